Background: an optimization exercise with open tools, aiming at small area, a short achievable clock period and few clock cycles per item. Do not read the settings as production practice. In this exercise RTL edits were held to simulation tests only and were not proved equivalent to the original. The runs stand in the order in which they began. Some may have run side by side, so a run need not build on the results above it, and the first need not be the original design. Some runs may be left out. An edit can pass the tests and still lose a function that they never use.

<file path="design/flow/design.v">
package gakf_pkg;
    localparam int FRAC_BITS = 24;
    localparam logic signed [31:0] ANGLE_RESET   = 32'sd5898240;
    localparam logic [30:0]        ANGLE_NOISE_RESET = 31'd16777;
    localparam logic [30:0]        BIAS_NOISE_RESET  = 31'd50332;
    localparam logic [30:0]        MEAS_NOISE_RESET  = 31'd503316;
    localparam logic [1:0] REG_ANGLE_NOISE = 2'd0;
    localparam logic [1:0] REG_BIAS_NOISE  = 2'd1;
    localparam logic [1:0] REG_MEAS_NOISE  = 2'd2;
    localparam logic OP_PREDICT = 1'b0;
    localparam logic OP_UPDATE  = 1'b1;
    typedef struct packed {
        logic               opcode;
        logic signed [31:0] gyro_rate;
        logic [24:0]        time_step;
        logic signed [31:0] measured_angle;
    } t_in_word;
    typedef struct packed {
        logic signed [31:0] angle_estimate;
        logic signed [31:0] bias_estimate;
        logic               divide_fault;
    } t_out_word;
    function automatic logic [32:0] mag34(input logic signed [33:0] v);
        logic [33:0] t;
        t = v[33] ? 34'(-v) : 34'(v);
        mag34 = t[32:0];
    endfunction
    function automatic logic signed [31:0] sat32(input logic signed [44:0] v);
        logic signed [31:0] r;
        if (v > 45'sd2147483647)       r = 32'sh7FFFFFFF;
        else if (v < -45'sd2147483648) r = 32'sh80000000;
        else                           r = v[31:0];
        sat32 = r;
    endfunction
endpackage
module gyro_angle_kalman_filter (
    input  logic                 i_clk,
    input  logic                 i_rst_n,
    input  logic                 i_in_valid,
    output logic                 o_in_stall,
    input  logic [89:0]          i_in_word,
    output logic                 o_out_valid,
    input  logic                 i_out_stall,
    output logic [64:0]          o_out_word,
    input  logic                 i_cfg_valid,
    output logic                 o_cfg_ready,
    input  logic [1:0]           i_cfg_index,
    input  logic [30:0]          i_cfg_data
);
    typedef enum logic [2:0] {S_IDLE, S_DIV, S_DEND, S_MUL, S_ACC, S_OUT} t_state;
    typedef enum logic [2:0] {D_ANG, D_BIAS, D_AA, D_AB, D_BA, D_BB} t_dest;
    t_state r_state;
    logic signed [31:0] r_angle, r_bias, r_aa, r_ab, r_ba, r_bb;
    logic [30:0]        r_apn, r_bpn, r_mn;
    logic [24:0]        r_dt;
    logic signed [32:0] r_x;      
    logic signed [32:0] r_z;      
    logic signed [31:0] r_k0, r_k1;
    logic               r_fault;
    logic [55:0] r_dvd;
    logic [32:0] r_rem;
    logic [32:0] r_dmag;
    logic [31:0] r_q;
    logic        r_ovf;
    logic        r_dneg;
    logic        r_sneg;
    logic        r_dsel;
    logic [5:0]  r_cnt;
    logic [3:0]         r_pi;
    logic [65:0]        r_prod;
    logic               r_neg;
    logic signed [44:0] r_acc;
    logic      r_out_valid;
    gakf_pkg::t_out_word r_out_word;
    gakf_pkg::t_in_word w_in;
    assign w_in = i_in_word;
    logic in_acc;
    assign in_acc = i_in_valid && !o_in_stall;
    logic signed [33:0] w_a, w_b;
    logic w_sub, w_first, w_last;
    t_dest w_dest;
    always_comb begin
        w_a = 34'(signed'({1'b0, r_dt}));
        w_b = 34'(r_x);
        w_sub = 1'b0;
        w_first = 1'b1;
        w_last = 1'b1;
        w_dest = D_ANG;
        case (r_pi)
            4'd0: begin
                w_b = 34'(r_x);
            end
            4'd1: begin
                w_b = 34'(r_z); w_sub = 1'b1; w_last = 1'b0; w_dest = D_AA;
            end
            4'd2: begin
                w_a = 34'(signed'({1'b0, r_apn})); w_b = 34'(signed'({1'b0, r_dt}));
                w_first = 1'b0; w_dest = D_AA;
            end
            4'd3: begin
                w_b = 34'(r_bb); w_sub = 1'b1; w_dest = D_AB;
            end
            4'd4: begin
                w_b = 34'(r_bb); w_sub = 1'b1; w_dest = D_BA;
            end
            4'd5: begin
                w_a = 34'(signed'({1'b0, r_bpn})); w_b = 34'(signed'({1'b0, r_dt}));
                w_dest = D_BB;
            end
            4'd6: begin
                w_a = 34'(r_k0); w_b = 34'(r_x);
            end
            4'd7: begin
                w_a = 34'(r_k1); w_b = 34'(r_x); w_dest = D_BIAS;
            end
            4'd8: begin
                w_a = 34'(r_k1); w_b = 34'(r_aa); w_sub = 1'b1; w_dest = D_BA;
            end
            4'd9: begin
                w_a = 34'(r_k1); w_b = 34'(r_ab); w_sub = 1'b1; w_dest = D_BB;
            end
            4'd10: begin
                w_a = 34'(r_k0); w_b = 34'(r_aa); w_sub = 1'b1; w_dest = D_AA;
            end
            4'd11: begin
                w_a = 34'(r_k0); w_b = 34'(r_ab); w_sub = 1'b1; w_dest = D_AB;
            end
            default: begin
                w_a = '0; w_b = '0;
            end
        endcase
    end
    logic [41:0]        w_round;
    logic signed [44:0] w_term, w_base, w_sum;
    logic signed [31:0] w_sat;
    logic [65:0]        w_rsum;
    always_comb begin
        w_rsum  = r_prod + 66'd8388608;
        w_round = w_rsum[65:24];
        w_term  = r_neg ? -signed'({3'b000, w_round}) : signed'({3'b000, w_round});
        case (w_dest)
            D_ANG:   w_base = 45'(r_angle);
            D_BIAS:  w_base = 45'(r_bias);
            D_AA:    w_base = 45'(r_aa);
            D_AB:    w_base = 45'(r_ab);
            D_BA:    w_base = 45'(r_ba);
            D_BB:    w_base = 45'(r_bb);
            default: w_base = '0;
        endcase
        w_sum = (w_first ? w_base : r_acc) + w_term;
        w_sat = gakf_pkg::sat32(w_sum);
    end
    logic signed [33:0] w_s;
    assign w_s = 34'(r_aa) + 34'(signed'({1'b0, r_mn}));
    logic [33:0] w_rsh;
    logic        w_ge;
    assign w_rsh = {r_rem, r_dvd[55]};
    assign w_ge  = w_rsh >= {1'b0, r_dmag};
    logic signed [31:0] w_gain;
    always_comb begin
        if (r_ovf || r_q[31]) w_gain = r_dneg ? 32'sh80000000 : 32'sh7FFFFFFF;
        else                  w_gain = r_dneg ? -signed'(r_q) : signed'(r_q);
    end
    logic [32:0] w_mag_aa, w_mag_ba;
    assign w_mag_aa = gakf_pkg::mag34(34'(r_aa));
    assign w_mag_ba = gakf_pkg::mag34(34'(r_ba));
    always_ff @(posedge i_clk) begin
        if (!i_rst_n) begin
            r_state     <= S_IDLE;
            r_angle     <= gakf_pkg::ANGLE_RESET;
            r_bias      <= '0;
            r_aa        <= '0;
            r_ab        <= '0;
            r_ba        <= '0;
            r_bb        <= '0;
            r_apn       <= gakf_pkg::ANGLE_NOISE_RESET;
            r_bpn       <= gakf_pkg::BIAS_NOISE_RESET;
            r_mn        <= gakf_pkg::MEAS_NOISE_RESET;
            r_out_valid <= 1'b0;
            r_pi        <= '0;
            r_cnt       <= '0;
            r_dsel      <= 1'b0;
            r_fault     <= 1'b0;
        end else begin
            if (i_cfg_valid) begin
                case (i_cfg_index)
                    gakf_pkg::REG_ANGLE_NOISE: r_apn <= i_cfg_data;
                    gakf_pkg::REG_BIAS_NOISE:  r_bpn <= i_cfg_data;
                    gakf_pkg::REG_MEAS_NOISE:  r_mn  <= i_cfg_data;
                    default: ;
                endcase
            end
            if (r_out_valid && !i_out_stall && r_state != S_OUT) r_out_valid <= 1'b0;
            case (r_state)
                S_IDLE: begin
                    if (in_acc) begin
                        r_dt    <= w_in.time_step;
                        r_fault <= 1'b0;
                        r_pi    <= '0;
                        if (w_in.opcode == gakf_pkg::OP_PREDICT) begin
                            r_x     <= 33'(w_in.gyro_rate) - 33'(r_bias);
                            r_z     <= 33'(r_ba) + 33'(r_ab);
                            r_state <= S_MUL;
                        end else if (w_s == '0) begin
                            r_fault <= 1'b1;
                            r_state <= S_OUT;
                        end else begin
                            r_x     <= 33'(w_in.measured_angle) - 33'(r_angle);
                            r_dmag  <= gakf_pkg::mag34(w_s);
                            r_sneg  <= w_s[33];
                            r_dneg  <= r_aa[31] ^ w_s[33];
                            r_dvd   <= {w_mag_aa[31:0], 24'b0};
                            r_rem   <= '0;
                            r_q     <= '0;
                            r_ovf   <= 1'b0;
                            r_cnt   <= '0;
                            r_dsel  <= 1'b0;
                            r_state <= S_DIV;
                        end
                    end
                end
                S_DIV: begin
                    r_rem <= w_ge ? 33'(w_rsh - {1'b0, r_dmag}) : w_rsh[32:0];
                    r_q   <= {r_q[30:0], w_ge};
                    r_ovf <= r_ovf | r_q[31];
                    r_dvd <= {r_dvd[54:0], 1'b0};
                    r_cnt <= r_cnt + 6'd1;
                    if (r_cnt == 6'd55) r_state <= S_DEND;
                end
                S_DEND: begin
                    if (!r_dsel) begin
                        r_k0    <= w_gain;
                        r_dsel  <= 1'b1;
                        r_dneg  <= r_ba[31] ^ r_sneg;
                        r_dvd   <= {w_mag_ba[31:0], 24'b0};
                        r_rem   <= '0;
                        r_q     <= '0;
                        r_ovf   <= 1'b0;
                        r_cnt   <= '0;
                        r_state <= S_DIV;
                    end else begin
                        r_k1    <= w_gain;
                        r_pi    <= 4'd6;
                        r_state <= S_MUL;
                    end
                end
                S_MUL: begin
                    r_prod  <= {33'b0, gakf_pkg::mag34(w_a)} * {33'b0, gakf_pkg::mag34(w_b)};
                    r_neg   <= w_a[33] ^ w_b[33] ^ w_sub;
                    r_state <= S_ACC;
                end
                S_ACC: begin
                    r_acc <= w_sum;
                    if (w_last) begin
                        case (w_dest)
                            D_ANG:   r_angle <= w_sat;
                            D_BIAS:  r_bias  <= w_sat;
                            D_AA:    r_aa    <= w_sat;
                            D_AB:    r_ab    <= w_sat;
                            D_BA:    r_ba    <= w_sat;
                            D_BB:    r_bb    <= w_sat;
                            default: ;
                        endcase
                    end
                    r_pi <= r_pi + 4'd1;
                    if (r_pi == 4'd5 || r_pi == 4'd11) r_state <= S_OUT;
                    else                               r_state <= S_MUL;
                end
                S_OUT: begin
                    if (!r_out_valid || !i_out_stall) begin
                        r_out_word.angle_estimate <= r_angle;
                        r_out_word.bias_estimate  <= r_bias;
                        r_out_word.divide_fault   <= r_fault;
                        r_out_valid <= 1'b1;
                        r_state     <= S_IDLE;
                    end
                end
                default: r_state <= S_IDLE;
            endcase
        end
    end
    assign o_in_stall  = (r_state != S_IDLE);
    assign o_out_valid = r_out_valid;
    assign o_out_word  = r_out_word;
    assign o_cfg_ready = 1'b1;
endmodule
</file>
<file path="design/flow/run.sh">
#!/bin/bash
# synth_recipe.tcl (not shown) runs the flow's synth.tcl, then flattens the netlist and writes it again
# the make line also repeats each setting of config.mk as NAME=value (left out here)
make -C /OpenROAD-flow-scripts/flow DESIGN_CONFIG=/design/flow/config.mk WORK_HOME=/design/flow/orfs CLKGATE_MAP_FILE= SYNTH_SCRIPT=/design/flow/synth_recipe.tcl finish
</file>
<file path="design/flow/constraint.sdc">
create_clock -name core_clock -period 12.5 [get_ports {i_clk}]
set_input_delay 2.5000 -clock core_clock [delete_from_list [all_inputs] [get_ports {i_clk}]]
set_output_delay 2.5000 -clock core_clock [all_outputs]
set_load 0.01 [all_outputs]
</file>
<file path="design/flow/config.mk">
export PLATFORM = sky130hd
export DESIGN_NAME = gyro_angle_kalman_filter
export DESIGN_NICKNAME = gyro_angle_kalman_filter
export VERILOG_FILES = /design/flow/design.v
export SDC_FILE = /design/flow/constraint.sdc
export NUM_CORES = 4
export LEC_CHECK = 0
export CAP_MARGIN = 20
export CORE_MARGIN = 2
export CORE_UTILIZATION = 40
export SLEW_MARGIN = 20
</file>
==> notes.md, run 1 <==
CTS Buf Count 87; first-pass GRT wire length 434000 um; I/O Buffers 194; Slew @ Worst Pin 1120 ps; final WL 289000 um; Die ar. around 200000 um^2; #FFs+latches synth between 700 and 800; Die Height about 450 um; Vias/cell 5.71; Slew Viols, Final 0; antenna-violating nets left 0; met3 wire length 27500 um; nets@finish 10600; clk sinks around 740; worst stage delay on the critical path 630 ps; gr ovfl total 0; commonest cells after routing, fill and taps aside inv_1, nand2_1, fa_1; hpwl dp between 200000 and 250000 um; wire per inst 24.6 um; Hold Vio Cnt, Final 0; number of flops mapped to enable cells by yosys 442; CP max FO 16; Worst Clk Skew 56.4 ps; Crit path depth 39; Buf+Inv Stages, Crit Path 8; gr usage total 0.283; # IOs about 200; ratio of final minimum period to clock period 0.963; Top FF cell, synth edfxtp_1; Fin Setup TNS 0 ps; Site Rows 163; metal1 wirelength 119000 um; largest net degree at the start of global routing 110; Fmax 83.1 MHz; Worst Setup End Kind flip-flop; area fraction of the dominant cell type after synthesis 0.243; max cap viols 0; synthesized area between 70000 and 80000 um^2; vias in the first global route 66700; FF-to-FF path depth 39; residual DRC count 0; most common cell after layout, fill and taps aside inv_1; Hold WS around 460 ps; Root Buffer clkbuf_16; core area 197000 um^2; top cell type by total area after synthesis fa_1; H-tree depth 3; worst-skew pair later-pin latency between 700 and 800 ps; synth warn 1; CP max-delay cell xnor2_2; crit path DAT about 13000 ps; Slew HR 0.255; CP Class reg -> reg; worst hold path type reg -> reg; hold path depth 2; register area ~19000 um^2; post-synthesis sequential area ratio 0.244; top cell family by delay on the critical path adder cells; via count 67000; outcome complete, no violations; Final min period between 10000 and 15000 ps; Routability Congestion 1.00; Syn Area/Cell roughly 8.9 um^2; DR top layer met5; fraction of layout cells with a size suffix above 1 0.0679; CTS Buffer Depth 3; CTS clk-pin slew, worst paths 60 ps; CTS tree built; crit start category flip-flop; # setup viols final 0; Detailed Routing Iterations Pass 1 10; Area Overhead vs Synth 11.8%; Distinct cells, synth around 100; # fillers 19100; Req. time, crit path 12990 ps; antenna violations before repair 6; chip width roughly 450 um; Met2 Wirelength 128000 um; Post-Syn Instances 8891; initial core utilization 0.402; initial drt markers 6843; area of the multi-input gates 54400 um^2; most frequent CP cell fa_1; asr flop ratio synth 0; ranking of synthesized cells by area fa_1, edfxtp_1, dfxtp_1, ha_1, inv_1
cells by family after synthesis:
group / count (synthesis) / synth area share
simple gates: 2701 / 0.152
fa+ha+maj: 1442 / 0.319
flops: 743 / 0.244
buf+inv: 1669 / 0.0812
compound gates: 1790 / 0.144
xor+xnor: 521 / 0.0576
mux: 23 / 0.00292
other cells: 2 / 0.0000948
cells in the mapped netlist (45+ instances only):
master	number
a21oi_1	590
and3_1	49
and2_1	98
fa_1	963
o31ai_1	45
dfxtp_1	301
clkbuf_1	373
nand2b_1	63
nand2_1	1072
a21o_1	119
a222oi_1	70
a31oi_1	73
inv_1	1202
o21ai_0	400
xor2_1	228
ha_1	479
xnor2_1	293
edfxtp_1	442
a22oi_1	109
nor2_1	871
nor3_1	101
nand3_1	149
nand4_1	46
stage by stage:
step,std cells,util,setup slack (ps),cell area (um^2)
3_3_place_gp,11600,0.433,329,85300
6_report,11700,0.450,460,88600
2_1_floorplan,8923,-,1120,79400
5_1_grt,11700,0.450,-70.4,88600
3_5_place_dp,11600,0.433,199,85300
4_1_cts,11700,0.448,161,88300
worst paths after layout:
kind | end | from | slack, ps
setup reg to reg | r_prod[61] | r_pi[0] | 460
setup / recovery | r_prod[61] | r_pi[0] | 460
hold reg to reg | r_apn[10] | r_apn[10] | 460
hold / removal | r_apn[10] | r_apn[10] | 460
sequential cells by signal, summed over array words and instances, names as in the netlist, 32 cells and up:
register / cells
r_prod: 43
r_z: 33
r_acc: 45
r_out_word: 65
r_q: 32
r_rem: 33
r_x: 33
r_bb: 32
r_k1: 32
r_angle: 32
r_aa: 32
r_bias: 32
r_ba: 32
r_ab: 32
r_dmag: 33
r_dvd: 32
r_k0: 32
worst reg2reg max path, delay by kind of cell, from the launching register on:
family / cells / cell delay, ps
DFF: 1 / 440
and+or+nand+nor: 12 / 2980
buffers and inverters: 8 / 1250
AOI/OAI and AO/OA: 7 / 1550
adders and majority gates: 10 / 4870
xor gates and xnor gates: 2 / 740
cell type report:
| cell class | instances | share of cell area |
|---|---|---|
| Antenna cell | 4 | 0.000113 |
| Timing Repair Buffer | 466 | 0.0456 |
| Sequential cell | 743 | 0.218 |
| Tap cell | 2640 | 0.0373 |
| Clock inverter | 43 | 0.00574 |
| Multi-Input combinational cell | 6511 | 0.614 |
| Clock buffer | 121 | 0.0284 |
| Inverter | 1203 | 0.0510 |
layer usage:
metal | track usage | vias up
met2 | 0.439 | 3280
met4 | 0.115 | 12
met5 | 0 | -
met3 | 0.0614 | 562
li1 | - | 29700
met1 | 0.385 | 33400
repair_timing:
action	CTS	global route
gates resized for setup	0	31
setup buffers	0	3
endpoints found under the setup margin	0	36
hold buffers	0	0
Testbench counts, summed over its fixed seeds: cycles 201,558, items 3,200.
Power of run 1 is left out: the tool's default activity adds up to more than one toggle a clock period on the data nets, which glitch-free logic cannot reach.
==> run 2: changes to the inputs <==
==> design/flow/design.v (replaced) <==
package gakf_pkg;
    localparam int FRAC_BITS = 24;
    localparam logic signed [31:0] ANGLE_RESET   = 32'sd5898240;
    localparam logic [30:0]        ANGLE_NOISE_RESET = 31'd16777;
    localparam logic [30:0]        BIAS_NOISE_RESET  = 31'd50332;
    localparam logic [30:0]        MEAS_NOISE_RESET  = 31'd503316;
    localparam logic [1:0] REG_ANGLE_NOISE = 2'd0;
    localparam logic [1:0] REG_BIAS_NOISE  = 2'd1;
    localparam logic [1:0] REG_MEAS_NOISE  = 2'd2;
    localparam logic OP_PREDICT = 1'b0;
    localparam logic OP_UPDATE  = 1'b1;
    typedef struct packed {
        logic               opcode;
        logic signed [31:0] gyro_rate;
        logic [24:0]        time_step;
        logic signed [31:0] measured_angle;
    } t_in_word;
    typedef struct packed {
        logic signed [31:0] angle_estimate;
        logic signed [31:0] bias_estimate;
        logic               divide_fault;
    } t_out_word;
    function automatic logic [32:0] mag34(input logic signed [33:0] v);
        logic [33:0] t;
        t = v[33] ? 34'(-v) : 34'(v);
        mag34 = t[32:0];
    endfunction
    function automatic logic signed [31:0] sat32(input logic signed [44:0] v);
        logic signed [31:0] r;
        if (v > 45'sd2147483647)       r = 32'sh7FFFFFFF;
        else if (v < -45'sd2147483648) r = 32'sh80000000;
        else                           r = v[31:0];
        sat32 = r;
    endfunction
endpackage
module gyro_angle_kalman_filter (
    input  logic                 i_clk,
    input  logic                 i_rst_n,
    input  logic                 i_in_valid,
    output logic                 o_in_stall,
    input  logic [89:0]          i_in_word,
    output logic                 o_out_valid,
    input  logic                 i_out_stall,
    output logic [64:0]          o_out_word,
    input  logic                 i_cfg_valid,
    output logic                 o_cfg_ready,
    input  logic [1:0]           i_cfg_index,
    input  logic [30:0]          i_cfg_data
);
    typedef enum logic [2:0] {S_IDLE, S_DIV, S_LOAD, S_MUL, S_FAULT} t_state;
    typedef enum logic [3:0] {
        W_TMP,     
        W_PAA_T,   
        W_PAB2,    
        W_PBA,     
        W_PBB,     
        W_APRED,   
        W_PAA,     
        W_PAB,     
        W_TMPB,    
        W_AUPD,    
        W_FLT      
    } t_wop;
    t_state r_st;
    logic [3:0] r_cnt;
    logic [2:0] r_pi;
    logic       r_dg;
    logic signed [31:0] r_angle, r_bias, r_aa, r_ab, r_ba, r_bb;
    logic [30:0]        r_apn, r_bpn, r_mn;
    logic               r_op;
    logic [24:0]        r_dt;
    logic signed [31:0] r_src;
    logic [31:0] r_d;
    logic [31:0] r_rem0, r_rem1, r_q0, r_q1;
    logic        r_neg0, r_neg1, r_fz;
    logic signed [32:0] r_x;
    logic [15:0]        r_yd;
    logic signed [33:0] r_acc;
    logic signed [41:0] r_t;
    logic               r_wv;
    t_wop               r_wop;
    logic               r_wneg;    
    logic signed [33:0] r_tmp;
    logic r_out_valid, r_fault;
    logic w_last, w_ready, in_acc, w_wcomp, w_frz;
    assign w_last  = r_op ? (r_pi == 3'd5) : (r_pi == 3'd4);
    assign w_ready = (r_st == S_IDLE) || (r_st == S_MUL && r_dg && w_last);
    assign in_acc  = i_in_valid && w_ready;
    assign w_wcomp = r_wv && (r_wop == W_APRED || r_wop == W_AUPD || r_wop == W_FLT);
    assign w_frz   = w_wcomp && r_out_valid && i_out_stall;
    logic [31:0] w_k0, w_k1;
    assign w_k0 = r_q0[31] ? {r_neg0, {31{!r_neg0}}} : {1'b0, r_q0[30:0]};
    assign w_k1 = r_q1[31] ? {r_neg1, {31{!r_neg1}}} : {1'b0, r_q1[30:0]};
    function automatic logic [63:0] dstep(input logic [31:0] rem, input logic [31:0] q,
                                          input logic [31:0] d);
        logic [32:0] r2;
        logic [33:0] df;
        logic        qb;
        r2 = {rem, q[31]};
        df = {1'b0, r2} - {2'b0, d};
        qb = !df[33];
        dstep = {qb ? df[31:0] : r2[31:0], q[30:0], qb};
    endfunction
    logic [63:0] w_s0a, w_s0b, w_s1a, w_s1b;
    assign w_s0a = dstep(r_rem0, r_q0, r_d);
    assign w_s0b = dstep(w_s0a[63:32], w_s0a[31:0], r_d);
    assign w_s1a = dstep(r_rem1, r_q1, r_d);
    assign w_s1b = dstep(w_s1a[63:32], w_s1a[31:0], r_d);
    logic signed [33:0] w_s;
    logic [31:0]        w_dmag, w_n0, w_n1;
    assign w_s    = 34'(r_aa) + 34'(signed'({1'b0, r_mn}));
    assign w_dmag = w_s[33] ? 32'(-w_s) : w_s[31:0];
    assign w_n0   = r_aa[31] ? 32'(-r_aa) : r_aa;
    assign w_n1   = r_ba[31] ? 32'(-r_ba) : r_ba;
    logic signed [49:0] w_add, w_ms;
    assign w_add = r_dg ? 50'(r_acc) : 50'(24'sd8388608 - 24'(r_x[32]));
    assign w_ms  = w_add + r_x * signed'({1'b0, r_yd});
    logic [2:0]         w_npi;
    logic signed [32:0] w_nx;
    logic [31:0]        w_ny;
    logic signed [32:0] w_srcd;
    assign w_npi  = r_pi + 3'd1;
    assign w_srcd = 33'(r_src) - 33'(r_op ? r_angle : r_bias);
    always_comb begin
        w_nx = w_srcd;
        w_ny = {7'b0, r_dt};
        if (!r_op) begin
            case (w_npi)
                3'd1:    w_nx = 33'(r_ba) + 33'(r_ab);
                3'd2:    w_nx = 33'(r_bb);
                3'd3:    w_nx = 33'(signed'({1'b0, r_bpn}));
                default: w_nx = w_srcd;
            endcase
        end else begin
            case (w_npi)
                3'd1:    begin w_nx = 33'(r_ab);  w_ny = w_k1; end
                3'd2:    begin w_nx = 33'(r_aa);  w_ny = w_k0; end
                3'd3:    begin w_nx = 33'(r_ab);  w_ny = w_k0; end
                3'd4:    begin w_nx = w_srcd;     w_ny = w_k1; end
                default: begin w_nx = w_srcd;     w_ny = w_k0; end
            endcase
        end
    end
    logic [15:0] w_yhi;
    always_comb begin
        if (!r_op)                                          w_yhi = {7'b0, r_dt[24:16]};
        else if (r_pi == 3'd0 || r_pi == 3'd1 || r_pi == 3'd4) w_yhi = w_k1[31:16];
        else                                                w_yhi = w_k0[31:16];
    end
    t_wop w_wop;
    logic w_wneg;
    always_comb begin
        w_wneg = 1'b0;
        if (!r_op) begin
            case (r_pi)
                3'd0:    w_wop = W_TMP;
                3'd1:    w_wop = W_PAA_T;
                3'd2:    w_wop = W_PAB2;
                3'd3:    w_wop = W_PBB;
                default: w_wop = W_APRED;
            endcase
        end else begin
            case (r_pi)
                3'd0:    begin w_wop = W_PBA;  w_wneg = r_neg1; end
                3'd1:    begin w_wop = W_PBB;  w_wneg = r_neg1; end
                3'd2:    begin w_wop = W_PAA;  w_wneg = r_neg0; end
                3'd3:    begin w_wop = W_PAB;  w_wneg = r_neg0; end
                3'd4:    begin w_wop = W_TMPB; w_wneg = r_neg1; end
                default: begin w_wop = W_AUPD; w_wneg = r_neg0; end
            endcase
        end
    end
    logic signed [44:0] w_base, w_sum;
    logic               w_sub;
    logic signed [31:0] w_sat;
    always_comb begin
        w_sub = 1'b0;
        case (r_wop)
            W_TMP:   begin w_base = 45'(r_aa);  w_sub = 1'b0; end
            W_PAA_T: begin w_base = 45'(r_tmp); w_sub = 1'b1; end
            W_PAB2:  begin w_base = 45'(r_ab);  w_sub = 1'b1; end
            W_PBA:   begin w_base = 45'(r_ba);  w_sub = 1'b1; end
            W_PBB:   begin w_base = 45'(r_bb);  w_sub = r_op; end
            W_APRED: begin w_base = 45'(r_angle); w_sub = 1'b0; end
            W_PAA:   begin w_base = 45'(r_aa);  w_sub = 1'b1; end
            W_PAB:   begin w_base = 45'(r_ab);  w_sub = 1'b1; end
            W_TMPB:  begin w_base = 45'(r_bias); w_sub = 1'b0; end
            default: begin w_base = 45'(r_angle); w_sub = 1'b0; end
        endcase
        w_sub = w_sub ^ r_wneg;
        w_sum = w_base + (w_sub ? -(45'(r_t)) : 45'(r_t));
        w_sat = gakf_pkg::sat32(w_sum);
    end
    always_ff @(posedge i_clk) begin
        if (!i_rst_n) begin
            r_st        <= S_IDLE;
            r_angle     <= gakf_pkg::ANGLE_RESET;
            r_bias      <= '0;
            r_aa        <= '0;
            r_ab        <= '0;
            r_ba        <= '0;
            r_bb        <= '0;
            r_apn       <= gakf_pkg::ANGLE_NOISE_RESET;
            r_bpn       <= gakf_pkg::BIAS_NOISE_RESET;
            r_mn        <= gakf_pkg::MEAS_NOISE_RESET;
            r_out_valid <= 1'b0;
            r_fault     <= 1'b0;
            r_wv        <= 1'b0;
            r_pi        <= '0;
            r_dg        <= 1'b0;
            r_cnt       <= '0;
        end else begin
            if (i_cfg_valid) begin
                case (i_cfg_index)
                    gakf_pkg::REG_ANGLE_NOISE: r_apn <= i_cfg_data;
                    gakf_pkg::REG_BIAS_NOISE:  r_bpn <= i_cfg_data;
                    gakf_pkg::REG_MEAS_NOISE:  r_mn  <= i_cfg_data;
                    default: ;
                endcase
            end
            if (r_out_valid && !i_out_stall) r_out_valid <= 1'b0;
            if (r_wv && !w_frz) begin
                r_wv <= 1'b0;
                case (r_wop)
                    W_TMP:   r_tmp <= w_sum[33:0];
                    W_PAA_T: r_aa  <= w_sat;
                    W_PAB2:  begin r_ab <= w_sat; r_wop <= W_PBA; r_wv <= 1'b1; end
                    W_PBA:   r_ba  <= w_sat;
                    W_PBB:   r_bb  <= w_sat;
                    W_PAA:   r_aa  <= w_sat;
                    W_PAB:   r_ab  <= w_sat;
                    W_TMPB:  r_tmp <= 34'(w_sat);
                    W_APRED: begin
                        r_angle <= w_sat;
                        r_fault <= 1'b0;
                        r_out_valid <= 1'b1;
                    end
                    W_AUPD: begin
                        r_angle <= w_sat;
                        r_bias  <= r_tmp[31:0];
                        r_fault <= 1'b0;
                        r_out_valid <= 1'b1;
                    end
                    default: begin
                        r_fault <= 1'b1;
                        r_out_valid <= 1'b1;
                    end
                endcase
            end
            if (!w_frz || w_ready) begin
                case (r_st)
                    S_DIV: begin
                        r_rem0 <= w_s0b[63:32];
                        r_q0   <= w_s0b[31:0];
                        r_rem1 <= w_s1b[63:32];
                        r_q1   <= w_s1b[31:0];
                        r_cnt  <= r_cnt + 4'd1;
                        if (r_cnt == 4'd15) r_st <= S_LOAD;
                    end
                    S_LOAD: begin
                        r_x  <= 33'(r_aa);
                        r_yd <= w_k1[15:0];
                        r_pi <= '0;
                        r_dg <= 1'b0;
                        r_st <= S_MUL;
                    end
                    S_FAULT: begin
                        r_wv  <= 1'b1;
                        r_wop <= W_FLT;
                        r_st  <= S_IDLE;
                    end
                    S_MUL: begin
                        if (!r_dg) begin
                            r_acc <= w_ms[49:16];
                            r_yd  <= w_yhi;
                            r_dg  <= 1'b1;
                        end else begin
                            r_t    <= w_ms[49:8];
                            r_wv   <= 1'b1;
                            r_wop  <= w_wop;
                            r_wneg <= w_wneg;
                            r_dg   <= 1'b0;
                            r_pi   <= w_npi;
                            r_x    <= w_nx;
                            r_yd   <= w_ny[15:0];
                            if (w_last) r_st <= S_IDLE;
                        end
                    end
                    default: ;
                endcase
                if (w_ready) begin
                    r_op   <= i_in_word[89];
                    r_dt   <= i_in_word[56:32];
                    r_src  <= i_in_word[89] ? i_in_word[31:0] : i_in_word[88:57];
                    r_x    <= 33'(signed'({1'b0, r_apn}));
                    r_yd   <= i_in_word[47:32];
                    r_d    <= w_dmag;
                    r_fz   <= (w_s == '0);
                    r_neg0 <= r_aa[31] ^ w_s[33];
                    r_neg1 <= r_ba[31] ^ w_s[33];
                    r_rem0 <= {8'b0, w_n0[31:8]};
                    r_q0   <= {w_n0[7:0], 24'b0};
                    r_rem1 <= {8'b0, w_n1[31:8]};
                    r_q1   <= {w_n1[7:0], 24'b0};
                    r_pi   <= '0;
                    r_dg   <= 1'b0;
                    r_cnt  <= '0;
                    if (i_in_valid) begin
                        if (!i_in_word[89])      r_st <= S_MUL;
                        else if (w_s == '0)      r_st <= S_FAULT;
                        else                     r_st <= S_DIV;
                    end
                end
            end
        end
    end
    assign o_in_stall  = !w_ready;
    assign o_out_valid = r_out_valid;
    assign o_out_word  = {r_angle, r_bias, r_fault};
    assign o_cfg_ready = 1'b1;
endmodule
==> notes.md, run 2 <==
Worst Clk Skew 58.5 ps (+2.10 ps); Final min period 8410 ps (-3630 ps); CTS Buffer Depth 3 (unchanged); first-pass GRT wire length 364000 um (-16%); Slew @ Worst Pin 1340 ps (+225 ps); Slew HR 0.0956 (-0.159); largest net degree at the start of global routing 78 (-29%); gr usage total 0.286 (+0.00254); Slew Viols, Final 0 (unchanged); Setup Buffers After CTS 0 (unchanged); Req. time, crit path 13030 ps (+40 ps); # fillers 15800 (-17%); # setup viols final 0 (unchanged); antenna violations before repair 14 (+8); worst-skew pair later-pin latency 740 ps (about the same); post-synthesis sequential area ratio 0.266 (+0.0225); Largest regs r_t (42), r_acc (34), r_tmp (34); hpwl dp 190000 um (-17%); antenna-violating nets left 0 (unchanged); CP max FO 50 (+34); wire per inst 24.9 um (+1.3%); post_cts resized 0 (unchanged); Post-Syn Instances 7586 (-15%); vias in the first global route 56000 (-16%); Distinct cells, synth 113 (+11%); final WL 244000 um (-15%); asr flop ratio synth 0 (unchanged); most common cell after layout, fill and taps aside nand2_1; Vias/cell 5.94 (+4.0%); top cell type by total area after synthesis edfxtp_1; Root Buffer clkbuf_16; Commonest cells post-synth nand2_1, inv_1, a21oi_1; ranking of synthesized cells by area edfxtp_1, fa_1, dfxtp_1, ha_1, nand2_1; RSZ-0062 raised after global routing false; number of flops mapped to enable cells by yosys 384 (-13%); chip width 410 um (-8.8%); via count 58200 (-13%); crit path DAT 8940 ps (-3590 ps); # IOs 196 (unchanged); nets@finish 8618 (-19%); gr ovfl total 0 (unchanged); residual DRC count 0 (unchanged); Site Rows 148 (-9.2%); fraction of layout cells with a size suffix above 1 0.0536 (-0.0143); Fin Setup TNS 0 ps (unchanged); clk sinks 683 (-8.1%); max reg flops 42 (-35%); Detailed Routing Iterations Pass 1 8 (-2); Syn Area/Cell 8.68 um^2 (-2.6%); Top FF cell, synth edfxtp_1; Die Height 410 um (-8.8%); max cap viols 0 (unchanged); core area 163000 um^2 (-17%); area fraction of the dominant cell type after synthesis 0.175 (-0.0681); CTS tree built; worst hold path type reg -> reg; Routability Congestion 0.988 (-1.3%); #FFs+latches synth 683 (-8.1%); synth warn 1 (unchanged); H-tree depth 3 (unchanged); CTS Buf Count 81 (-6.9%); I/O Buffers 194 (unchanged); Hold Vio Cnt, Final 0 (unchanged); Worst Setup End Kind flip-flop; crit start category flip-flop; ratio of final minimum period to clock period 0.673 (-0.290); synthesized area 65800 um^2 (-17%); CTS clk-pin slew, worst paths 60 ps (about the same); Hold WS 456 ps (-2.74 ps); hold buffer count at cts 0 (unchanged); initial drt markers 6240 (-8.8%); Reg with most FFs r_t; Fmax 119 MHz (+43%); Die ar. 168000 um^2 (-17%); commonest cells after routing, fill and taps aside nand2_1, inv_1, a21oi_1; most common cell in the netlist nand2_1; Area Overhead vs Synth 10.6%; initial core utilization 0.404 (+0.00134); outcome complete, no violations; CP Class reg -> reg
## run 2: cell count changes after synthesis, sizes merged, moves of 45 or more
cell    previous run  this run
nor2             872       359
inv             1202       764
fa               963       542
and2             101       222
ha               479       395
o21ai            441       519
xor2             228       160
a222oi            70         8
xnor2            293       232
edfxtp           442       384
nand2           1073      1028
## run 2: final cells by class
| class | count | area (um^2) | share of cell area |
|---|---|---|---|
| Sequential cell | 683 | 17500 | 0.241 |
| Clock inverter | 48 | 682 | 0.00936 |
| Timing Repair Buffer | 317 | 2920 | 0.0400 |
| Inverter | 766 | 2880 | 0.0396 |
| Clock buffer | 100 | 2240 | 0.0308 |
| Antenna cell | 3 | 7.51 | 0.000103 |
| Tap cell | 2175 | 2720 | 0.0374 |
| Multi-Input combinational cell | 5704 | 43900 | 0.602 |
## run 2: kinds of logic (layout without fill, tap and decap cells)
group	count (synthesis)	count (layout)	share of synthesized area
simple gates	2224	2224	0.157
other cells	1	4	0.0000570
fa+ha+maj	937	937	0.240
xor+xnor	392	392	0.0523
mux	112	112	0.0185
compound gates	2038	2038	0.196
flops	683	683	0.266
buf+inv	1199	1231	0.0704
## run 2: metal layers
metal	vias to the layer above	global-route usage	wire, um
met4	6	0.159	15800
met3	598	0.0393	20700
met1	28500	0.397	104000
met2	2940	0.428	104000
li1	26200	-	-
met5	-	0	40
## run 2: final timing paths
path / from / to / slack (ps) / cells after the start
max: r_q0[31] / r_rem0[17] / 4090 / 25
min: r_apn[28] / r_apn[28] / 460 / 2
max reg2reg: r_q0[31] / r_rem0[17] / 4090 / 25
min reg2reg: r_apn[28] / r_apn[28] / 460 / 2
## run 2: worst max-delay path, stage by stage (launching register included)
cell	delay (ps)
edfxtp_1	700
clkinv_1	720
ha_1	450
nand2b_1	170
a21oi_1	140
o21ai_0	190
a211oi_1	520
o21ai_0	170
buf_4	190
o41ai_1	780
o21ai_4	150
buf_4	320
o31ai_1	430
ha_1	270
o21a_1	150
a2bb2oi_1	210
o211ai_1	190
a21boi_0	530
o211ai_1	170
o211ai_1	170
a31o_2	220
a221o_1	140
buf_4	440
nand2_1	130
or3b_2	510
o211ai_1	120
## run 2: metrics by stage
stage                     area [um^2]  setup slack (ps)  cells   util
after global placement          69800              4310   9636  0.428
after global routing            72800              3470   9794  0.446
after detailed placement        69800              4230   9638  0.428
after floorplan                 65800              2650   7586      -
after CTS                       72700              4190   9786  0.446
final                           72800              4090   9796  0.446
Testbench counts for the RTL of run 2, summed over its fixed seeds: cycles 58,149, items 3,200.
Power of run 2 is not shown: the default activity estimate is doubtful for this run.
==> run 3: changes to the inputs <==
--- a/design/flow/design.v
+++ b/design/flow/design.v
@@ -49,3 +49,3 @@
 );
-    typedef enum logic [2:0] {S_IDLE, S_DIV, S_LOAD, S_MUL, S_FAULT} t_state;
+    typedef enum logic [2:0] {S_IDLE, S_DIV, S_LOAD, S_MUL, S_FAULT, S_SET} t_state;
     typedef enum logic [3:0] {
@@ -74,3 +74,6 @@
     logic [31:0] r_rem0, r_rem1, r_q0, r_q1;
-    logic        r_neg0, r_neg1, r_fz;
+    logic        r_neg0, r_neg1;
+    logic signed [33:0] r_s;
+    logic [31:0]        r_n0, r_n1;
+    logic               r_sa, r_sb, r_fresh;
     logic signed [32:0] r_x;
@@ -108,8 +111,33 @@
     assign w_s1b = dstep(w_s1a[63:32], w_s1a[31:0], r_d);
-    logic signed [33:0] w_s;
-    logic [31:0]        w_dmag, w_n0, w_n1;
-    assign w_s    = 34'(r_aa) + 34'(signed'({1'b0, r_mn}));
-    assign w_dmag = w_s[33] ? 32'(-w_s) : w_s[31:0];
-    assign w_n0   = r_aa[31] ? 32'(-r_aa) : r_aa;
-    assign w_n1   = r_ba[31] ? 32'(-r_ba) : r_ba;
+    logic [31:0] w_dmag;
+    logic        w_fz, w_lt40, w_lt41, w_lt0, w_lt1, w_sk12, w_sk8;
+    logic [31:0] w_rem0i, w_rem1i, w_q0i, w_q1i;
+    logic [3:0]  w_cnti;
+    assign w_dmag = r_s[33] ? 32'(-r_s) : r_s[31:0];
+    assign w_fz   = (r_s == '0);
+    assign w_lt40 = {r_n0, 4'b0} < {4'b0, w_dmag};
+    assign w_lt41 = {r_n1, 4'b0} < {4'b0, w_dmag};
+    assign w_lt0  = r_n0 < w_dmag;
+    assign w_lt1  = r_n1 < w_dmag;
+    assign w_sk12 = w_lt40 && w_lt41;
+    assign w_sk8  = w_lt0 && w_lt1;
+    always_comb begin
+        if (w_sk12) begin
+            w_rem0i = {r_n0[27:0], 4'b0};
+            w_rem1i = {r_n1[27:0], 4'b0};
+            w_q0i = '0; w_q1i = '0;
+            w_cnti = 4'd6;
+        end else if (w_sk8) begin
+            w_rem0i = r_n0;
+            w_rem1i = r_n1;
+            w_q0i = '0; w_q1i = '0;
+            w_cnti = 4'd4;
+        end else begin
+            w_rem0i = {8'b0, r_n0[31:8]};
+            w_rem1i = {8'b0, r_n1[31:8]};
+            w_q0i = {r_n0[7:0], 24'b0};
+            w_q1i = {r_n1[7:0], 24'b0};
+            w_cnti = 4'd0;
+        end
+    end
     logic signed [49:0] w_add, w_ms;
@@ -121,4 +149,11 @@
     logic signed [32:0] w_srcd;
+    logic               w_xsel;
+    logic [32:0]        w_xa, w_xb;
+    logic [33:0]        w_xs;
     assign w_npi  = r_pi + 3'd1;
-    assign w_srcd = 33'(r_src) - 33'(r_op ? r_angle : r_bias);
+    assign w_xsel = !r_op && (w_npi == 3'd1);
+    assign w_xa   = w_xsel ? 33'(r_ba) : 33'(r_src);
+    assign w_xb   = w_xsel ? 33'(r_ab) : ~(33'(r_op ? r_angle : r_bias));
+    assign w_xs   = {w_xa, 1'b1} + {w_xb, !w_xsel};
+    assign w_srcd = w_xs[33:1];
     always_comb begin
@@ -128,3 +163,3 @@
             case (w_npi)
-                3'd1:    w_nx = 33'(r_ba) + 33'(r_ab);
+                3'd1:    w_nx = w_srcd;
                 3'd2:    w_nx = 33'(r_bb);
@@ -173,2 +208,3 @@
     logic signed [44:0] w_base, w_sum;
+    logic [45:0]        w_sumc;
     logic               w_sub;
@@ -190,3 +226,4 @@
         w_sub = w_sub ^ r_wneg;
-        w_sum = w_base + (w_sub ? -(45'(r_t)) : 45'(r_t));
+        w_sumc = {w_base, 1'b1} + {45'(r_t) ^ {45{w_sub}}, w_sub};
+        w_sum = w_sumc[45:1];
         w_sat = gakf_pkg::sat32(w_sum);
@@ -211,2 +248,3 @@
             r_cnt       <= '0;
+            r_fresh     <= 1'b0;
         end else begin
@@ -220,2 +258,9 @@
             end
+            r_s     <= 34'(r_aa) + 34'(signed'({1'b0, r_mn}));
+            r_n0    <= r_aa[31] ? 32'(-r_aa) : r_aa;
+            r_n1    <= r_ba[31] ? 32'(-r_ba) : r_ba;
+            r_sa    <= r_aa[31];
+            r_sb    <= r_ba[31];
+            r_fresh <= !i_cfg_valid &&
+                       !(r_wv && !w_frz && (r_wop == W_PAA_T || r_wop == W_PBA || r_wop == W_PAA));
             if (r_out_valid && !i_out_stall) r_out_valid <= 1'b0;
@@ -266,2 +311,13 @@
                     end
+                    S_SET: begin
+                        r_d    <= w_dmag;
+                        r_neg0 <= r_sa ^ r_s[33];
+                        r_neg1 <= r_sb ^ r_s[33];
+                        r_rem0 <= w_rem0i;
+                        r_q0   <= w_q0i;
+                        r_rem1 <= w_rem1i;
+                        r_q1   <= w_q1i;
+                        r_cnt  <= w_cnti;
+                        r_st   <= w_fz ? S_FAULT : S_DIV;
+                    end
                     S_FAULT: begin
@@ -297,15 +353,15 @@
                     r_d    <= w_dmag;
-                    r_fz   <= (w_s == '0);
-                    r_neg0 <= r_aa[31] ^ w_s[33];
-                    r_neg1 <= r_ba[31] ^ w_s[33];
-                    r_rem0 <= {8'b0, w_n0[31:8]};
-                    r_q0   <= {w_n0[7:0], 24'b0};
-                    r_rem1 <= {8'b0, w_n1[31:8]};
-                    r_q1   <= {w_n1[7:0], 24'b0};
+                    r_neg0 <= r_sa ^ r_s[33];
+                    r_neg1 <= r_sb ^ r_s[33];
+                    r_rem0 <= w_rem0i;
+                    r_q0   <= w_q0i;
+                    r_rem1 <= w_rem1i;
+                    r_q1   <= w_q1i;
                     r_pi   <= '0;
                     r_dg   <= 1'b0;
-                    r_cnt  <= '0;
+                    r_cnt  <= w_cnti;
                     if (i_in_valid) begin
                         if (!i_in_word[89])      r_st <= S_MUL;
-                        else if (w_s == '0)      r_st <= S_FAULT;
+                        else if (!r_fresh)       r_st <= S_SET;
+                        else if (w_fz)           r_st <= S_FAULT;
                         else                     r_st <= S_DIV;
--- a/design/flow/config.mk
+++ b/design/flow/config.mk
@@ -10,2 +10,3 @@
 export CORE_UTILIZATION = 40
+export SETUP_SLACK_MARGIN = 5
 export SLEW_MARGIN = 20
==> notes.md, run 3 <==
outcome complete, no violations; Die Height 423 um (+3.4%); XOR/XNOR Fraction of Synth Area 0.0464 (-0.00584); # setup viols final 0 (unchanged); antenna-violating nets left 0 (unchanged); gr ovfl total 0 (unchanged); gr usage total 0.283 (-0.00306); wire per inst 25.1 um (+0.48%); hpwl dp 195000 um (+2.8%); worst-skew pair later-pin latency 770 ps (+30 ps); crit start category flip-flop; Die ar. 179000 um^2 (+6.8%); commonest cells after routing, fill and taps aside nand2_1, inv_1, a21oi_1; first-pass GRT wire length 383000 um (+5.3%); H-tree depth 3 (unchanged); # fillers 16800 (+6.2%); worst hold path type reg -> reg; final WL 259000 um (+6.1%); Hold WS 467 ps (+11.8 ps); max cap viols 0 (unchanged); Area Overhead vs Synth 12.2%; Final min period 7260 ps (-1150 ps); Slew @ Worst Pin 1290 ps (-50.9 ps); Distinct cells, synth 86 (-24%); Root Buffer clkbuf_16; nets@finish 9086 (+5.4%); Commonest cells post-synth nand2_1, inv_1, a21oi_1; synthesized area 70400 um^2 (+6.9%); max reg flops 42 (unchanged); Fin Setup TNS 0 ps (unchanged); ratio of final minimum period to clock period 0.581 (-0.0920); CP Class reg -> reg; antenna violations before repair 11 (-3); core area 174000 um^2 (+6.9%); CTS Buf Count 92 (+14%); most common cell in the netlist nand2_1; via count 60400 (+3.8%); Hold Vio Cnt, Final 0 (unchanged); post-synthesis sequential area ratio 0.291 (+0.0254); initial core utilization 0.404 (about the same); top cell type by total area after synthesis edfxtp_1; placed cell areas 74700 um^2 (+7.0%); Slew Viols, Final 0 (unchanged); chip width 423 um (+3.4%); number of flops mapped to enable cells by yosys 483 (+26%); synth warn 1 (unchanged); residual DRC count 0 (unchanged); Req. time, crit path 12970 ps (-60 ps); Site Rows 153 (+3.4%); Final Core Density 0.453 (+0.00650); # IOs 196 (unchanged); fraction of layout cells with a size suffix above 1 0.0689 (+0.0153); vias in the first global route 58600 (+4.6%); Detailed Routing Iterations Pass 1 6 (-2); hold buffer count at cts 0 (unchanged); Worst Setup End Kind flip-flop; clk sinks 783 (+15%); Fmax 138 MHz (+16%); largest family of logic cells by synthesized area adder cells; ranking of synthesized cells by area edfxtp_1, fa_1, dfxtp_1, ha_1, nand2_1; CTS tree built; design area 79000 um^2 (+8.5%); initial drt markers 5565 (-11%); CTS clk-pin slew, worst paths 60 ps (about the same); area fraction of the dominant cell type after synthesis 0.206 (+0.0310); Compound-Gate Fraction of Synth Area 0.187 (-0.00878); Reg with most FFs r_t; CTS Buffer Depth 3 (unchanged); Routability Congestion 0.987 (-0.10%); Syn Area/Cell 8.94 um^2 (+3.0%); RSZ-0062 raised after global routing false; asr flop ratio synth 0 (unchanged); I/O Buffers 194 (unchanged); #FFs+latches synth 783 (+15%); CP max FO 16 (-68%); Post-Syn Instances 7876 (+3.8%); simple-gate share of the synthesized area 0.143 (-0.0140); Vias/cell 5.84 (-1.8%); largest net degree at the start of global routing 115 (+47%); most common cell after layout, fill and taps aside nand2_1; crit path DAT 7730 ps (-1210 ps); post-synthesis mux area share 0.0268 (+0.00832); Worst Clk Skew 66.4 ps (+7.88 ps); Adder-Cell Fraction of Synth Area 0.239 (-0.00110); Largest regs r_t (42), r_acc (34), r_tmp (34); Top FF cell, synth edfxtp_1; Slew HR 0.130 (+0.0343)
==> run 3: cell types whose count changed in the layout (fill, tap and decap cells not counted), sizes merged, moves of 25 or more <==
cell    delta
a21o      +25
buf       +84
o211ai    -31
xnor2     +46
edfxtp    +99
nand2     +60
a21boi   +114
clkbuf    +30
o21ai     -30
xor2      -65
inv       +30
mux2      +60
nand3     -31
ha        +84
==> run 3: metal layers <==
| layer | part of all wire | GRT usage | vias up |
|---|---|---|---|
| met5 | 0 | 0 | - |
| met4 | 0.065 | 0.155 | 0 |
| met3 | 0.076 | 0.0422 | 601 |
| met2 | 0.45 | 0.441 | 2590 |
| met1 | 0.41 | 0.377 | 29900 |
| li1 | - | - | 27300 |
==> run 3: repair_timing <==
item | 4_1_cts | 5_1_grt
gates cloned | 0 | 2
endpoints found under the setup margin | 101 | 263
setup buffers | 52 | 40
pin swaps | 0 | 3
gates resized for setup | 10 | 47
==> run 3: stage by stage <==
stage               instances  setup slack [ps]
CTS                     10300              5000
finish                  10300              5240
global route            10300              4970
floorplan                7876              5480
global placement        10100              4280
detailed placement      10100              4180
==> run 3: kinds of logic (layout without fill, tap and decap cells) <==
kind of cell    count (synthesis)  after routing
xor+xnor                      373            373
compound gates               2071           2071
flops                         783            783
fa+ha+maj                    1019           1019
buf+inv                      1238           1377
mux                           173            173
simple gates                 2218           2218
other cells                     1              6
==> run 3: final timing paths <==
path / slack (ps) / to / depth (start not counted) / start
hold reg to reg: 470 / r_apn[1] / 2 / r_apn[1]
setup / recovery: 5240 / r_acc[33] / 25 / r_x[2]
setup reg to reg: 5240 / r_acc[33] / 25 / r_x[2]
hold / removal: 470 / r_apn[1] / 2 / r_apn[1]
==> run 3: layout make-up <==
class | instances | area, um^2 | area share
clock inverter | 41 | 526 | 0.00665
inverter | 805 | 3020 | 0.0383
multi-input combinational | 5855 | 45500 | 0.577
antenna | 5 | 12.5 | 0.000158
sequential | 783 | 20500 | 0.260
clock buffer | 129 | 2610 | 0.0330
timing repair buffer | 402 | 3850 | 0.0488
tap | 2325 | 2910 | 0.0368
==> run 3: worst max-delay path, cell delays in order (launching register included) <==
cell       delay [ps]
edfxtp_1          360
buf_4             210
and2_1            210
fa_1              450
fa_1              540
inv_1              50
fa_1              470
fa_1              550
inv_1              60
fa_1              550
inv_1              60
fa_1              530
inv_1              40
ha_1              350
a21o_1            200
a21o_1            170
a21o_1            170
a21o_1            180
a21oi_2           220
o22ai_1           180
o2111ai_2         380
a2111oi_2         160
or3_1             470
a31oi_4           220
o21bai_1          100
xnor2_1           140
Testbench counts for the RTL of run 3, summed over its fixed seeds: cycles 50,063, items 3,200.
Power of run 3 is not shown: the default activity estimate is doubtful for this run.
==> run 4: changes to the inputs <==
==> design/flow/design.v (replaced) <==
package gakf_pkg;
    localparam int FRAC_BITS = 24;
    localparam logic signed [31:0] ANGLE_RESET   = 32'sd5898240;
    localparam logic [30:0]        ANGLE_NOISE_RESET = 31'd16777;
    localparam logic [30:0]        BIAS_NOISE_RESET  = 31'd50332;
    localparam logic [30:0]        MEAS_NOISE_RESET  = 31'd503316;
    localparam logic [1:0] REG_ANGLE_NOISE = 2'd0;
    localparam logic [1:0] REG_BIAS_NOISE  = 2'd1;
    localparam logic [1:0] REG_MEAS_NOISE  = 2'd2;
    localparam logic OP_PREDICT = 1'b0;
    localparam logic OP_UPDATE  = 1'b1;
    typedef struct packed {
        logic               opcode;
        logic signed [31:0] gyro_rate;
        logic [24:0]        time_step;
        logic signed [31:0] measured_angle;
    } t_in_word;
    typedef struct packed {
        logic signed [31:0] angle_estimate;
        logic signed [31:0] bias_estimate;
        logic               divide_fault;
    } t_out_word;
    function automatic logic [32:0] mag34(input logic signed [33:0] v);
        logic [33:0] t;
        t = v[33] ? 34'(-v) : 34'(v);
        mag34 = t[32:0];
    endfunction
    function automatic logic signed [31:0] sat32(input logic signed [44:0] v);
        logic signed [31:0] r;
        if (v > 45'sd2147483647)       r = 32'sh7FFFFFFF;
        else if (v < -45'sd2147483648) r = 32'sh80000000;
        else                           r = v[31:0];
        sat32 = r;
    endfunction
endpackage
module gyro_angle_kalman_filter (
    input  logic                 i_clk,
    input  logic                 i_rst_n,
    input  logic                 i_in_valid,
    output logic                 o_in_stall,
    input  logic [89:0]          i_in_word,
    output logic                 o_out_valid,
    input  logic                 i_out_stall,
    output logic [64:0]          o_out_word,
    input  logic                 i_cfg_valid,
    output logic                 o_cfg_ready,
    input  logic [1:0]           i_cfg_index,
    input  logic [30:0]          i_cfg_data
);
    typedef enum logic [2:0] {S_IDLE, S_DIV, S_MUL, S_FAULT} t_state;
    typedef enum logic [3:0] {
        W_TMP,     
        W_PAB2,    
        W_PAA_T,   
        W_PBBP,    
        W_APRED,   
        W_PBA,     
        W_PBBU,    
        W_PAA,     
        W_PAB,     
        W_BUPD,    
        W_AUPD,    
        W_FLT      
    } t_wop;
    t_state r_st;
    logic [3:0] r_cnt;
    logic [2:0] r_pi;
    logic signed [31:0] r_angle, r_bias, r_ab, r_ba, r_bb;
    logic signed [33:0] r_aa;      
    logic [30:0]        r_apn, r_bpn, r_mn;
    logic               r_op;
    logic signed [31:0] r_src;
    logic [31:0] r_d;
    logic [31:0] r_rem0, r_rem1, r_q0, r_q1;
    logic        r_neg0, r_neg1;
    logic signed [32:0] r_x;
    logic [16:0]        r_bone, r_btwo, r_bneg;    
    logic               r_yneg;                    
    logic signed [41:0] r_t;
    logic               r_wv;
    t_wop               r_wop;
    logic               r_wneg;    
    logic r_out_valid, r_fault;
    logic w_last, w_ready, w_wcomp, w_frz;
    assign w_last  = r_op ? (r_pi == 3'd5) : (r_pi == 3'd4);
    assign w_ready = (r_st == S_IDLE) || (r_st == S_MUL && w_last);
    assign w_wcomp = r_wv && (r_wop == W_APRED || r_wop == W_AUPD || r_wop == W_FLT ||
                              r_wop == W_BUPD);
    assign w_frz   = w_wcomp && r_out_valid && i_out_stall;
    logic [31:0] w_k0, w_k1;
    assign w_k0 = r_q0[31] ? {r_neg0, {31{!r_neg0}}} : {1'b0, r_q0[30:0]};
    assign w_k1 = r_q1[31] ? {r_neg1, {31{!r_neg1}}} : {1'b0, r_q1[30:0]};
    function automatic logic [63:0] dstep(input logic [31:0] rem, input logic [31:0] q,
                                          input logic [31:0] d);
        logic [32:0] r2;
        logic [33:0] df;
        logic        qb;
        r2 = {rem, q[31]};
        df = {1'b0, r2} - {2'b0, d};
        qb = !df[33];
        dstep = {qb ? df[31:0] : r2[31:0], q[30:0], qb};
    endfunction
    logic [63:0] w_s0a, w_s0b, w_s1a, w_s1b;
    assign w_s0a = dstep(r_rem0, r_q0, r_d);
    assign w_s0b = dstep(w_s0a[63:32], w_s0a[31:0], r_d);
    assign w_s1a = dstep(r_rem1, r_q1, r_d);
    assign w_s1b = dstep(w_s1a[63:32], w_s1a[31:0], r_d);
    logic [31:0] w_k1n;
    assign w_k1n = w_s1b[31] ? {r_neg1, {31{!r_neg1}}} : {1'b0, w_s1b[30:0]};
    logic signed [33:0] w_s;
    logic [31:0] w_dmag, w_n0, w_n1;
    logic        w_fz, w_sk12;
    logic [31:0] w_rem0i, w_rem1i, w_q0i, w_q1i;
    logic [3:0]  w_cnti;
    assign w_s    = 34'(signed'(r_aa[31:0])) + 34'(signed'({1'b0, r_mn}));
    assign w_dmag = w_s[33] ? 32'(-w_s) : w_s[31:0];
    assign w_n0   = r_aa[31] ? 32'(-r_aa[31:0]) : r_aa[31:0];
    assign w_n1   = r_ba[31] ? 32'(-r_ba) : r_ba;
    assign w_fz   = (w_s == '0);
    assign w_sk12 = !w_s[33] && ({w_n0, 4'b0} < {3'b0, w_s[32:0]}) &&
                    ({w_n1, 4'b0} < {3'b0, w_s[32:0]});
    always_comb begin
        if (w_sk12) begin
            w_rem0i = {w_n0[27:0], 4'b0};
            w_rem1i = {w_n1[27:0], 4'b0};
            w_q0i = '0; w_q1i = '0;
            w_cnti = 4'd6;
        end else begin
            w_rem0i = {8'b0, w_n0[31:8]};
            w_rem1i = {8'b0, w_n1[31:8]};
            w_q0i = {w_n0[7:0], 24'b0};
            w_q1i = {w_n1[7:0], 24'b0};
            w_cnti = 4'd0;
        end
    end
    logic [32:0] w_ysrc;
    logic [34:0] w_yz;
    logic [16:0] w_bone, w_btwo, w_bneg;
    assign w_yz = {w_ysrc[32], w_ysrc, 1'b0};
    for (genvar j = 0; j < 17; j++) begin : g_booth
        assign w_bone[j] = w_yz[2*j+1] ^ w_yz[2*j];
        assign w_btwo[j] = (w_yz[2*j+2] & ~w_yz[2*j+1] & ~w_yz[2*j]) |
                           (~w_yz[2*j+2] & w_yz[2*j+1] & w_yz[2*j]);
        assign w_bneg[j] = w_yz[2*j+2];
    end
    logic [65:0] w_ms;
    always_comb begin
        logic [35:0] xs;
        logic [65:0] acc;
        logic        one, two, neg;
        logic [34:0] pp;
        xs  = {35'(r_x), 1'b0};
        acc = 66'd8388608 - 66'(r_x[32] ^ r_yneg);
        for (int j = 0; j < 17; j++) begin
            one = r_bone[j];
            two = r_btwo[j];
            neg = r_bneg[j];
            for (int i = 0; i < 35; i++) pp[i] = ((one & xs[i+1]) | (two & xs[i])) ^ neg;
            acc = acc + (66'({~pp[34], pp[33:0]}) << (2*j)) + (66'(neg) << (2*j))
                      - (66'(1) << (34 + 2*j));
        end
        w_ms = acc;
    end
    logic [2:0]         w_npi;
    logic signed [32:0] w_nx;
    logic [32:0]        w_ny;
    logic               w_nyk;     
    logic signed [32:0] w_xsum;
    logic               w_xsel;
    logic [32:0]        w_xa, w_xb;
    logic [33:0]        w_xs;
    assign w_npi  = r_pi + 3'd1;
    assign w_xsel = !r_op && (w_npi == 3'd2);
    assign w_xa   = w_xsel ? 33'(r_ba) : 33'(r_src);
    assign w_xb   = w_xsel ? 33'(r_ab) : ~(33'(r_op ? r_angle : r_bias));
    assign w_xs   = {w_xa, 1'b1} + {w_xb, !w_xsel};
    assign w_xsum = w_xs[33:1];
    always_comb begin
        w_nx = 33'(w_k0);
        w_ny = w_xsum;
        w_nyk = r_op;
        if (!r_op) begin
            case (w_npi)
                3'd1:    w_nx = 33'(r_bb);
                3'd3:    w_nx = 33'(signed'({1'b0, r_bpn}));
                default: w_nx = w_xsum;
            endcase
        end else begin
            case (w_npi)
                3'd1:    begin w_nx = 33'(w_k1); w_ny = 33'(r_ab); end
                3'd2:    begin w_nx = 33'(w_k0); w_ny = 33'(signed'(r_aa[31:0])); end
                3'd3:    begin w_nx = 33'(w_k1); w_ny = w_xsum; end
                3'd4:    begin w_nx = 33'(w_k0); w_ny = 33'(r_ab); end
                default: begin w_nx = 33'(w_k0); w_ny = w_xsum; end
            endcase
        end
    end
    always_comb begin
        if (w_ready)            w_ysrc = {8'b0, i_in_word[56:32]};
        else if (r_st == S_DIV) w_ysrc = 33'(signed'(r_aa[31:0]));
        else                    w_ysrc = w_ny;
    end
    t_wop w_wop;
    logic w_wneg;
    always_comb begin
        w_wneg = 1'b0;
        if (!r_op) begin
            case (r_pi)
                3'd0:    w_wop = W_TMP;
                3'd1:    w_wop = W_PAB2;
                3'd2:    w_wop = W_PAA_T;
                3'd3:    w_wop = W_PBBP;
                default: w_wop = W_APRED;
            endcase
        end else begin
            case (r_pi)
                3'd0:    begin w_wop = W_PBA;  w_wneg = r_neg1; end
                3'd1:    begin w_wop = W_PBBU; w_wneg = r_neg1; end
                3'd2:    begin w_wop = W_PAA;  w_wneg = r_neg0; end
                3'd3:    begin w_wop = W_BUPD; w_wneg = r_neg1; end
                3'd4:    begin w_wop = W_PAB;  w_wneg = r_neg0; end
                default: begin w_wop = W_AUPD; w_wneg = r_neg0; end
            endcase
        end
    end
    logic signed [44:0] w_base, w_sum, w_sum2;
    logic [45:0]        w_sumc, w_sumc2;
    logic               w_sub;
    logic signed [31:0] w_sat, w_sat2;
    always_comb begin
        case (r_wop)
            W_TMP:   begin w_base = 45'(r_aa);    w_sub = 1'b0; end
            W_PAB2:  begin w_base = 45'(r_ab);    w_sub = 1'b1; end
            W_PAA_T: begin w_base = 45'(r_aa);    w_sub = 1'b1; end
            W_PBBP:  begin w_base = 45'(r_bb);    w_sub = 1'b0; end
            W_APRED: begin w_base = 45'(r_angle); w_sub = 1'b0; end
            W_PBA:   begin w_base = 45'(r_ba);    w_sub = 1'b1; end
            W_PBBU:  begin w_base = 45'(r_bb);    w_sub = 1'b1; end
            W_PAA:   begin w_base = 45'(r_aa);    w_sub = 1'b1; end
            W_PAB:   begin w_base = 45'(r_ab);    w_sub = 1'b1; end
            W_BUPD:  begin w_base = 45'(r_bias);  w_sub = 1'b0; end
            default: begin w_base = 45'(r_angle); w_sub = 1'b0; end
        endcase
        w_sub   = w_sub ^ r_wneg;
        w_sumc  = {w_base, 1'b1} + {45'(r_t) ^ {45{w_sub}}, w_sub};
        w_sum   = w_sumc[45:1];
        w_sat   = gakf_pkg::sat32(w_sum);
        w_sumc2 = {45'(r_ba), 1'b1} + {~(45'(r_t)), 1'b1};
        w_sum2  = w_sumc2[45:1];
        w_sat2  = gakf_pkg::sat32(w_sum2);
    end
    always_ff @(posedge i_clk) begin
        if (!i_rst_n) begin
            r_st        <= S_IDLE;
            r_angle     <= gakf_pkg::ANGLE_RESET;
            r_bias      <= '0;
            r_aa        <= '0;
            r_ab        <= '0;
            r_ba        <= '0;
            r_bb        <= '0;
            r_apn       <= gakf_pkg::ANGLE_NOISE_RESET;
            r_bpn       <= gakf_pkg::BIAS_NOISE_RESET;
            r_mn        <= gakf_pkg::MEAS_NOISE_RESET;
            r_out_valid <= 1'b0;
            r_fault     <= 1'b0;
            r_wv        <= 1'b0;
            r_pi        <= '0;
            r_cnt       <= '0;
        end else begin
            if (i_cfg_valid) begin
                case (i_cfg_index)
                    gakf_pkg::REG_ANGLE_NOISE: r_apn <= i_cfg_data;
                    gakf_pkg::REG_BIAS_NOISE:  r_bpn <= i_cfg_data;
                    gakf_pkg::REG_MEAS_NOISE:  r_mn  <= i_cfg_data;
                    default: ;
                endcase
            end
            if (r_out_valid && !i_out_stall) r_out_valid <= 1'b0;
            if (r_wv && !w_frz) begin
                r_wv <= 1'b0;
                case (r_wop)
                    W_TMP:   r_aa  <= w_sum[33:0];
                    W_PAB2:  begin r_ab <= w_sat; r_ba <= w_sat2; end
                    W_PAA_T: r_aa  <= 34'(w_sat);
                    W_PBBP:  r_bb  <= w_sat;
                    W_PBA:   r_ba  <= w_sat;
                    W_PBBU:  r_bb  <= w_sat;
                    W_PAA:   r_aa  <= 34'(w_sat);
                    W_PAB:   r_ab  <= w_sat;
                    W_BUPD:  r_bias <= w_sat;
                    W_APRED: begin
                        r_angle <= w_sat;
                        r_fault <= 1'b0;
                        r_out_valid <= 1'b1;
                    end
                    W_AUPD: begin
                        r_angle <= w_sat;
                        r_fault <= 1'b0;
                        r_out_valid <= 1'b1;
                    end
                    default: begin
                        r_fault <= 1'b1;
                        r_out_valid <= 1'b1;
                    end
                endcase
            end
            if (!w_frz || w_ready) begin
                case (r_st)
                    S_DIV: begin
                        r_rem0 <= w_s0b[63:32];
                        r_q0   <= w_s0b[31:0];
                        r_rem1 <= w_s1b[63:32];
                        r_q1   <= w_s1b[31:0];
                        r_cnt  <= r_cnt + 4'd1;
                        r_x  <= 33'(w_k1n);
                        {r_bone, r_btwo, r_bneg} <= {w_bone, w_btwo, w_bneg};
                        r_yneg <= r_aa[31];
                        r_pi <= '0;
                        if (r_cnt == 4'd15) r_st <= S_MUL;
                    end
                    S_FAULT: begin
                        r_wv  <= 1'b1;
                        r_wop <= W_FLT;
                        r_st  <= S_IDLE;
                    end
                    S_MUL: begin
                        r_t    <= w_ms[65:24];
                        r_wv   <= 1'b1;
                        r_wop  <= w_wop;
                        r_wneg <= w_wneg;
                        r_pi   <= w_npi;
                        r_x    <= w_nx;
                        if (w_nyk) begin
                            {r_bone, r_btwo, r_bneg} <= {w_bone, w_btwo, w_bneg};
                            r_yneg <= w_ny[32];
                        end
                        if (w_last) r_st <= S_IDLE;
                    end
                    default: ;
                endcase
                if (w_ready) begin
                    r_op   <= i_in_word[89];
                    r_src  <= i_in_word[89] ? i_in_word[31:0] : i_in_word[88:57];
                    r_x    <= 33'(signed'({1'b0, r_apn}));
                    {r_bone, r_btwo, r_bneg} <= {w_bone, w_btwo, w_bneg};
                    r_yneg <= 1'b0;
                    r_d    <= w_dmag;
                    r_neg0 <= r_aa[31] ^ w_s[33];
                    r_neg1 <= r_ba[31] ^ w_s[33];
                    r_rem0 <= w_rem0i;
                    r_q0   <= w_q0i;
                    r_rem1 <= w_rem1i;
                    r_q1   <= w_q1i;
                    r_pi   <= '0;
                    r_cnt  <= w_cnti;
                    if (i_in_valid) begin
                        if (!i_in_word[89])      r_st <= S_MUL;
                        else if (w_fz)           r_st <= S_FAULT;
                        else                     r_st <= S_DIV;
                    end
                end
            end
        end
    end
    assign o_in_stall  = !w_ready;
    assign o_out_valid = r_out_valid;
    assign o_out_word  = {r_angle, r_bias, r_fault};
    assign o_cfg_ready = 1'b1;
endmodule
==> notes.md, run 4 <==
most common cell in the netlist nand2_1; crit start category flip-flop; CP max FO 33 (+17); commonest cells after routing, fill and taps aside nand2_1, inv_1, xnor2_1; synth warn 1 (unchanged); reg2reg end r_t[23]; FF-to-FF path depth 23 (-8.0%); Worst R2R Start r_x[7]; Reg with most FFs r_t; Die ar. 194000 um^2 (+8.0%); Root Buffer clkbuf_16; asr flop ratio synth 0 (unchanged); largest net degree at the start of global routing 98 (-15%); max reg flops 42 (unchanged); Syn Area/Cell 8.49 um^2 (-5.0%); #FFs+latches synth 626 (-20%); residual DRC count 0 (unchanged); outcome complete, no violations; crit path DAT 7920 ps (+190 ps); Worst Clk Skew 42.1 ps (-24.3 ps); synthesized area 76100 um^2 (+8.1%); fin cells 11400 (+10%); Setup crit end r_t[23]; ranking of synthesized cells by area fa_1, edfxtp_1, ha_1, dfxtp_1, xnor2_1; CTS clk-pin slew, worst paths 60 ps (about the same); vias in the first global route 69900 (+19%); # setup viols final 0 (unchanged); Distinct cells, synth 103 (+20%); # IOs 196 (unchanged); top cell type by total area after synthesis fa_1; Hold Vio Cnt, Final 0 (unchanged); Die Height 440 um (+3.9%); Worst Setup End Kind flip-flop; Commonest cells post-synth nand2_1, inv_1, xnor2_1; gr ovfl total 0 (unchanged); CP Class reg -> reg; H-tree depth 3 (unchanged); reg2reg setup slack 5130 ps (-110 ps); Fmax 136 MHz (-1.5%); most frequent CP cell fa_1; core area 190000 um^2 (+8.7%); CTS Buffer Depth 3 (unchanged); ratio of final minimum period to clock period 0.590 (+0.00863); CTS Buf Count 76 (-17%); most common cell after layout, fill and taps aside nand2_1; via count 72400 (+20%); clk sinks 626 (-20%); Largest regs r_t (42), r_aa (34), r_x (33); Fin Setup TNS 0 ps (unchanged); Slew HR 0.141 (+0.0114); hpwl dp 239000 um (+23%); number of flops mapped to enable cells by yosys 326 (-33%); Req. time, crit path 13050 ps (+80 ps); area fraction of the dominant cell type after synthesis 0.132 (-0.0740); post-synthesis sequential area ratio 0.208 (-0.0838); Site Rows 160 (+4.6%); max cap viols 0 (unchanged); chip width 440 um (+3.9%); Final min period 7370 ps (+108 ps); worst hold path type reg -> reg; wire per inst 29.1 um (+16%); initial drt markers 9015 (+62%); worst-skew pair later-pin latency 730 ps (-40 ps); fraction of layout cells with a size suffix above 1 0.0764 (+0.00752); final WL 332000 um (+28%); Post-Place Cells 11200 (+11%); CTS tree built; first-pass GRT wire length 482000 um (+26%); CP max-delay cell fa_1; worst stage delay on the critical path 570 ps (+20 ps); Routability Congestion 1.08 (+9.6%); Post-Syn Instances 8960 (+14%); critical path startpoint r_x[7]; I/O Buffers 194 (unchanged); nets@finish 10000 (+10%); initial core utilization 0.401 (-0.00233); Slew Viols, Final 0 (unchanged); Top FF cell, synth edfxtp_1; RSZ-0062 raised after global routing true; Area Overhead vs Synth 11.3%; antenna-violating nets left 0 (unchanged); critical path, cell by cell buf_6, a22oi_1, xnor2_1, fa_1, inv_1, fa_1, inv_1, fa_1, fa_1, fa_1, fa_1, ha_2, a21o_1, a21o_1, nor2b_2, nand2_1, o21ai_4, o31ai_4, a211oi_4, o21a_1, o21ai_1, or4b_1, nand3_1; Vias/cell 6.34 (+8.7%); antenna violations before repair 14 (+3); Slew @ Worst Pin 1270 ps (-16.9 ps); Detailed Routing Iterations Pass 1 10 (+4); gr usage total 0.334 (+0.0515); Final Core Density 0.447 (-0.00641)
## run 4: worst min-delay path by stage
stage                     startpoint  cells after the start         to  slack [ps]
final                      r_apn[10]                      2  r_apn[10]         460
after global routing        r_apn[7]                      2   r_apn[7]         490
after detailed placement   r_apn[10]                      2  r_apn[10]         460
after floorplan             r_apn[8]                      2   r_apn[8]         440
after CTS                  r_apn[10]                      2  r_apn[10]         460
after global placement      r_apn[8]                      2   r_apn[8]         450
## run 4: area by class of cell
type                            instances  area, um^2
Fill cell                           18400      105000
Multi-Input combinational cell       6928       55600
Sequential cell                       626       15800
Timing Repair Buffer                  486        4760
Tap cell                             2511        3140
Inverter                              706        2670
Clock buffer                           96        2070
Clock inverter                         45         606
Antenna cell                            6        15.0
Timing Repair inverter                  1        5.00
## run 4: kinds of logic (layout without fill, tap and decap cells)
kind of cell    after synthesis  count (layout)  share of synthesized area
flops                       626             626                      0.208
simple gates               1912            1913                      0.115
compound gates             2798            2802                      0.245
mux                         153             153                     0.0216
buf+inv                    1411            1334                     0.0715
xor+xnor                    998             998                      0.115
other cells                   1               7                  0.0000493
fa+ha+maj                  1061            1061                      0.224
## run 4: routing by layer
layer | track usage | up-vias | share of wire
met5 | 0 | - | 0.00023
met3 | 0.0716 | 1010 | 0.11
met1 | 0.437 | 35500 | 0.39
met2 | 0.497 | 4434 | 0.42
li1 | - | 31400 | -
met4 | 0.218 | 14 | 0.079
## run 4: repair_timing
item / 4_1_cts / 5_1_grt
hold buffers: 0 / 0
cloned: 6 / 1
resized for setup: 91 / 177
endpoints found under the setup margin: 249 / 226
pin swaps: 6 / 18
setup buffers: 21 / 34
## run 4: worst max-delay path: cells and delay by family (launching register included)
| family | cells | cell delay (ps) |
|---|---|---|
| xor+xnor | 1 | 160 |
| fa+ha+maj | 7 | 3460 |
| simple gates | 4 | 900 |
| flops | 1 | 390 |
| buf+inv | 3 | 360 |
| compound gates | 8 | 1940 |
## run 4: per-stage QoR
| step | instance area, um^2 | hold slack, ps | worst slack (ps) |
|---|---|---|---|
| 2_1_floorplan | 76100 | 435 | 5160 |
| 3_3_place_gp | 80300 | 447 | 3900 |
| 3_5_place_dp | 80400 | 456 | 3870 |
| 4_1_cts | 83700 | 465 | 4890 |
| 5_1_grt | 84600 | 494 | 4930 |
| 6_report | 84600 | 465 | 5130 |
Testbench counts for the RTL of run 4, summed over its fixed seeds: cycles 31,641, items 3,200.
Power of run 4 is not shown: default switching activity piles up to over one toggle a cycle in this logic, so the estimate is an artifact.
==> run 5: changes to the inputs <==
--- a/design/flow/design.v
+++ b/design/flow/design.v
@@ -75,2 +75,3 @@
     logic        r_neg0, r_neg1;
+    logic        r_sneg0, r_sneg1, r_sfz;    
     logic signed [32:0] r_x;
@@ -326,2 +327,20 @@
                     S_MUL: begin
+                        if (r_op && r_pi == 3'd4) begin
+                            r_d     <= w_dmag;
+                            r_sneg0 <= r_aa[31] ^ w_s[33];
+                            r_sneg1 <= r_ba[31] ^ w_s[33];
+                            r_sfz   <= w_fz;
+                            r_rem0  <= w_rem0i;
+                            r_q0    <= w_q0i;
+                            r_rem1  <= w_rem1i;
+                            r_q1    <= w_q1i;
+                            r_cnt   <= w_cnti;
+                        end
+                        if (r_op && r_pi == 3'd5) begin
+                            r_rem0 <= w_s0b[63:32];
+                            r_q0   <= w_s0b[31:0];
+                            r_rem1 <= w_s1b[63:32];
+                            r_q1   <= w_s1b[31:0];
+                            r_cnt  <= r_cnt + 4'd1;
+                        end
                         r_t    <= w_ms[65:24];
@@ -346,15 +365,20 @@
                     r_yneg <= 1'b0;
-                    r_d    <= w_dmag;
-                    r_neg0 <= r_aa[31] ^ w_s[33];
-                    r_neg1 <= r_ba[31] ^ w_s[33];
-                    r_rem0 <= w_rem0i;
-                    r_q0   <= w_q0i;
-                    r_rem1 <= w_rem1i;
-                    r_q1   <= w_q1i;
                     r_pi   <= '0;
-                    r_cnt  <= w_cnti;
+                    if (r_st == S_MUL && r_op) begin
+                        r_neg0 <= r_sneg0;
+                        r_neg1 <= r_sneg1;
+                    end else begin
+                        r_d    <= w_dmag;
+                        r_neg0 <= r_aa[31] ^ w_s[33];
+                        r_neg1 <= r_ba[31] ^ w_s[33];
+                        r_rem0 <= w_rem0i;
+                        r_q0   <= w_q0i;
+                        r_rem1 <= w_rem1i;
+                        r_q1   <= w_q1i;
+                        r_cnt  <= w_cnti;
+                    end
                     if (i_in_valid) begin
-                        if (!i_in_word[89])      r_st <= S_MUL;
-                        else if (w_fz)           r_st <= S_FAULT;
-                        else                     r_st <= S_DIV;
+                        if (!i_in_word[89])                      r_st <= S_MUL;
+                        else if ((r_st == S_MUL && r_op) ? r_sfz : w_fz) r_st <= S_FAULT;
+                        else                                     r_st <= S_DIV;
                     end
==> notes.md, run 5 <==
outcome complete, no violations; clk sinks 629 (+0.48%); worst stage delay on the critical path 1140 ps (+570 ps); Hold Vio Cnt, Final 0 (unchanged); Req. time, crit path 12930 ps (-120 ps); I/O Buffers 194 (unchanged); antenna-violating nets left 0 (unchanged); commonest cells after routing, fill and taps aside nand2_1, a21oi_1, inv_1; Reg with most FFs r_t; top cell family by delay on the critical path compound AO/OA/AOI/OAI gates; max reg flops 42 (unchanged); residual DRC count 0 (unchanged); CTS clk-pin slew, worst paths 60 ps (about the same); ranking of synthesized cells by area fa_1, edfxtp_1, ha_1, dfxtp_1, xnor2_1; Worst Clk Skew 36.6 ps (-5.49 ps); initial drt markers 9544 (+5.9%); Die Height 440 um (about the same); Site Rows 160 (unchanged); top cell type by total area after synthesis fa_1; most common cell in the netlist nand2_1; CTS Buffer Depth 3 (unchanged); Commonest cells post-synth nand2_1, a21oi_1, inv_1; CTS Buf Count 76 (unchanged); synthesized area 76200 um^2 (+0.15%); nets@finish 10000 (+0.12%); Slew Viols, Final 0 (unchanged); synth warn 1 (unchanged); most frequent CP cell a21oi_1; crit path DAT 7930 ps (about the same); Buf+Inv Stages, Crit Path 2 (-1); Slew @ Worst Pin 1400 ps (+129 ps); gr usage total 0.321 (-0.0137); ratio of final minimum period to clock period 0.600 (+0.0108); Syn Area/Cell 8.45 um^2 (-0.43%); post-synthesis sequential area ratio 0.209 (+0.000862); Top FF cell, synth edfxtp_1; number of flops mapped to enable cells by yosys 329 (+0.92%); Largest regs r_t (42), r_aa (34), r_x (33); first-pass GRT wire length 466000 um (-3.3%); Fmax 133 MHz (-1.8%); Fin Setup TNS 0 ps (unchanged); Final min period 7510 ps (+134 ps); hpwl dp 232000 um (-3.0%); fraction of layout cells with a size suffix above 1 0.0720 (-0.00436); # fillers 18700 (+1.8%); max cap viols 0 (unchanged); largest net degree at the start of global routing 91 (-7.1%); register area 15900 um^2 (+0.58%); CTS tree built; via count 72300 (-0.090%); area of the multi-input gates 55500 um^2 (-0.14%); worst-skew pair later-pin latency 710 ps (-20 ps); area fraction of the dominant cell type after synthesis 0.132 (-0.000204); wire per inst 28.3 um (-2.9%); CP max-delay cell a222oi_1; Detailed Routing Iterations Pass 1 9 (-1); Slew HR 0.0644 (-0.0769); chip width 440 um (about the same); core area 190000 um^2 (+0.11%); final WL 323000 um (-2.8%); Area Overhead vs Synth 10.4%; asr flop ratio synth 0 (unchanged); #FFs+latches synth 629 (+0.48%); CP max FO 57 (+73%); antenna violations before repair 14 (unchanged); vias in the first global route 67900 (-2.8%); crit start category flip-flop; Root Buffer clkbuf_16; # setup viols final 0 (unchanged); gr ovfl total 0 (unchanged); RSZ-0062 raised after global routing true; Distinct cells, synth 98 (-4.9%); worst hold path type reg -> reg; most common cell after layout, fill and taps aside nand2_1; initial core utilization 0.401 (about the same); Die ar. 194000 um^2 (+0.15%); H-tree depth 3 (unchanged); # IOs 196 (unchanged); Post-Syn Instances 9013 (+0.59%); Vias/cell 6.33 (-0.20%); Routability Congestion 1.03 (-4.8%); critical path, cell by cell inv_1, ha_1, and2_2, buf_4, nor2_1, a211oi_1, a21oi_1, ha_1, o21a_1, nor2_1, a2111oi_0, o21ai_0, o21ai_0, a21o_1, a21oi_1, o21bai_1, a21oi_1, xnor2_1, a222oi_1, a21oi_1, xnor2_1; CP Class reg -> reg; Worst Setup End Kind flip-flop
## run 5: cell types whose count changed in the layout (fill, tap and decap cells not counted), moves of 35 or more
cell      previous run  this run
nand2_1            877       790
xor2_1             309       344
nor2_1             375       514
and2_1              73        38
o21ai_0            481       525
a21boi_1            81         1
a22oi_1            510       612
o211ai_1           113        64
a21oi_1            612       676
a21boi_0            89        25
## run 5: final timing paths
check | from | endpoint | slack, ps | cells after the start
max | r_pi[2] | r_bone[9] | 4990 | 21
min | r_bpn[9] | r_bpn[9] | 460 | 2
max reg2reg | r_pi[2] | r_bone[9] | 4990 | 21
min reg2reg | r_bpn[9] | r_bpn[9] | 460 | 2
## run 5: area by class of cell
| cell class | instances | share of cell area |
|---|---|---|
| antenna | 8 | 0.000238 |
| clock buffer | 95 | 0.0244 |
| clock inverter | 47 | 0.00650 |
| inverter | 678 | 0.0305 |
| multi-input combinational | 6983 | 0.660 |
| sequential | 629 | 0.189 |
| tap | 2511 | 0.0374 |
| timing repair buffer | 466 | 0.0515 |
| timing repair inverter | 1 | 0.0000595 |
## run 5: cells by family after synthesis
group,Yosys count,share of synthesized area
DFF,629,0.209
xor gates and xnor gates,987,0.113
AOI/OAI and AO/OA,2860,0.249
and+or+nand+nor,1918,0.113
buffers and inverters,1405,0.0705
other,1,0.0000492
muxes,150,0.0214
adders and majority gates,1063,0.224
## run 5: stage by stage
| step | utilization | worst slack [ps] | hold slack (ps) | cell area [um^2] | cells |
|---|---|---|---|---|---|
| 6_report | 0.443 | 4990 | 457 | 84100 | 11400 |
| 5_1_grt | 0.443 | 4960 | 476 | 84000 | 11400 |
| 4_1_cts | 0.439 | 4900 | 458 | 83300 | 11400 |
| 3_5_place_dp | 0.423 | 3830 | 449 | 80300 | 11200 |
| 3_3_place_gp | 0.423 | 3980 | 447 | 80300 | 11200 |
| 2_1_floorplan | - | 5370 | 436 | 76200 | 9013 |
## run 5: worst register-to-register path, stage by stage, from the launching register on
cell and delay [ps]:
dfxtp_1 640, inv_1 120, ha_1 440, and2_2 420, buf_4 600, nor2_1 110
a211oi_1 230, a21oi_1 120, ha_1 470, o21a_1 160, nor2_1 60, a2111oi_0 840
o21ai_0 340, o21ai_0 360, a21o_1 180, a21oi_1 90, o21bai_1 150, a21oi_1 100
xnor2_1 170, a222oi_1 1140, a21oi_1 300, xnor2_1 190
## run 5: layer usage
layer	GRT usage	vias to the layer above	share of wire
met4	0.171	6	0.062
li1	-	31700	-
met3	0.0650	818	0.11
met5	0	-	0.00011
met2	0.474	4408	0.42
met1	0.438	35400	0.41
## run 5: what timing repair did
item / in CTS / in global routing
gates cloned: 1 / 6
setup endpoints to repair: 100 / 292
hold buffers: 0 / 0
setup buffers: 17 / 32
pin swaps: 6 / 13
resized for setup: 59 / 91
Testbench counts for the RTL of run 5, summed over its fixed seeds: cycles 31,051, items 3,200.
Power of run 5 is left out for the same reason.
==> run 6: changes to the inputs <==
--- a/design/flow/design.v
+++ b/design/flow/design.v
@@ -73,3 +73,5 @@
     logic [31:0] r_d;
-    logic [31:0] r_rem0, r_rem1, r_q0, r_q1;
+    logic [33:0] r_d3;                  
+    logic [31:0] r_rem0, r_rem1;
+    logic [32:0] r_q0, r_q1;            
     logic        r_neg0, r_neg1;
@@ -91,6 +93,10 @@
     logic [31:0] w_k0, w_k1;
-    assign w_k0 = r_q0[31] ? {r_neg0, {31{!r_neg0}}} : {1'b0, r_q0[30:0]};
-    assign w_k1 = r_q1[31] ? {r_neg1, {31{!r_neg1}}} : {1'b0, r_q1[30:0]};
-    function automatic logic [63:0] dstep(input logic [31:0] rem, input logic [31:0] q,
-                                          input logic [31:0] d);
+    assign w_k0 = (r_q0[32] || r_q0[31]) ? {r_neg0, {31{!r_neg0}}} : {1'b0, r_q0[30:0]};
+    assign w_k1 = (r_q1[32] || r_q1[31]) ? {r_neg1, {31{!r_neg1}}} : {1'b0, r_q1[30:0]};
+    function automatic logic [64:0] dstep(input logic [31:0] rem, input logic [32:0] q,
+                                          input logic [31:0] d, input logic [33:0] d3);
+        logic [33:0] u;
+        logic [34:0] t1, t2, t3;
+        logic [31:0] r4;
+        logic [1:0]  dg;
         logic [32:0] r2;
@@ -98,14 +104,20 @@
         logic        qb;
-        r2 = {rem, q[31]};
+        u  = {rem, q[32], q[31]};
+        t1 = {1'b0, u} - {3'b0, d};
+        t2 = {1'b0, u} - {2'b0, d, 1'b0};
+        t3 = {1'b0, u} - {1'b0, d3};
+        if (!t3[34])      begin dg = 2'd3; r4 = t3[31:0]; end
+        else if (!t2[34]) begin dg = 2'd2; r4 = t2[31:0]; end
+        else if (!t1[34]) begin dg = 2'd1; r4 = t1[31:0]; end
+        else              begin dg = 2'd0; r4 = u[31:0];  end
+        r2 = {r4, q[30]};
         df = {1'b0, r2} - {2'b0, d};
         qb = !df[33];
-        dstep = {qb ? df[31:0] : r2[31:0], q[30:0], qb};
+        dstep = {qb ? df[31:0] : r2[31:0], q[29:0], dg, qb};
     endfunction
-    logic [63:0] w_s0a, w_s0b, w_s1a, w_s1b;
-    assign w_s0a = dstep(r_rem0, r_q0, r_d);
-    assign w_s0b = dstep(w_s0a[63:32], w_s0a[31:0], r_d);
-    assign w_s1a = dstep(r_rem1, r_q1, r_d);
-    assign w_s1b = dstep(w_s1a[63:32], w_s1a[31:0], r_d);
+    logic [64:0] w_s0b, w_s1b;
+    assign w_s0b = dstep(r_rem0, r_q0, r_d, r_d3);
+    assign w_s1b = dstep(r_rem1, r_q1, r_d, r_d3);
     logic [31:0] w_k1n;
-    assign w_k1n = w_s1b[31] ? {r_neg1, {31{!r_neg1}}} : {1'b0, w_s1b[30:0]};
+    assign w_k1n = (w_s1b[32] || w_s1b[31]) ? {r_neg1, {31{!r_neg1}}} : {1'b0, w_s1b[30:0]};
     logic signed [33:0] w_s;
@@ -113,3 +125,5 @@
     logic        w_fz, w_sk12;
-    logic [31:0] w_rem0i, w_rem1i, w_q0i, w_q1i;
+    logic [31:0] w_rem0i, w_rem1i;
+    logic [32:0] w_q0i, w_q1i;
+    logic [33:0] w_d3;
     logic [3:0]  w_cnti;
@@ -120,15 +134,16 @@
     assign w_fz   = (w_s == '0);
-    assign w_sk12 = !w_s[33] && ({w_n0, 4'b0} < {3'b0, w_s[32:0]}) &&
-                    ({w_n1, 4'b0} < {3'b0, w_s[32:0]});
+    assign w_d3   = 34'(w_dmag) + {1'b0, w_dmag, 1'b0};
+    assign w_sk12 = !w_s[33] && ({1'b0, w_n0, 3'b0} < {3'b0, w_s[32:0]}) &&
+                    ({1'b0, w_n1, 3'b0} < {3'b0, w_s[32:0]});
     always_comb begin
         if (w_sk12) begin
-            w_rem0i = {w_n0[27:0], 4'b0};
-            w_rem1i = {w_n1[27:0], 4'b0};
+            w_rem0i = {w_n0[28:0], 3'b0};
+            w_rem1i = {w_n1[28:0], 3'b0};
             w_q0i = '0; w_q1i = '0;
-            w_cnti = 4'd6;
+            w_cnti = 4'd4;
         end else begin
-            w_rem0i = {8'b0, w_n0[31:8]};
-            w_rem1i = {8'b0, w_n1[31:8]};
-            w_q0i = {w_n0[7:0], 24'b0};
-            w_q1i = {w_n1[7:0], 24'b0};
+            w_rem0i = {9'b0, w_n0[31:9]};
+            w_rem1i = {9'b0, w_n1[31:9]};
+            w_q0i = {w_n0[8:0], 24'b0};
+            w_q1i = {w_n1[8:0], 24'b0};
             w_cnti = 4'd0;
@@ -310,6 +325,6 @@
                     S_DIV: begin
-                        r_rem0 <= w_s0b[63:32];
-                        r_q0   <= w_s0b[31:0];
-                        r_rem1 <= w_s1b[63:32];
-                        r_q1   <= w_s1b[31:0];
+                        r_rem0 <= w_s0b[64:33];
+                        r_q0   <= w_s0b[32:0];
+                        r_rem1 <= w_s1b[64:33];
+                        r_q1   <= w_s1b[32:0];
                         r_cnt  <= r_cnt + 4'd1;
@@ -319,3 +334,3 @@
                         r_pi <= '0;
-                        if (r_cnt == 4'd15) r_st <= S_MUL;
+                        if (r_cnt == 4'd10) r_st <= S_MUL;
                     end
@@ -329,2 +344,3 @@
                             r_d     <= w_dmag;
+                            r_d3    <= w_d3;
                             r_sneg0 <= r_aa[31] ^ w_s[33];
@@ -339,6 +355,6 @@
                         if (r_op && r_pi == 3'd5) begin
-                            r_rem0 <= w_s0b[63:32];
-                            r_q0   <= w_s0b[31:0];
-                            r_rem1 <= w_s1b[63:32];
-                            r_q1   <= w_s1b[31:0];
+                            r_rem0 <= w_s0b[64:33];
+                            r_q0   <= w_s0b[32:0];
+                            r_rem1 <= w_s1b[64:33];
+                            r_q1   <= w_s1b[32:0];
                             r_cnt  <= r_cnt + 4'd1;
@@ -371,2 +387,3 @@
                         r_d    <= w_dmag;
+                        r_d3   <= w_d3;
                         r_neg0 <= r_aa[31] ^ w_s[33];
==> notes.md, run 6 <==
RSZ-0062 raised after global routing true; outcome complete, no violations; final WL 390000 um (+21%); commonest cells after routing, fill and taps aside a21oi_1, nand2_1, inv_1; Syn Area/Cell 8.30 um^2 (-1.8%); worst hold path type reg -> reg; initial drt markers 12600 (+32%); residual DRC count 0 (unchanged); CTS Buf Count 83 (+9.2%); most common cell after layout, fill and taps aside a21oi_1; via count 85300 (+18%); Fin Setup TNS 0 ps (unchanged); vias in the first global route 81100 (+19%); Final min period 7480 ps (-22.1 ps); I/O Buffers 194 (unchanged); Slew HR 0.141 (+0.0766); CTS clk-pin slew, worst paths 60 ps (about the same); clk sinks 665 (+5.7%); Die ar. 219000 um^2 (+13%); worst-skew pair later-pin latency 740 ps (+30 ps); H-tree depth 3 (unchanged); initial core utilization 0.401 (about the same); CTS Buffer Depth 3 (unchanged); Buf+Inv Stages, Crit Path 3 (+1); Die Height 468 um (+6.2%); synthesized area 86000 um^2 (+13%); Largest regs r_t (42), r_aa (34), r_d3 (34); number of flops mapped to enable cells by yosys 365 (+11%); Commonest cells post-synth a21oi_1, nand2_1, inv_1; #FFs+latches synth 665 (+5.7%); crit start category flip-flop; area fraction of the dominant cell type after synthesis 0.127 (-0.00446); Slew Viols, Final 0 (unchanged); max reg flops 42 (unchanged); synth warn 1 (unchanged); wire per inst 29.6 um (+4.7%); largest net degree at the start of global routing 88 (-3.3%); # setup viols final 0 (unchanged); asr flop ratio synth 0 (unchanged); Worst Setup End Kind flip-flop; Distinct cells, synth 95 (-3.1%); fraction of layout cells with a size suffix above 1 0.0871 (+0.0150); critical path, cell by cell buf_4, or4_1, nor4_1, nand3_1, o31a_1, xnor2_1, inv_1, ha_1, nand2_1, nor3_1, o2111ai_1, o221ai_1, nand4_1, and4_1, o311ai_4, buf_6, o21ai_0, a22oi_1, o311ai_0; reg2reg end r_rem0[21]; nets@finish 11600 (+16%); most common cell in the netlist a21oi_1; first-pass GRT wire length 559000 um (+20%); CP max-delay cell nor4_1; crit path DAT 7920 ps (about the same); Vias/cell 6.48 (+2.3%); Crit path depth 19 (-9.5%); Fmax 134 MHz (+0.29%); Routability Congestion 1.03 (+0.14%); antenna violations before repair 25 (+11); Root Buffer clkbuf_16; Post-Syn Instances 10400 (+15%); FF-to-FF path depth 19 (-9.5%); ranking of synthesized cells by area edfxtp_1, fa_1, ha_1, xnor2_1, dfxtp_1; # fillers 20700 (+11%); Worst R2R Start r_ba[6]; Slew @ Worst Pin 1280 ps (-124 ps); antenna-violating nets left 0 (unchanged); hold path depth 2 (unchanged); gr ovfl total 0 (unchanged); Top FF cell, synth edfxtp_1; Detailed Routing Iterations Pass 1 15 (+6); CP Class reg -> reg; top cell type by total area after synthesis edfxtp_1; Reg with most FFs r_t; # IOs 196 (unchanged); CTS tree built; critical path startpoint r_ba[6]; max cap viols 0 (unchanged); worst stage delay on the critical path 770 ps (-370 ps); chip width 468 um (+6.2%); top cell family by delay on the critical path simple AND/OR/NAND/NOR gates; register area 17000 um^2 (+6.8%); CP max FO 80 (+40%); Worst Clk Skew 47.9 ps (+11.4 ps); Site Rows 170 (+6.3%); hold buffer count at cts 0 (unchanged); hpwl dp 278000 um (+20%); area of the multi-input gates 64700 um^2 (+17%); Area Overhead vs Synth 12.9%; gr usage total 0.343 (+0.0223); Setup crit end r_rem0[21]; Req. time, crit path 12930 ps (about the same); ratio of final minimum period to clock period 0.599 (-0.00177); reg2reg setup slack 5020 ps (+20 ps); post-synthesis sequential area ratio 0.197 (-0.0112); core area 214000 um^2 (+13%); Hold Vio Cnt, Final 0 (unchanged)
## run 6: changes by cell type in the layout (fill, tap and decap cells not counted), sizes merged, moves of 32 or more
cell | previous run | this run
a21oi | 686 | 933
ha | 561 | 729
o21ai | 552 | 663
inv | 683 | 774
nand2 | 790 | 878
xor2 | 344 | 422
buf | 269 | 340
a21o | 182 | 242
nor2 | 527 | 586
nand3 | 124 | 178
xnor2 | 643 | 691
a211oi | 79 | 123
edfxtp | 329 | 365
o22ai | 46 | 14
## run 6: repair_timing
item                       in CTS  in global routing
hold endpoints to repair        0                  0
setup endpoints to repair     234                258
pin swaps                      26                 49
setup buffers                  48                 59
resized for setup             246                229
cloned                         14                  9
## run 6: cell type report
cell class | instances | area share
diodes | 13 | 0.000335
clock buffers | 107 | 0.0234
clock inverters | 47 | 0.00602
inverters | 776 | 0.0304
multi-input cells | 8175 | 0.667
flip-flops and latches | 665 | 0.175
well taps | 2838 | 0.0366
repair buffers | 555 | 0.0618
## run 6: worst min path at each step
stage / slack, ps / to / startpoint
2_1_floorplan: 440 / r_bpn[29] / r_bpn[29]
3_3_place_gp: 440 / r_bpn[27] / r_bpn[27]
3_5_place_dp: 450 / r_apn[25] / r_apn[25]
4_1_cts: 460 / r_apn[25] / r_apn[25]
5_1_grt: 470 / r_apn[20] / r_apn[20]
6_report: 460 / r_bpn[12] / r_bpn[12]
## run 6: cell families after synthesis
| kind of cell | Yosys count | synth area share |
|---|---|---|
| flops | 665 | 0.197 |
| other cells | 1 | 0.0000436 |
| xor+xnor | 1113 | 0.113 |
| fa+ha+maj | 1236 | 0.224 |
| buf+inv | 1525 | 0.0674 |
| compound gates | 3397 | 0.258 |
| simple gates | 2263 | 0.120 |
| mux | 162 | 0.0202 |
## run 6: per-layer routing
metal / up-vias / global-route usage / wire length (um) / part of all wire
li1: 36800 / - / - / -
met1: 41500 / 0.466 / 156000 / 0.40
met2: 5792 / 0.485 / 158000 / 0.40
met3: 1170 / 0.0968 / 50000 / 0.13
met4: 22 / 0.193 / 26100 / 0.067
met5: - / 0.000659 / 411 / 0.0011
## run 6: worst min-delay path, delay by kind of cell, from the launching register on
kind / cells / cell delay [ps]
AOI/OAI and AO/OA: 1 / 50
and+or+nand+nor: 1 / 50
DFF: 1 / 310
## run 6: stage by stage
| step | hold slack [ps] | instances | utilization | cell area [um^2] | setup WS (ps) |
|---|---|---|---|---|---|
| after floorplan | 436 | 10400 | - | 86000 | 5000 |
| after global placement | 442 | 12900 | 0.423 | 90600 | 3330 |
| after detailed placement | 449 | 12900 | 0.423 | 90700 | 3180 |
| after CTS | 458 | 13100 | 0.445 | 95300 | 5000 |
| after global routing | 468 | 13200 | 0.453 | 97000 | 4910 |
| final | 459 | 13200 | 0.453 | 97000 | 5020 |
Testbench counts for the RTL of run 6, summed over its fixed seeds: cycles 26,434, items 3,200.
Power of run 6 is left out for the same reason.
==> run 7: changes to the inputs <==
==> design/flow/design.v: back to that of run 5 <==
--- a/design/flow/config.mk
+++ b/design/flow/config.mk
@@ -9,3 +9,3 @@
 export CORE_MARGIN = 2
-export CORE_UTILIZATION = 40
+export CORE_UTILIZATION = 55
 export SETUP_SLACK_MARGIN = 5
==> notes.md, run 7 <==
outcome complete, no violations; H-tree depth 3 (unchanged); Syn Area/Cell 8.45 um^2 (+1.9%); nets@finish 10000 (-14%); Vias/cell 6.91 (+6.8%); wire per inst 30.8 um (+4.0%); CP max FO 71 (-11%); CTS tree built; hold path depth 2 (unchanged); #FFs+latches synth 629 (-5.4%); area fraction of the dominant cell type after synthesis 0.132 (+0.00446); core area 137000 um^2 (-36%); hpwl dp 235000 um (-15%); crit path DAT 7850 ps (-70 ps); Final min period 7460 ps (-26.0 ps); # setup viols final 0 (unchanged); most common cell after layout, fill and taps aside nand2_1; Hold Vio Cnt, Final 0 (unchanged); gr usage total 0.456 (+0.113); Root Buffer clkbuf_16; residual DRC count 0 (unchanged); fraction of layout cells with a size suffix above 1 0.0727 (-0.0144); hold path start r_apn[20]; ratio of final minimum period to clock period 0.597 (-0.00208); crit start category flip-flop; Worst Setup End Kind flip-flop; Die ar. 141000 um^2 (-35%); Area Overhead vs Synth 9.37%; worst-skew pair later-pin latency 730 ps (about the same); Commonest cells post-synth nand2_1, a21oi_1, inv_1; # fillers 12200 (-41%); CP Class reg -> reg; Routability Congestion 1.05 (+2.2%); post-synthesis sequential area ratio 0.209 (+0.0112); Slew HR 0.151 (+0.00983); CTS clk-pin slew, worst paths 60 ps (about the same); # IOs 196 (unchanged); gr ovfl total 0 (unchanged); CTS Buf Count 77 (-7.2%); most common cell in the netlist nand2_1; synthesized area 76200 um^2 (-11%); Die Height 376 um (-20%); synth warn 1 (unchanged); chip width 376 um (-20%); hold endpoint r_apn[20]; Largest regs r_t (42), r_aa (34), r_x (33); Slew @ Worst Pin 1270 ps (-9.85 ps); Reg with most FFs r_t; Fmax 134 MHz (+0.35%); initial drt markers 11200 (-11%); via count 74100 (-13%); antenna-violating nets left 0 (unchanged); reg2reg end r_btwo[13]; number of flops mapped to enable cells by yosys 329 (-9.9%); Slew Viols, Final 0 (unchanged); Worst R2R Start r_pi[2]; Fin Setup TNS 0 ps (unchanged); antenna violations before repair 16 (-36%); commonest cells after routing, fill and taps aside nand2_1, a21oi_1, inv_1; worst hold path type reg -> reg; reg2reg setup slack 5040 ps (+30 ps); top cell type by total area after synthesis fa_1; Site Rows 136 (-20%); max cap viols 0 (unchanged); CTS Buffer Depth 3 (unchanged); vias in the first global route 70000 (-14%); Req. time, crit path 12900 ps (-30 ps); Top FF cell, synth edfxtp_1; initial core utilization 0.554 (+0.153); Post-Syn Instances 9013 (-13%); I/O Buffers 194 (unchanged); ranking of synthesized cells by area fa_1, edfxtp_1, ha_1, dfxtp_1, xnor2_1; max reg flops 42 (unchanged); final WL 330000 um (-15%); RSZ-0062 raised after global routing true; hold buffer count at cts 0 (unchanged); first-pass GRT wire length 478000 um (-14%); largest net degree at the start of global routing 101 (+15%); FF-to-FF path depth 20 (+1); asr flop ratio synth 0 (unchanged); Distinct cells, synth 98 (+3.2%); Detailed Routing Iterations Pass 1 10 (-5); Worst Clk Skew 60.6 ps (+12.7 ps); critical path startpoint r_pi[2]; clk sinks 629 (-5.4%)
## run 7: changes by cell type in the layout (fill, tap and decap cells not counted), sizes merged, moves of 78 or more
cell | previous run | this run
xor2 | 422 | 344
nand2 | 878 | 790
a21oi | 933 | 686
ha | 729 | 561
o21ai | 663 | 552
inv | 774 | 681
## run 7: routing by layer
layer,vias up,wire length (um),share of wire,GRT usage
li1,31700,-,-,-
met5,-,83,0.00025,0
met1,35700,124000,0.38,0.601
met3,1156,47100,0.14,0.147
met2,5512,133000,0.40,0.644
met4,6,26100,0.079,0.281
## run 7: logic make-up (layout without fill, tap and decap cells)
kind of cell / count (synthesis) / count (layout) / share of synthesized area
flip-flops: 629 / 629 / 0.209
multiplexers: 150 / 150 / 0.0214
XOR/XNOR: 987 / 987 / 0.113
AND/OR/NAND/NOR: 1918 / 1918 / 0.113
other: 1 / 14 / 0.0000492
adder cells (fa/ha/maj): 1063 / 1063 / 0.224
AO/OA/AOI/OAI: 2860 / 2863 / 0.249
buffers and inverters: 1405 / 1293 / 0.0705
## run 7: how the worst max path moves through the flow
stage,end,depth (start not counted),slack (ps)
2_1_floorplan,r_t[14],24,5370
3_3_place_gp,r_t[38],27,3960
3_5_place_dp,r_t[38],27,3900
4_1_cts,r_ab[11],19,4930
5_1_grt,r_t[41],27,4950
6_report,r_btwo[13],20,5040
## run 7: metrics by stage
stage / cell area, um^2 / util / cells / setup slack, ps / hold WS [ps]
floorplan: 76200 / - / 9013 / 5370 / 436
global placement: 79500 / 0.578 / 10500 / 3960 / 447
detailed placement: 79500 / 0.578 / 10500 / 3900 / 451
CTS: 82600 / 0.601 / 10700 / 4930 / 459
global route: 83300 / 0.606 / 10700 / 4950 / 476
finish: 83300 / 0.606 / 10700 / 5040 / 461
## run 7: timing repair
action                                  CTS  global route
gates resized for setup                  59            85
setup buffers                            26            24
pin swaps                                 5            14
gates cloned                              0             5
endpoints found under the setup margin  107           298
## run 7: cell type report
| cell class | count | area [um^2] | share of cell area |
|---|---|---|---|
| clock inverter | 42 | 472 | 0.00566 |
| sequential | 629 | 15900 | 0.191 |
| clock buffer | 101 | 2120 | 0.0254 |
| tap | 1794 | 2240 | 0.0269 |
| antenna | 13 | 32.5 | 0.000390 |
| inverter | 678 | 2560 | 0.0307 |
| multi-input combinational | 6982 | 55500 | 0.667 |
| timing repair buffer | 472 | 4470 | 0.0536 |
## run 7: critical path: stages (launching register included)
cell       delay [ps]
dfxtp_1           670
inv_1             130
ha_1              450
and2_2            200
buf_6             500
a211oi_1          160
a21oi_1           500
inv_1             120
fa_1              420
nor2b_1           130
o21a_1            140
o21ai_0            90
buf_4             170
a2111oi_1         710
o211ai_1          240
a31oi_1           320
o41ai_2           150
xnor2_1           800
a221oi_1          430
nor3_1            610
o21ai_0           190
Testbench counts for the RTL of run 7, summed over its fixed seeds: cycles 31,051, items 3,200.
Power of run 7 is left out for the same reason.
==> run 8: changes to the inputs <==
--- a/design/flow/design.v
+++ b/design/flow/design.v
@@ -71,5 +71,6 @@
     logic               r_op;
-    logic signed [31:0] r_src;
     logic [31:0] r_d;
-    logic [31:0] r_rem0, r_rem1, r_q0, r_q1;
+    logic [33:0] r_d3;                  
+    logic [31:0] r_rem0, r_rem1;
+    logic [32:0] r_q0, r_q1;            
     logic        r_neg0, r_neg1;
@@ -84,5 +85,7 @@
     logic r_out_valid, r_fault;
-    logic w_last, w_ready, w_wcomp, w_frz;
+    logic w_last, w_ready, w_take, w_wcomp, w_frz;
     assign w_last  = r_op ? (r_pi == 3'd5) : (r_pi == 3'd4);
     assign w_ready = (r_st == S_IDLE) || (r_st == S_MUL && w_last);
+    assign w_take  = (r_st == S_MUL && (r_op ? (r_pi == 3'd4) : (r_pi == 3'd3))) ||
+                     (r_st == S_FAULT);
     assign w_wcomp = r_wv && (r_wop == W_APRED || r_wop == W_AUPD || r_wop == W_FLT ||
@@ -91,6 +94,10 @@
     logic [31:0] w_k0, w_k1;
-    assign w_k0 = r_q0[31] ? {r_neg0, {31{!r_neg0}}} : {1'b0, r_q0[30:0]};
-    assign w_k1 = r_q1[31] ? {r_neg1, {31{!r_neg1}}} : {1'b0, r_q1[30:0]};
-    function automatic logic [63:0] dstep(input logic [31:0] rem, input logic [31:0] q,
-                                          input logic [31:0] d);
+    assign w_k0 = (r_q0[32] || r_q0[31]) ? {r_neg0, {31{!r_neg0}}} : {1'b0, r_q0[30:0]};
+    assign w_k1 = (r_q1[32] || r_q1[31]) ? {r_neg1, {31{!r_neg1}}} : {1'b0, r_q1[30:0]};
+    function automatic logic [64:0] dstep(input logic [31:0] rem, input logic [32:0] q,
+                                          input logic [31:0] d, input logic [33:0] d3);
+        logic [33:0] u;
+        logic [34:0] t1, t2, t3;
+        logic [31:0] r4;
+        logic [1:0]  dg;
         logic [32:0] r2;
@@ -98,14 +105,20 @@
         logic        qb;
-        r2 = {rem, q[31]};
+        u  = {rem, q[32], q[31]};
+        t1 = {1'b0, u} - {3'b0, d};
+        t2 = {1'b0, u} - {2'b0, d, 1'b0};
+        t3 = {1'b0, u} - {1'b0, d3};
+        if (!t3[34])      begin dg = 2'd3; r4 = t3[31:0]; end
+        else if (!t2[34]) begin dg = 2'd2; r4 = t2[31:0]; end
+        else if (!t1[34]) begin dg = 2'd1; r4 = t1[31:0]; end
+        else              begin dg = 2'd0; r4 = u[31:0];  end
+        r2 = {r4, q[30]};
         df = {1'b0, r2} - {2'b0, d};
         qb = !df[33];
-        dstep = {qb ? df[31:0] : r2[31:0], q[30:0], qb};
+        dstep = {qb ? df[31:0] : r2[31:0], q[29:0], dg, qb};
     endfunction
-    logic [63:0] w_s0a, w_s0b, w_s1a, w_s1b;
-    assign w_s0a = dstep(r_rem0, r_q0, r_d);
-    assign w_s0b = dstep(w_s0a[63:32], w_s0a[31:0], r_d);
-    assign w_s1a = dstep(r_rem1, r_q1, r_d);
-    assign w_s1b = dstep(w_s1a[63:32], w_s1a[31:0], r_d);
+    logic [64:0] w_s0b, w_s1b;
+    assign w_s0b = dstep(r_rem0, r_q0, r_d, r_d3);
+    assign w_s1b = dstep(r_rem1, r_q1, r_d, r_d3);
     logic [31:0] w_k1n;
-    assign w_k1n = w_s1b[31] ? {r_neg1, {31{!r_neg1}}} : {1'b0, w_s1b[30:0]};
+    assign w_k1n = (w_s1b[32] || w_s1b[31]) ? {r_neg1, {31{!r_neg1}}} : {1'b0, w_s1b[30:0]};
     logic signed [33:0] w_s;
@@ -113,3 +126,5 @@
     logic        w_fz, w_sk12;
-    logic [31:0] w_rem0i, w_rem1i, w_q0i, w_q1i;
+    logic [31:0] w_rem0i, w_rem1i;
+    logic [32:0] w_q0i, w_q1i;
+    logic [33:0] w_d3;
     logic [3:0]  w_cnti;
@@ -120,15 +135,16 @@
     assign w_fz   = (w_s == '0);
-    assign w_sk12 = !w_s[33] && ({w_n0, 4'b0} < {3'b0, w_s[32:0]}) &&
-                    ({w_n1, 4'b0} < {3'b0, w_s[32:0]});
+    assign w_d3   = 34'(w_dmag) + {1'b0, w_dmag, 1'b0};
+    assign w_sk12 = !w_s[33] && ({1'b0, w_n0, 3'b0} < {3'b0, w_s[32:0]}) &&
+                    ({1'b0, w_n1, 3'b0} < {3'b0, w_s[32:0]});
     always_comb begin
         if (w_sk12) begin
-            w_rem0i = {w_n0[27:0], 4'b0};
-            w_rem1i = {w_n1[27:0], 4'b0};
+            w_rem0i = {w_n0[28:0], 3'b0};
+            w_rem1i = {w_n1[28:0], 3'b0};
             w_q0i = '0; w_q1i = '0;
-            w_cnti = 4'd6;
+            w_cnti = 4'd4;
         end else begin
-            w_rem0i = {8'b0, w_n0[31:8]};
-            w_rem1i = {8'b0, w_n1[31:8]};
-            w_q0i = {w_n0[7:0], 24'b0};
-            w_q1i = {w_n1[7:0], 24'b0};
+            w_rem0i = {9'b0, w_n0[31:9]};
+            w_rem1i = {9'b0, w_n1[31:9]};
+            w_q0i = {w_n0[8:0], 24'b0};
+            w_q1i = {w_n1[8:0], 24'b0};
             w_cnti = 4'd0;
@@ -174,3 +190,4 @@
     assign w_xsel = !r_op && (w_npi == 3'd2);
-    assign w_xa   = w_xsel ? 33'(r_ba) : 33'(r_src);
+    assign w_xa   = w_xsel ? 33'(r_ba) :
+                    33'(signed'(r_op ? i_in_word[31:0] : i_in_word[88:57]));
     assign w_xb   = w_xsel ? 33'(r_ab) : ~(33'(r_op ? r_angle : r_bias));
@@ -310,6 +327,6 @@
                     S_DIV: begin
-                        r_rem0 <= w_s0b[63:32];
-                        r_q0   <= w_s0b[31:0];
-                        r_rem1 <= w_s1b[63:32];
-                        r_q1   <= w_s1b[31:0];
+                        r_rem0 <= w_s0b[64:33];
+                        r_q0   <= w_s0b[32:0];
+                        r_rem1 <= w_s1b[64:33];
+                        r_q1   <= w_s1b[32:0];
                         r_cnt  <= r_cnt + 4'd1;
@@ -319,3 +336,3 @@
                         r_pi <= '0;
-                        if (r_cnt == 4'd15) r_st <= S_MUL;
+                        if (r_cnt == 4'd10) r_st <= S_MUL;
                     end
@@ -329,2 +346,3 @@
                             r_d     <= w_dmag;
+                            r_d3    <= w_d3;
                             r_sneg0 <= r_aa[31] ^ w_s[33];
@@ -339,6 +357,6 @@
                         if (r_op && r_pi == 3'd5) begin
-                            r_rem0 <= w_s0b[63:32];
-                            r_q0   <= w_s0b[31:0];
-                            r_rem1 <= w_s1b[63:32];
-                            r_q1   <= w_s1b[31:0];
+                            r_rem0 <= w_s0b[64:33];
+                            r_q0   <= w_s0b[32:0];
+                            r_rem1 <= w_s1b[64:33];
+                            r_q1   <= w_s1b[32:0];
                             r_cnt  <= r_cnt + 4'd1;
@@ -361,3 +379,2 @@
                     r_op   <= i_in_word[89];
-                    r_src  <= i_in_word[89] ? i_in_word[31:0] : i_in_word[88:57];
                     r_x    <= 33'(signed'({1'b0, r_apn}));
@@ -371,2 +388,3 @@
                         r_d    <= w_dmag;
+                        r_d3   <= w_d3;
                         r_neg0 <= r_aa[31] ^ w_s[33];
@@ -388,3 +406,3 @@
     end
-    assign o_in_stall  = !w_ready;
+    assign o_in_stall  = !(w_take && !w_frz);
     assign o_out_valid = r_out_valid;
==> notes.md, run 8 <==
CP max-delay cell a21oi_1; H-tree depth 3 (unchanged); worst stage delay on the critical path 930 ps (+130 ps); RSZ-0062 raised after global routing false; gr ovfl total 0 (unchanged); simple-gate share of the synthesized area 0.122 (+0.00844); critical path, cell by cell clkdlybuf4s50_1, mux2i_1, o21ai_0, ha_1, nor2b_1, o31ai_1, a21oi_1, o41ai_1, a211oi_1, buf_4, o2111ai_1, a31oi_1, xor2_1, nand2_1, a21oi_1, o2111ai_1, o21ai_0; fraction of layout cells with a size suffix above 1 0.0737 (+0.000988); Hold Vio Cnt, Final 0 (unchanged); initial core utilization 0.554 (about the same); area fraction of the dominant cell type after synthesis 0.119 (-0.0134); worst hold path type reg -> reg; Post-Syn Instances 10500 (+16%); max cap viols 0 (unchanged); GRT busiest layer met2; number of flops mapped to enable cells by yosys 333 (+1.2%); Detailed Routing Iterations Pass 1 11 (+1); Vias/cell 7.05 (+1.9%); Fmax 133 MHz (-1.0%); core area 154000 um^2 (+12%); Reg with most FFs r_t; antenna violations before repair 26 (+10); CP max FO 6 (-92%); Die ar. 159000 um^2 (+12%); #FFs+latches synth 633 (+0.64%); GRT met1 Usage 0.634 (+0.0329); residual DRC count 0 (unchanged); nets@finish 11700 (+17%); initial drt markers 13800 (+23%); # IOs 196 (unchanged); CTS Buf Count 81 (+5.2%); Worst Clk Skew 71.8 ps (+11.2 ps); GRT met3 Usage 0.164 (+0.0167); via count 88100 (+19%); synthesized area 85500 um^2 (+12%); CTS clk-pin slew, worst paths 60 ps (about the same); max reg flops 42 (unchanged); XOR/XNOR Fraction of Synth Area 0.113 (-0.000367); met2 GRT Util 0.676 (+0.0317); top cell type by total area after synthesis fa_1; # setup viols final 0 (unchanged); fin cells 12500 (+17%); Post-Place Cells 12200 (+16%); CP Class in -> reg; Worst Setup End Kind flip-flop; worst-skew pair later-pin latency 750 ps (+20 ps); post-synthesis sequential area ratio 0.187 (-0.0213); Distinct cells, synth 92 (-6.1%); Area Overhead vs Synth 10.7%; hold buffer count at cts 0 (unchanged); fin worst setup slack 4970 ps (-75.5 ps); clk sinks 633 (+0.64%); Adder-Cell Fraction of Synth Area 0.225 (+0.000869); chip width 398 um (+5.9%); ratio of final minimum period to clock period 0.603 (+0.00604); wire per inst 32.0 um (+3.9%); post-synthesis mux area share 0.0128 (-0.00851); ranking of synthesized cells by area fa_1, edfxtp_1, ha_1, xnor2_1, dfxtp_1; most common cell after layout, fill and taps aside a21oi_1; Largest regs r_t (42), r_aa (34), r_d3 (34); Site Rows 144 (+5.9%); commonest cells after routing, fill and taps aside a21oi_1, nand2_1, inv_1; crit start category primary input; most common cell in the netlist a21oi_1; Compound-Gate Fraction of Synth Area 0.272 (+0.0234); Commonest cells post-synth a21oi_1, nand2_1, o21ai_0; largest family of logic cells by synthesized area compound AO/OA/AOI/OAI gates; Slew @ Worst Pin 1320 ps (+46.3 ps); Slew Viols, Final 0 (unchanged); Final min period 7530 ps (+75.5 ps); gr usage total 0.487 (+0.0318); Slew HR 0.0977 (-0.0531); Top FF cell, synth edfxtp_1; hpwl dp 290000 um (+24%); CTS tree built; Req. time, crit path 13040 ps (+140 ps); synth warn 1 (unchanged); final WL 400000 um (+21%); Syn Area/Cell 8.15 um^2 (-3.6%); Fin Setup TNS 0 ps (unchanged); Die Height 398 um (+5.9%); vias in the first global route 82500 (+18%); CTS Buffer Depth 3 (unchanged); largest net degree at the start of global routing 166 (+64%); I/O Buffers 194 (unchanged); first-pass GRT wire length 569000 um (+19%); reg2reg setup slack 5050 ps (about the same); asr flop ratio synth 0 (unchanged); outcome complete, no violations; Routability Congestion 1.08 (+2.7%); Root Buffer clkbuf_16; crit path DAT 8080 ps (+230 ps); antenna-violating nets left 0 (unchanged); Final Core Density 0.613 (+0.00742); pre-CTS setup slack 2150 ps (-1750 ps)
-- run 8: cell types whose count changed in the layout (fill, tap and decap cells not counted), moves of 93 or more --
cell / previous run / this run
a21oi_1: 675 / 916
o21ai_0: 525 / 758
ha_1: 561 / 721
a21o_1: 182 / 300
inv_1: 669 / 762
-- run 8: logic make-up (layout without fill, tap and decap cells) --
kind of cell	count (synthesis)	count (layout)
other	1	12
xor gates and xnor gates	1103	1103
muxes	107	107
buffers and inverters	1543	1493
and+or+nand+nor	2265	2267
AOI/OAI and AO/OA	3603	3604
DFF	633	633
adders and majority gates	1233	1233
-- run 8: critical path: cells and delay by family --
kind                       cells  cell delay [ps]
AOI/OAI and AO/OA             10             3530
xor gates and xnor gates       1              440
adders and majority gates      1              360
buffers and inverters          2              830
muxes                          1              110
and+or+nand+nor                2              280
-- run 8: area by class of cell --
class | count | area (um^2)
clock buffer | 102 | 2210
multi-input combinational | 8315 | 64800
timing repair buffer | 566 | 5420
inverter | 778 | 2970
fill | 13700 | 59600
tap | 2044 | 2560
antenna | 11 | 27.5
clock inverter | 47 | 566
sequential | 633 | 16000
-- run 8: path summary, 6_finish.rpt --
check | start | endpoint | cells after the start
min | r_apn[11] | r_apn[11] | 2
max | i_in_word[58] | r_btwo[14] | 17
max reg2reg | r_q0[31] | r_rem0[30] | 30
min reg2reg | r_apn[11] | r_apn[11] | 2
-- run 8: per-stage QoR --
step                      instance area (um^2)  hold slack (ps)
after floorplan                          85500              436
after global routing                     94600              478
final                                    94600              459
after detailed placement                 89400              448
after global placement                   89400              443
after CTS                                93500              457
-- run 8: what timing repair did --
item	in CTS	in global routing
endpoints found under the hold margin	0	0
pin swaps	15	42
gates resized for setup	182	159
gates cloned	2	2
endpoints found under the setup margin	293	267
setup buffers	65	40
-- run 8: layer usage --
layer,wire length (um),up-vias
met5,112,-
met4,34800,18
met3,60500,1698
met2,158000,7214
met1,147000,41800
li1,-,37300
Testbench counts for the RTL of run 8, summed over its fixed seeds: cycles 26,434, items 3,200.
Power of run 8 is left out for the same reason.
==> run 9: changes to the inputs <==
--- a/design/flow/config.mk
+++ b/design/flow/config.mk
@@ -9,3 +9,3 @@
 export CORE_MARGIN = 2
-export CORE_UTILIZATION = 55
+export CORE_UTILIZATION = 40
 export SETUP_SLACK_MARGIN = 5
==> notes.md, run 9 <==
clk sinks 633 (unchanged); Vias/cell 6.50 (-7.8%); RSZ-0062 raised after global routing true; synth warn 1 (unchanged); worst-skew pair later-pin latency 730 ps (-20 ps); Die Height 466 um (+17%); # IOs 196 (unchanged); ranking of synthesized cells by area fa_1, edfxtp_1, ha_1, xnor2_1, dfxtp_1; Worst Clk Skew 60.6 ps (-11.2 ps); Buf+Inv Stages, Crit Path 2 (unchanged); worst hold path type reg -> reg; post-synthesis sequential area ratio 0.187 (unchanged); fraction of layout cells with a size suffix above 1 0.0738 (+0.000141); largest net degree at the start of global routing 164 (-1.2%); antenna violations before repair 21 (-19%); Area Overhead vs Synth 11.9%; vias in the first global route 81700 (-0.96%); Root Buffer clkbuf_16; max cap viols 0 (unchanged); CP max-delay cell nor4bb_1; CTS Buffer Depth 3 (unchanged); reg2reg end r_rem0[22]; hpwl dp 285000 um (-1.9%); Detailed Routing Iterations Pass 1 10 (-1); I/O Buffers 194 (unchanged); Reg with most FFs r_t; Slew Viols, Final 0 (unchanged); Slew HR 0.158 (+0.0604); number of flops mapped to enable cells by yosys 333 (unchanged); worst stage delay on the critical path 910 ps (-20 ps); outcome complete, no violations; critical path, cell by cell clkdlybuf4s50_1, mux2i_1, o21a_1, inv_1, ha_1, nor4bb_1, o21a_1, nor4_1, o211a_1, o21a_1, o21ai_0, o21bai_1, xor2_1, a22oi_1, o211ai_1, o21ai_0, nand3_1, o21ai_0; CTS tree built; # fillers 21000 (+54%); residual DRC count 0 (unchanged); final WL 392000 um (-1.9%); #FFs+latches synth 633 (unchanged); Largest regs r_t (42), r_aa (34), r_d3 (34); asr flop ratio synth 0 (unchanged); nets@finish 11700 (-0.17%); top cell type by total area after synthesis fa_1; top cell family by delay on the critical path compound AO/OA/AOI/OAI gates; Req. time, crit path 12930 ps (-110 ps); wire per inst 29.6 um (-7.5%); CP max FO 4 (-2); Worst Setup End Kind flip-flop; Post-Syn Instances 10500 (unchanged); Syn Area/Cell 8.15 um^2 (unchanged); Crit path depth 18 (+1); Distinct cells, synth 92 (unchanged); reg2reg setup slack 5150 ps (+100 ps); synthesized area 85500 um^2 (unchanged); Hold Vio Cnt, Final 0 (unchanged); Commonest cells post-synth a21oi_1, nand2_1, o21ai_0; H-tree depth 3 (unchanged); Fin Setup TNS 0 ps (unchanged); CTS clk-pin slew, worst paths 60 ps (about the same); crit path DAT 8010 ps (-70 ps); commonest cells after routing, fill and taps aside a21oi_1, nand2_1, inv_1; core area 212000 um^2 (+38%); Site Rows 169 (+17%); critical path startpoint i_in_word[57]; most common cell in the netlist a21oi_1; ratio of final minimum period to clock period 0.606 (+0.00385); crit start category primary input; Die ar. 217000 um^2 (+37%); initial core utilization 0.403 (-0.152); # setup viols final 0 (unchanged); Slew @ Worst Pin 1250 ps (-66.1 ps); chip width 466 um (+17%); gr ovfl total 0 (unchanged); initial drt markers 12000 (-13%); Worst R2R Start r_d[11]; area fraction of the dominant cell type after synthesis 0.119 (unchanged); most common cell after layout, fill and taps aside a21oi_1; CTS Buf Count 79 (-2.5%); CP Class in -> reg; max reg flops 42 (unchanged); Final min period 7580 ps (+48.2 ps); Fmax 132 MHz (-0.64%); via count 86200 (-2.2%); Setup crit end r_btwo[9]; gr usage total 0.346 (-0.141); first-pass GRT wire length 563000 um (-1.1%); Routability Congestion 1.07 (-1.5%); Top FF cell, synth edfxtp_1; antenna-violating nets left 0 (unchanged); FF-to-FF path depth 27 (-10%)
[run 9: cell counts after synthesis]
Identical to the previous run, type by type.
[run 9: cell type report]
type / count / area [um^2] / share of cell area
antenna: 13 / 32.5 / 0.000340
clock buffer: 108 / 2290 / 0.0240
clock inverter: 39 / 459 / 0.00480
inverter: 778 / 2980 / 0.0312
multi-input combinational: 8317 / 64900 / 0.679
sequential: 633 / 16000 / 0.168
tap: 2821 / 3530 / 0.0369
timing repair buffer: 546 / 5370 / 0.0562
[run 9: logic make-up (layout without fill, tap and decap cells)]
family,Yosys count,in the layout,synth area share
and+or+nand+nor,2265,2269,0.122
muxes,107,107,0.0128
buffers and inverters,1543,1471,0.0680
DFF,633,633,0.187
other,1,14,0.0000439
AOI/OAI and AO/OA,3603,3604,0.272
xor gates and xnor gates,1103,1103,0.113
adders and majority gates,1233,1233,0.225
[run 9: how the worst min path moves through the flow]
stage                    from        end  depth (start not counted)
floorplan            r_bpn[0]   r_bpn[0]                          2
global placement    r_apn[30]  r_apn[30]                          2
detailed placement  r_apn[28]  r_apn[28]                          2
CTS                 r_apn[28]  r_apn[28]                          2
global route        r_apn[24]  r_apn[24]                          2
finish              r_bpn[25]  r_bpn[25]                          2
[run 9: what timing repair did]
item	CTS	global route
resized for setup	179	216
pin swaps	27	39
setup buffers	52	62
hold buffers	0	0
endpoints found under the hold margin	0	0
gates cloned	4	5
setup endpoints to repair	297	318
[run 9: worst min-delay path: stages, from the launching register on]
cell and delay (ps):
dfxtp_1 310, nand2_1 50, a21oi_1 50
[run 9: through the flow]
step / util / setup slack, ps / hold WS, ps / area [um^2] / cells
6_report: 0.450 / 4920 / 459 / 95600 / 13300
5_1_grt: 0.450 / 4870 / 472 / 95600 / 13200
4_1_cts: 0.444 / 4970 / 457 / 94200 / 13200
3_5_place_dp: 0.425 / 2040 / 448 / 90200 / 13000
3_3_place_gp: 0.425 / 2130 / 441 / 90200 / 13000
2_1_floorplan: - / 5050 / 436 / 85500 / 10500
[run 9: routing by layer]
metal | track usage | share of wire | up-vias | wire (um)
met2 | 0.496 | 0.41 | 5630 | 160000
met5 | 0 | 0.00067 | - | 262
met1 | 0.475 | 0.41 | 42200 | 160000
li1 | - | - | 37300 | -
met3 | 0.0972 | 0.12 | 1070 | 48900
met4 | 0.172 | 0.057 | 14 | 22300
Power of run 9 is left out for the same reason.

==> re-timing with driven ports <==
How much do the figures lean on ideal ports? The routed layouts below were timed once more, with nothing changed but the port constraints.
Step 1 sets driving cells, clkbuf_16 on the clock port and buf_2 on the other inputs (assumed; they add their load-dependent delay and slew).
Step 2 moves the port delays by t, midway between the first and last clock arrival at a register: inputs arrive t later, outputs are due t later. That takes back most of the time a late clock gives input paths.
Three values: ideal ports, drivers, drivers and shift; two values: the first two.
| run | t (ns) | setup WS [ns] | worst slew at a driven data input, ns |
|---|---|---|---|
| run 1 | 0.794 | 0.460 / 0.460 / 0.460 | 0.08 |
| run 2 | 0.791 | 4.087 / 4.087 / 4.087 | 0.20 |
| run 3 | 0.810 | 5.237 / 5.237 / 5.237 | 0.20 |
| run 4 | 0.798 | 5.129 / 5.129 / 5.129 | 0.07 |
| run 5 | 0.769 | 4.995 / 4.995 / 4.995 | 0.14 |
| run 6 | 0.809 | 5.017 / 5.017 / 5.017 | 0.15 |
| run 7 | 0.788 | 5.043 / 5.043 / 5.043 | 0.08 |
| run 8 | 0.805 | 4.967 / 5.033 / 4.233 | 0.07 |
| run 9 | 0.787 | 4.919 / 4.906 / 4.192 | 0.14 |
After both steps setup and hold are still met in every run listed. For run 8, which loses most, drivers alone change the setup slack by +0.066 ns; drivers and shift together by -0.734 ns.
